Context: an optimization exercise on an open-source flow, tuned for small area and a short achievable clock period. The choices shown serve that exercise and are no tape-out recipe.
Function was checked by simulation only, so behaviour that the tests miss may differ from the original.
The runs stand in the order in which they began. Some may have run side by side, so a run need not build on the results above it, and the first need not be the original design.
Some runs may be left out. An edit can pass the tests and still lose a function that they never use.
Power and IR drop assume default switching activity.

==> design/flow/design.v <==
localparam int ADDR_W         = 32;
localparam int WORD_W         = 32;
localparam int PAGE_OFFSET_W  = 10;
localparam int PAGE_W         = ADDR_W - PAGE_OFFSET_W;
localparam int LINE_ADDR_W    = 8;
localparam int WORDS_PER_PAGE = 256;
localparam int BUBBLE_CYCLES  = 5;
localparam logic [2:0] ST_IDLE      = 3'd0;
localparam logic [2:0] ST_BUBBLE    = 3'd1;
localparam logic [2:0] ST_PAGE_SEL  = 3'd2;
localparam logic [2:0] ST_LOAD_ADDR = 3'd3;
localparam logic [2:0] ST_FETCH     = 3'd4;
localparam logic [2:0] ST_UPDATE    = 3'd5;
module fill_ctrl
(
    input  logic   clk,
    input  logic   rst_n,
    input  logic   i_hit,
    input  logic   i_last_word,
    output logic   o_latch_page,
    output logic   o_load_addr,
    output logic   o_fetching,
    output logic   o_commit,
    output logic   o_core_bubble,
    output logic   o_clk_enable,
    output logic   o_icache_miss
);
localparam int ADDR_W         = 32;
localparam int WORD_W         = 32;
localparam int PAGE_OFFSET_W  = 10;
localparam int PAGE_W         = ADDR_W - PAGE_OFFSET_W;
localparam int LINE_ADDR_W    = 8;
localparam int WORDS_PER_PAGE = 256;
localparam int BUBBLE_CYCLES  = 5;
localparam logic [2:0] ST_IDLE      = 3'd0;
localparam logic [2:0] ST_BUBBLE    = 3'd1;
localparam logic [2:0] ST_PAGE_SEL  = 3'd2;
localparam logic [2:0] ST_LOAD_ADDR = 3'd3;
localparam logic [2:0] ST_FETCH     = 3'd4;
localparam logic [2:0] ST_UPDATE    = 3'd5;
    logic [2:0] state;
    logic [2:0] state_next;
    logic [$clog2(BUBBLE_CYCLES)-1:0] bubble_cnt;
    logic                             bubble_done;
    always_ff @(posedge clk or negedge rst_n)
    begin
        if (!rst_n)
        begin
            state <= ST_IDLE;
        end
        else
        begin
            state <= state_next;
        end
    end
    always_ff @(posedge clk or negedge rst_n)
    begin
        if (!rst_n)
        begin
            bubble_cnt <= '0;
        end
        else if (state == ST_BUBBLE)
        begin
            bubble_cnt <= bubble_cnt + 1'b1;
        end
        else
        begin
            bubble_cnt <= '0;
        end
    end
    assign bubble_done = (bubble_cnt == BUBBLE_CYCLES - 1);
    always_comb
    begin
        state_next = state;
        case (state)
            ST_IDLE:
            begin
                if (!i_hit)
                begin
                    state_next = ST_BUBBLE;
                end
            end
            ST_BUBBLE:
            begin
                if (bubble_done)
                begin
                    state_next = ST_PAGE_SEL;
                end
            end
            ST_PAGE_SEL:  state_next = ST_LOAD_ADDR;
            ST_LOAD_ADDR: state_next = ST_FETCH;
            ST_FETCH:
            begin
                if (i_last_word)
                begin
                    state_next = ST_UPDATE;
                end
            end
            ST_UPDATE:    state_next = ST_IDLE;
            default:      state_next = ST_IDLE;
        endcase
    end
    assign o_core_bubble = (state == ST_BUBBLE);
    assign o_latch_page  = (state == ST_PAGE_SEL);
    assign o_load_addr   = (state == ST_LOAD_ADDR);
    assign o_fetching    = (state == ST_FETCH);
    assign o_commit      = (state == ST_UPDATE);
    assign o_clk_enable  = (state == ST_IDLE) && i_hit;
    assign o_icache_miss = !i_hit;
endmodule
module page_window
(
    input  logic        clk,
    input  logic        rst_n,
    input  logic [31:0] i_pc_fetch,
    input  logic        i_latch_page,
    input  logic        i_commit,
    output logic [21:0] o_pending_page,
    output logic        o_hit
);
localparam int ADDR_W         = 32;
localparam int WORD_W         = 32;
localparam int PAGE_OFFSET_W  = 10;
localparam int PAGE_W         = ADDR_W - PAGE_OFFSET_W;
localparam int LINE_ADDR_W    = 8;
localparam int WORDS_PER_PAGE = 256;
localparam int BUBBLE_CYCLES  = 5;
localparam logic [2:0] ST_IDLE      = 3'd0;
localparam logic [2:0] ST_BUBBLE    = 3'd1;
localparam logic [2:0] ST_PAGE_SEL  = 3'd2;
localparam logic [2:0] ST_LOAD_ADDR = 3'd3;
localparam logic [2:0] ST_FETCH     = 3'd4;
localparam logic [2:0] ST_UPDATE    = 3'd5;
    logic [ADDR_W-1:0] base;
    logic [ADDR_W-1:0] bound;
    logic [ADDR_W-1:0] pending_base;
    always_ff @(posedge clk or negedge rst_n)
    begin
        if (!rst_n)
        begin
            o_pending_page <= '0;
        end
        else if (i_latch_page)
        begin
            o_pending_page <= i_pc_fetch[ADDR_W-1:PAGE_OFFSET_W];
        end
    end
    assign pending_base = {o_pending_page, {PAGE_OFFSET_W{1'b0}}};
    always_ff @(posedge clk or negedge rst_n)
    begin
        if (!rst_n)
        begin
            base  <= '1;
            bound <= '1;
        end
        else if (i_commit)
        begin
            base  <= pending_base;
            bound <= pending_base + (32'd1 << PAGE_OFFSET_W);
        end
    end
    assign o_hit = (i_pc_fetch >= base) && (i_pc_fetch < bound);
endmodule
module fill_sequencer
(
    input  logic        clk,
    input  logic        rst_n,
    input  logic        i_load_addr,
    input  logic        i_fetching,
    input  logic [21:0] i_pending_page,
    input  logic [31:0] i_spi_fetch,
    input  logic        i_spi_ready,
    output logic [31:0] o_spi_address,
    output logic        o_wr_en,
    output logic [7:0]  o_wr_addr,
    output logic [31:0] o_wr_data,
    output logic        o_last_word
);
localparam int ADDR_W         = 32;
localparam int WORD_W         = 32;
localparam int PAGE_OFFSET_W  = 10;
localparam int PAGE_W         = ADDR_W - PAGE_OFFSET_W;
localparam int LINE_ADDR_W    = 8;
localparam int WORDS_PER_PAGE = 256;
localparam int BUBBLE_CYCLES  = 5;
localparam logic [2:0] ST_IDLE      = 3'd0;
localparam logic [2:0] ST_BUBBLE    = 3'd1;
localparam logic [2:0] ST_PAGE_SEL  = 3'd2;
localparam logic [2:0] ST_LOAD_ADDR = 3'd3;
localparam logic [2:0] ST_FETCH     = 3'd4;
localparam logic [2:0] ST_UPDATE    = 3'd5;
    logic [LINE_ADDR_W-1:0] word_cnt;
    logic                   wr_strobe;
    assign wr_strobe = i_fetching && i_spi_ready;
    always_ff @(posedge clk or negedge rst_n)
    begin
        if (!rst_n)
        begin
            o_spi_address <= '0;
            word_cnt      <= '0;
        end
        else if (i_load_addr)
        begin
            o_spi_address <= {i_pending_page, {PAGE_OFFSET_W{1'b0}}};
            word_cnt      <= '0;
        end
        else if (wr_strobe)
        begin
            o_spi_address <= o_spi_address + 32'd4;
            word_cnt      <= word_cnt + 1'b1;
        end
    end
    assign o_wr_en     = wr_strobe;
    assign o_wr_addr   = o_spi_address[PAGE_OFFSET_W-1:2];
    assign o_wr_data   = i_spi_fetch;
    assign o_last_word = wr_strobe && (word_cnt == 8'(WORDS_PER_PAGE - 1));
endmodule
module code_ram
(
    input  logic        clk,
    input  logic        rst_n,
    input  logic [31:0] i_pc_fetch,
    input  logic        i_hit,
    input  logic        i_wr_en,
    input  logic [7:0]  i_wr_addr,
    input  logic [31:0] i_wr_data,
    output logic [31:0] o_code_fetch
);
localparam int ADDR_W         = 32;
localparam int WORD_W         = 32;
localparam int PAGE_OFFSET_W  = 10;
localparam int PAGE_W         = ADDR_W - PAGE_OFFSET_W;
localparam int LINE_ADDR_W    = 8;
localparam int WORDS_PER_PAGE = 256;
localparam int BUBBLE_CYCLES  = 5;
localparam logic [2:0] ST_IDLE      = 3'd0;
localparam logic [2:0] ST_BUBBLE    = 3'd1;
localparam logic [2:0] ST_PAGE_SEL  = 3'd2;
localparam logic [2:0] ST_LOAD_ADDR = 3'd3;
localparam logic [2:0] ST_FETCH     = 3'd4;
localparam logic [2:0] ST_UPDATE    = 3'd5;
    logic [WORD_W-1:0] mem [0:WORDS_PER_PAGE-1];
    logic [WORD_W-1:0] rd_data;
    logic              hit_q;
    always_ff @(posedge clk)
    begin
        if (i_wr_en)
        begin
            mem[i_wr_addr] <= i_wr_data;
        end
        rd_data <= mem[i_pc_fetch[PAGE_OFFSET_W-1:2]];
    end
    always_ff @(posedge clk or negedge rst_n)
    begin
        if (!rst_n)
        begin
            hit_q <= 1'b0;
        end
        else
        begin
            hit_q <= i_hit;
        end
    end
    assign o_code_fetch = hit_q ? rd_data : '0;
endmodule
module icache_top
(
    input  logic        clk,
    input  logic        rst_n,
    input  logic [31:0] i_pc_fetch,
    output logic [31:0] o_code_fetch,
    input  logic [31:0] i_spi_fetch,
    input  logic        i_spi_ready,
    output logic [31:0] o_spi_address,
    output logic        o_spi_addr_valid,
    output logic        o_clk_enable,
    output logic        o_icache_miss,
    output logic        o_core_bubble
);
    logic        hit;
    logic        latch_page;
    logic        load_addr;
    logic        fetching;
    logic        commit;
    logic [21:0] pending_page;
    logic        wr_en;
    logic [7:0]  wr_addr;
    logic [31:0] wr_data;
    logic        last_word;
    fill_ctrl i_fill_ctrl (
        .clk           (clk),
        .rst_n         (rst_n),
        .i_hit         (hit),
        .i_last_word   (last_word),
        .o_latch_page  (latch_page),
        .o_load_addr   (load_addr),
        .o_fetching    (fetching),
        .o_commit      (commit),
        .o_core_bubble (o_core_bubble),
        .o_clk_enable  (o_clk_enable),
        .o_icache_miss (o_icache_miss)
    );
    page_window i_page_window (
        .clk            (clk),
        .rst_n          (rst_n),
        .i_pc_fetch     (i_pc_fetch),
        .i_latch_page   (latch_page),
        .i_commit       (commit),
        .o_pending_page (pending_page),
        .o_hit          (hit)
    );
    fill_sequencer i_fill_sequencer (
        .clk            (clk),
        .rst_n          (rst_n),
        .i_load_addr    (load_addr),
        .i_fetching     (fetching),
        .i_pending_page (pending_page),
        .i_spi_fetch    (i_spi_fetch),
        .i_spi_ready    (i_spi_ready),
        .o_spi_address  (o_spi_address),
        .o_wr_en        (wr_en),
        .o_wr_addr      (wr_addr),
        .o_wr_data      (wr_data),
        .o_last_word    (last_word)
    );
    code_ram i_code_ram (
        .clk          (clk),
        .rst_n        (rst_n),
        .i_pc_fetch   (i_pc_fetch),
        .i_hit        (hit),
        .i_wr_en      (wr_en),
        .i_wr_addr    (wr_addr),
        .i_wr_data    (wr_data),
        .o_code_fetch (o_code_fetch)
    );
    assign o_spi_addr_valid = fetching;
endmodule
==> design/flow/run.sh <==
#!/bin/bash
# synth_recipe.tcl (not shown) runs the flow's synth.tcl, then flattens the netlist and writes it again
# the make line also repeats each setting of config.mk as NAME=value (left out here)
make -C /OpenROAD-flow-scripts/flow DESIGN_CONFIG=/design/flow/config.mk WORK_HOME=/design/flow/orfs CLKGATE_MAP_FILE= SYNTH_SCRIPT=/design/flow/synth_recipe.tcl finish
==> design/flow/config.mk <==
export PLATFORM = sky130hd
export DESIGN_NAME = icache_top
export DESIGN_NICKNAME = icache_top
export VERILOG_FILES = /design/flow/design.v
export SDC_FILE = /design/flow/constraint.sdc
export NUM_CORES = 4
export LEC_CHECK = 0
export CAP_MARGIN = 20
export CORE_MARGIN = 2
export CORE_UTILIZATION = 40
export PLACE_DENSITY = 0.45
export SLEW_MARGIN = 20
export SYNTH_MEMORY_MAX_BITS = 16384
==> design/flow/constraint.sdc <==
create_clock -name core_clock -period 5.5 [get_ports {clk}]
set_input_delay 1.1000 -clock core_clock [delete_from_list [all_inputs] [get_ports {clk}]]
set_output_delay 1.1000 -clock core_clock [all_outputs]
set_load 0.01 [all_outputs]
==> reports/qor.txt, run 1 <==
===========================================================================
Synthesis warning total ......................................            4
Setup Slack @ Placement ......................................    0.1196 ns
Clock H-tree levels ..........................................            6
Die height ...................................................     895.2 um
Result of the run ............................................  no timing/DRC/antenna violations
TritonCTS clock tree .........................................         done
Post-synthesis average cell area .............................    22.21 um2
Number of buffers added by the clock tree synthesis step .....          875
Hold Crit Class .............................................. input port to register
Number of top-level pins .....................................          135
Vias per cell ................................................        5.927
Antenna violations before repair .............................           80
Worst slew pin tran ..........................................     1.311 ns
Detailed router's first-iteration violation count ............        20850
Data required time of the critical path ......................      4.40 ns
Slew HR ......................................................       0.1258
Via count of the first global-routing pass ...................       161100
Peak supply drop .............................................     366.6 uV
Dominant cells by area after synthesis ....................... sky130_fd_sc_hd__edfxtp_1 (77%), sky130_fd_sc_hd__mux4_2 (13%), sky130_fd_sc_hd__mux2i_1 (1.7%)
Latest clock arrival within the worst-skew pair ..............      1.22 ns
First-pass GRT wire length ...................................   1405000 um
Tcrit/Tclk final .............................................       0.9469
Core region area .............................................   792100 um2
Clock tree buffer depth ......................................            4
Wire per inst ................................................     38.44 um
Net count, final .............................................        15780
Post-route minimum period ....................................     5.208 ns
Maximum clock rate ...........................................    192.0 MHz
Post-synth ARST share ........................................      0.01344
Detailed-route wire length ...................................   1037000 um
CTS root buf ................................................. sky130_fd_sc_hd__clkbuf_16
Predominant post-synthesis flop cell ......................... sky130_fd_sc_hd__edfxtp_1
Fraction of layout cells with a size suffix above 1 ..........       0.2863
Power density relative to cell area .......................... 366.4 nW/um2
Final setup viols ............................................            0
Post-Synthesis Cell Area .....................................   317700 um2
Clock sink count .............................................         8336
Number of synthesized flops with an enable pin ...............         8192
Maximum number of pins on one net before global-route repair .          154
Gr ovfl total ................................................            0
Clock tree skew after final layout ...........................    0.1309 ns
Final antenna-violating net count ............................            0
Count of distinct cell types in the synthesized netlist ......           69
Category of the worst setup path capture point ...............  output port
Chip width ...................................................     895.2 um
Leakage dissipation ..........................................     116.3 nW
Total DRC errors in the routed layout ........................            0
Final hold violation count ...................................            0
FF+latch count, synth ........................................         8336
P&R area growth vs syn .......................................       16.32%
Type of the worst setup path ................................. register to output port
P_sw .........................................................    0.02993 W
FILL cells ...................................................        65760
Routed vias ..................................................       159900
Pins Over Slew Limit .........................................            0
Power Internal ...............................................     0.1055 W
CTS clock-pin slew for the worst setup and hold paths ........      0.06 ns
Count of port buffers added during placement .................          132
Row count ....................................................          327
Endpoint arrival time on the critical path ...................      4.11 ns
Leading cell types by count after synthesis .................. sky130_fd_sc_hd__edfxtp_1 (8192), sky130_fd_sc_hd__mux4_2 (1877), sky130_fd_sc_hd__nand2_1 (559), sky130_fd_sc_hd__mux2i_1 (526), sky130_fd_sc_hd__o22ai_1 (507)
Pre-Repair DR Iteration Count ................................            5
Proportion of power drawn by the clock network ...............        0.423
Share of total power in sequential cells .....................        0.522
Starting density of the core .................................       0.4011
Cell count after synthesis ...................................        14310
Most common cell in the netlist .............................. sky130_fd_sc_hd__edfxtp_1
Overall global routing resource usage ........................       0.2547
RD Place Congestion ..........................................       0.8454
Number of max-cap violations .................................            0
Placed wire-length estimate after detailed placement .........    623500 um
Post-synth top area share ....................................       0.7742
Post-synthesis cell type with the largest combined area ...... sky130_fd_sc_hd__edfxtp_1
Maximum fanout count along the critical path .................            6
RSZ-0062 raised after global routing .........................        false
Sequential share of the synthesized area .....................       0.7852
Final setup margin ...........................................    0.2919 ns
Overall die area .............................................   801500 um2
Combinational cell fraction of total power ...................        0.055
Critical path launch point type ..............................     register
Proportion of total power due to net switching ...............       0.2210
Final core utilization .......................................       0.4666
Smallest hold slack ..........................................    0.2770 ns
===========================================================================
[worst max-delay path: stages (launching register included)]
cell and delay (ns):
sky130_fd_sc_hd__dfstp_2 0.56, sky130_fd_sc_hd__clkinvlp_4 0.15, sky130_fd_sc_hd__ha_1 0.36, sky130_fd_sc_hd__nand4_1 0.14, sky130_fd_sc_hd__nor4_2 0.31, sky130_fd_sc_hd__a32oi_2 0.17, sky130_fd_sc_hd__a21oi_2 0.23, sky130_fd_sc_hd__o21ai_2 0.08
sky130_fd_sc_hd__a211oi_2 0.21, sky130_fd_sc_hd__nor4b_2 0.27, sky130_fd_sc_hd__buf_4 0.17, sky130_fd_sc_hd__dlygate4sd2_1 0.26
[metrics by stage]
| step | setup TNS, ns | power, W | std cells | cell area (um2) |
|---|---|---|---|---|
| after detailed placement | 0 | 0.07951 | 25300 | 341800 |
| after CTS | -0.006246 | 0.1366 | 26910 | 369300 |
| after global routing | 0 | 0.1392 | 26950 | 369500 |
| after global placement | -4.573 | 0.07942 | 25280 | 341500 |
| after floorplan | 0 | 0.07516 | 14310 | 317700 |
| final | 0 | 0.1354 | 26980 | 369600 |
[cell families after synthesis]
| kind of cell | after synthesis | synth area share |
|---|---|---|
| AOI/OAI and AO/OA | 1213 | 0.02541 |
| xor gates and xnor gates | 32 | 0.0008821 |
| adders and majority gates | 62 | 0.002442 |
| buffers and inverters | 861 | 0.01509 |
| DFF | 8336 | 0.7852 |
| muxes | 2446 | 0.1511 |
| other | 1 | 0.00001180 |
| and+or+nand+nor | 1356 | 0.01978 |
[layer usage]
layer	global-route usage	vias up	wire length, um
li1	-	63590	-
met1	0.3746	89050	450000
met2	0.4062	6146	490500
met3	0.03613	1129	69500
met4	0.05961	12	27240
met5	0	-	78
[final timing paths]
| check | endpoint | slack (ns) | cells past startpoint | start |
|---|---|---|---|---|
| worst max-delay path | o_clk_enable | 0.29 | 11 | i_page_window.bound[9] |
| worst min-delay path | i_code_ram.mem[112][24] | 0.28 | 1 | i_spi_fetch[24] |
| max in group asynchronous | i_page_window.base[30] | 4.10 | 3 | rst_n |
| worst max register to register | i_code_ram.mem[232][15] | 1.36 | 8 | i_fill_ctrl.state[2] |
| worst min register to register | i_fill_ctrl.bubble_cnt[0] | 0.48 | 1 | i_fill_ctrl.bubble_cnt[0] |
| min in group asynchronous | i_page_window.o_pending_page[7] | 0.44 | 2 | rst_n |
[cell type report]
cell class,count,area (um2),area share
Antenna cell,76,190.2,0.0005146
Timing Repair Buffer,1261,12860,0.03480
Tap cell,10530,13170,0.03564
Clock buffer,1144,23340,0.06316
Sequential cell,8336,249500,0.6751
Clock inverter,459,4115,0.01114
Inverter,68,276.5,0.0007482
Multi-Input combinational cell,5111,66110,0.1789
[repair_timing]
item	CTS	global route
gates resized for setup	11	7
hold buffers	1	0
endpoints found under the setup margin	1	2
pin swaps	4	2
endpoints found under the hold margin	17	0
setup buffers	5	0
[placed cells by master, fill, tap and decap left out, types with 44 or more instances in the layout]
master / instances
sky130_fd_sc_hd__edfxtp_1: 8192
sky130_fd_sc_hd__mux4_2: 1877
sky130_fd_sc_hd__buf_4: 897
sky130_fd_sc_hd__clkbuf_16: 889
sky130_fd_sc_hd__nand2_1: 532
sky130_fd_sc_hd__mux2i_1: 525
sky130_fd_sc_hd__o22ai_1: 506
sky130_fd_sc_hd__nor2_4: 256
sky130_fd_sc_hd__clkbuf_1: 241
sky130_fd_sc_hd__buf_12: 227
sky130_fd_sc_hd__clkinv_1: 201
sky130_fd_sc_hd__o21ai_0: 188
sky130_fd_sc_hd__clkinv_2: 144
sky130_fd_sc_hd__a22o_1: 127
sky130_fd_sc_hd__nor4_1: 123
sky130_fd_sc_hd__a21oi_1: 96
sky130_fd_sc_hd__clkdlybuf4s50_1: 91
sky130_fd_sc_hd__diode_2: 76
sky130_fd_sc_hd__nor2_1: 67
sky130_fd_sc_hd__dfrtp_1: 66
sky130_fd_sc_hd__inv_1: 64
sky130_fd_sc_hd__ha_1: 62
sky130_fd_sc_hd__bufinv_16: 62
sky130_fd_sc_hd__nand4_1: 59
sky130_fd_sc_hd__nand3_1: 57
sky130_fd_sc_hd__a22oi_1: 52
sky130_fd_sc_hd__and2_1: 51
sky130_fd_sc_hd__nor4_2: 51
sky130_fd_sc_hd__dfstp_2: 45
sky130_fd_sc_hd__a2111oi_0: 44
[power by group through the flow]
stage	clock (W)	combinational, W	sequential [W]
global route	0.0607	0.00790	0.0707
detailed placement	0	0.00752	0.0720
floorplan	0	0.00348	0.0717
CTS	0.0584	0.00756	0.0707
finish	0.0573	0.00748	0.0707
global placement	0	0.00745	0.0720
[registers in the layout, summed over array words and instances, names as in the netlist]
register                        flops
i_page_window.o_pending_page       22
i_page_window.bound                23
i_fill_ctrl.bubble_cnt              3
i_fill_ctrl.state                   3
i_fill_sequencer.o_spi_address     30
i_code_ram.rd_data                 32
i_page_window.base                 22
i_code_ram.mem                   8192
i_fill_sequencer.word_cnt           8
i_code_ram.hit_q                    1
==> inputs of run 2 (changes only) <==
==> design/flow/design.v (replaced) <==
localparam int ADDR_W         = 32;
localparam int WORD_W         = 32;
localparam int PAGE_OFFSET_W  = 10;
localparam int PAGE_W         = ADDR_W - PAGE_OFFSET_W;
localparam int LINE_ADDR_W    = 8;
localparam int WORDS_PER_PAGE = 256;
localparam int BUBBLE_CYCLES  = 5;
module icache_top
(
    input  logic        clk,
    input  logic        rst_n,
    input  logic [31:0] i_pc_fetch,
    output logic [31:0] o_code_fetch,
    input  logic [31:0] i_spi_fetch,
    input  logic        i_spi_ready,
    output logic [31:0] o_spi_address,
    output logic        o_spi_addr_valid,
    output logic        o_clk_enable,
    output logic        o_icache_miss,
    output logic        o_core_bubble
);
localparam int ADDR_W         = 32;
localparam int WORD_W         = 32;
localparam int PAGE_OFFSET_W  = 10;
localparam int PAGE_W         = ADDR_W - PAGE_OFFSET_W;
localparam int LINE_ADDR_W    = 8;
localparam int WORDS_PER_PAGE = 256;
localparam int BUBBLE_CYCLES  = 5;
    localparam int LOG_G  = 3;                           
    localparam int G      = 1 << LOG_G;
    localparam int RING   = 16;                          
    logic        st_idle;
    logic [4:0]  st_bubble;
    logic        st_psel;
    logic        st_load;
    logic        st_fetch;
    logic        st_update;
    logic        st_bubbling;
    logic [PAGE_W-1:0] page;
    logic              page_ok;
    logic              hit;
    logic [LINE_ADDR_W-1:0] cnt;
    logic [LINE_ADDR_W-1:0] wcnt;
    logic [3:0]             rot;
    logic                   wr_strobe;
    logic                   last_word;
    logic [WORD_W-1:0] buf_q [0:G-1];
    logic [WORD_W-1:0] ring  [0:WORDS_PER_PAGE-1];
    assign hit       = page_ok && (i_pc_fetch[ADDR_W-1:PAGE_OFFSET_W] == page);
    assign wr_strobe = st_fetch && i_spi_ready;
    assign last_word = wr_strobe && (cnt == 8'hff);
    always_ff @(posedge clk or negedge rst_n)
    begin
        if (!rst_n)
        begin
            st_idle   <= 1'b1;
            st_bubble <= '0;
            st_psel   <= 1'b0;
            st_load   <= 1'b0;
            st_fetch  <= 1'b0;
            st_update <= 1'b0;
            st_bubbling <= 1'b0;
        end
        else
        begin
            st_idle   <= (st_idle && hit) || st_update;
            st_bubble <= {st_bubble[3:0], st_idle && !hit};
            st_psel   <= st_bubble[4];
            st_load   <= st_psel;
            st_fetch  <= st_load || (st_fetch && !last_word);
            st_update <= last_word;
            st_bubbling <= (st_idle && !hit) || (st_bubbling && !st_bubble[4]);
        end
    end
    always_ff @(posedge clk or negedge rst_n)
    begin
        if (!rst_n)
        begin
            page_ok <= 1'b0;
        end
        else if (st_psel)
        begin
            page_ok <= 1'b0;
        end
        else if (st_update)
        begin
            page_ok <= ~&page;
        end
    end
    always_ff @(posedge clk or negedge rst_n)
    begin
        if (!rst_n)
        begin
            page <= '0;
        end
        else if (st_psel)
        begin
            page <= i_pc_fetch[ADDR_W-1:PAGE_OFFSET_W];
        end
    end
    always_ff @(posedge clk or negedge rst_n)
    begin
        if (!rst_n)
        begin
            cnt <= '0;
        end
        else if (wr_strobe)
        begin
            cnt <= cnt + 1'b1;
        end
    end
    always_ff @(posedge clk)
    begin
        if (wr_strobe)
        begin
            buf_q[cnt[LOG_G-1:0]] <= i_spi_fetch;
        end
    end
    logic [3:0]             wpos;
    logic                   ring_wr;
    logic [WORD_W-1:0]      ring_wdata;
    assign wpos       = wcnt[3:0] - rot - 1'b1;
    assign ring_wr    = (cnt != wcnt) && (wpos[LOG_G-1:0] == '0);
    assign ring_wdata = buf_q[wcnt[LOG_G-1:0]];
    always_ff @(posedge clk or negedge rst_n)
    begin
        if (!rst_n)
        begin
            rot  <= '0;
            wcnt <= '0;
        end
        else
        begin
            rot <= rot + 1'b1;
            if (ring_wr)
            begin
                wcnt <= wcnt + 1'b1;
            end
        end
    end
    always_ff @(posedge clk)
    begin
        for (int h = 0; h < WORDS_PER_PAGE / RING; h++)
        begin
            for (int p = 0; p < RING; p++)
            begin
                if ((p % G == 0) && ring_wr && (wcnt[7:4] == h) && (wpos[3:LOG_G] == p / G))
                begin
                    ring[h * RING + p] <= ring_wdata;
                end
                else
                begin
                    ring[h * RING + p] <= ring[h * RING + (p + 1) % RING];
                end
            end
        end
    end
    logic [LINE_ADDR_W-1:0] ridx;
    logic [3:0]             rpos;
    logic                   bypass;
    logic [15:0]            sel_lo;
    logic [15:0]            sel_hi;
    logic [WORD_W-1:0]      ring_word;
    logic [WORD_W-1:0]      rd_word;
    assign ridx   = i_pc_fetch[PAGE_OFFSET_W-1:2];
    assign rpos   = ridx[3:0] - rot;
    assign bypass = (wcnt != '0) && (ridx >= wcnt);
    always_comb
    begin
        sel_lo = '0;
        sel_hi = '0;
        sel_lo[rpos] = 1'b1;
        sel_hi[ridx[7:4]] = 1'b1;
    end
    always_comb
    begin
        ring_word = '0;
        for (int i = 0; i < WORDS_PER_PAGE; i++)
        begin
            ring_word = ring_word | ({WORD_W{sel_hi[i / 16] & sel_lo[i % 16]}} & ring[i]);
        end
    end
    assign rd_word = bypass ? buf_q[ridx[LOG_G-1:0]] : ring_word;
    always_ff @(posedge clk or negedge rst_n)
    begin
        if (!rst_n)
        begin
            o_code_fetch <= '0;
        end
        else if (hit)
        begin
            o_code_fetch <= rd_word;
        end
        else
        begin
            o_code_fetch <= '0;
        end
    end
    assign o_spi_address    = {page, cnt, 2'b00};
    assign o_spi_addr_valid = st_fetch;
    assign o_core_bubble    = st_bubbling;
    assign o_clk_enable     = st_idle && hit;
    assign o_icache_miss    = !hit;
endmodule
--- a/design/flow/config.mk
+++ b/design/flow/config.mk
@@ -7,7 +7,8 @@
 export LEC_CHECK = 0
 export CAP_MARGIN = 20
 export CORE_MARGIN = 2
-export CORE_UTILIZATION = 40
-export PLACE_DENSITY = 0.45
+export CORE_UTILIZATION = 55
+export PLACE_DENSITY = 0.62
+export SETUP_SLACK_MARGIN = 1.0
 export SLEW_MARGIN = 20
 export SYNTH_MEMORY_MAX_BITS = 16384
==> run 2 against run 1 <==
Area after synthesis is 22% lower. Synthesized cell count rose by 40%. The run now fails in 5_1_grt.
==> reports/qor.txt, run 2 <==
===========================================================================
Post-Synthesis Cell Area .....................................   246600 um2
Synthesis warning total ......................................            2
RD Place Congestion ..........................................        1.437
Count of distinct cell types in the synthesized netlist ......          109
Number of top-level pins .....................................          135
Dominant cells by area after synthesis ....................... sky130_fd_sc_hd__dfxtp_1 (66%), sky130_fd_sc_hd__a22oi_1 (4.9%), sky130_fd_sc_hd__edfxtp_1 (3.1%)
Post-synth top area share ....................................       0.6650
FF+latch count, synth ........................................         8534
First Error .................................................. [ERROR GRT-0116] Global routing finished with congestion. Check the congestion regions in the DRC Viewer.
Gr ovfl total ................................................        11590
Post-synthesis average cell area .............................    12.29 um2
Halt Stage ...................................................      5_1_grt
Via count of the first global-routing pass ...................       270000
Maximum number of pins on one net before global-route repair .           74
Starting density of the core .................................       0.5529
Total instance count after detailed placement ................        28420
Cell count after synthesis ...................................        20060
Leading cell types by count after synthesis .................. sky130_fd_sc_hd__dfxtp_1 (8192), sky130_fd_sc_hd__a22oi_1 (1617), sky130_fd_sc_hd__nand2_1 (1262), sky130_fd_sc_hd__clkbuf_1 (985), sky130_fd_sc_hd__a21oi_1 (919)
Post-synthesis cell type with the largest combined area ...... sky130_fd_sc_hd__dfxtp_1
CTS root buf ................................................. sky130_fd_sc_hd__clkbuf_16
Row count ....................................................          245
Placed wire-length estimate after detailed placement .........   1576000 um
Most common cell in the netlist .............................. sky130_fd_sc_hd__dfxtp_1
Clock tree buffer depth ......................................            4
Overall global routing resource usage ........................       0.9765
Clock H-tree levels ..........................................            6
Count of port buffers added during placement .................          130
Number of buffers added by the clock tree synthesis step .....          779
Post-synth ARST share ........................................      0.01008
First-pass GRT wire length ...................................   2978000 um
Clock sink count .............................................         8534
Predominant post-synthesis flop cell ......................... sky130_fd_sc_hd__dfxtp_1
Result of the run ............................................ stopped before the end
Number of synthesized flops with an enable pin ...............          256
Chip width ...................................................     673.6 um
Sequential share of the synthesized area .....................       0.7049
Die height ...................................................     673.6 um
===========================================================================
run 2: cell types whose count changed after synthesis, sizes merged, moves of 458 or more:
cell,change
dfxtp,+8160
edfxtp,-7936
mux4,-1749
a22oi,+1565
a21oi,+824
clkbuf,+712
nand2,+702
o21ai,+560
nor2,+524
a221oi,+497
a22o,+458
run 2: metrics by stage:
| stage | hold WS (ns) | TNS, ns | instance area, um2 | setup slack [ns] |
|---|---|---|---|---|
| after floorplan | 0.3230 | 0 | 247300 | 0.2758 |
| after global placement | 0.3242 | -33.85 | 295600 | -1.627 |
| after detailed placement | 0.3282 | -19.79 | 296100 | -0.9138 |
| after CTS | 0.2986 | 0 | 327200 | 0.6155 |
run 2: how the worst max path moves through the flow:
stage | from | endpoint | slack, ns | cells past startpoint
2_1_floorplan | i_pc_fetch[2] | o_code_fetch[6] | 0.28 | 20
3_3_place_gp | i_pc_fetch[2] | o_code_fetch[8] | -1.63 | 20
3_5_place_dp | i_pc_fetch[2] | o_code_fetch[8] | -0.91 | 21
4_1_cts | rot[0] | o_code_fetch[31] | 0.62 | 20
run 2: repair_timing:
action	CTS
resized for setup	374
cloned	0
hold buffers	1
setup buffers	165
hold endpoints to repair	30
pin swaps	138
endpoints found under the setup margin	33
run 2: cells by family after synthesis:
| logic type | after synthesis | synth area share |
|---|---|---|
| buffers and inverters | 1426 | 0.02321 |
| other | 1 | 0.00001521 |
| AO/OA/AOI/OAI | 5878 | 0.1751 |
| multiplexers | 257 | 0.01717 |
| adder cells (fa/ha/maj) | 25 | 0.001329 |
| flip-flops | 8534 | 0.7049 |
| XOR/XNOR | 60 | 0.002420 |
| AND/OR/NAND/NOR | 3880 | 0.07587 |
run 2: power groups by stage:
stage | clock (W) | combinational (W) | sequential (W)
floorplan | 0 | 0.00447 | 0.0658
global placement | 0 | 0.0130 | 0.0664
detailed placement | 0 | 0.0132 | 0.0665
CTS | 0.0569 | 0.0135 | 0.0652
run 2: metal layers:
metal	GRT usage	overflow
met4	0.9683	2642
met3	0.9475	1723
met2	1.026	5225
met1	0.9639	1757
met5	0.8871	246
==> inputs of run 3 (changes only) <==
--- a/design/flow/design.v
+++ b/design/flow/design.v
@@ -42,6 +42,7 @@
     logic [LINE_ADDR_W-1:0] cnt;
     logic [LINE_ADDR_W-1:0] wcnt;
     logic [3:0]             rot;
+    logic [3:0]             vpos [0:RING-1];          
     logic                   wr_strobe;
     logic                   last_word;
     logic [WORD_W-1:0] buf_q [0:G-1];
@@ -126,16 +127,29 @@
     begin
         if (!rst_n)
         begin
-            rot  <= '0;
+            for (int p = 0; p < RING; p++)
+            begin
+                vpos[p] <= 4'(p);
+            end
+        end
+        else
+        begin
+            for (int p = 0; p < RING; p++)
+            begin
+                vpos[p] <= vpos[(p + 1) % RING];
+            end
+        end
+    end
+    assign rot = vpos[0];
+    always_ff @(posedge clk or negedge rst_n)
+    begin
+        if (!rst_n)
+        begin
             wcnt <= '0;
         end
-        else
-        begin
-            rot <= rot + 1'b1;
-            if (ring_wr)
-            begin
-                wcnt <= wcnt + 1'b1;
-            end
+        else if (ring_wr)
+        begin
+            wcnt <= wcnt + 1'b1;
         end
     end
     always_ff @(posedge clk)
@@ -156,28 +170,34 @@
         end
     end
     logic [LINE_ADDR_W-1:0] ridx;
-    logic [3:0]             rpos;
     logic                   bypass;
     logic [15:0]            sel_lo;
     logic [15:0]            sel_hi;
     logic [WORD_W-1:0]      ring_word;
     logic [WORD_W-1:0]      rd_word;
     assign ridx   = i_pc_fetch[PAGE_OFFSET_W-1:2];
-    assign rpos   = ridx[3:0] - rot;
     assign bypass = (wcnt != '0) && (ridx >= wcnt);
     always_comb
     begin
-        sel_lo = '0;
         sel_hi = '0;
-        sel_lo[rpos] = 1'b1;
         sel_hi[ridx[7:4]] = 1'b1;
-    end
+        for (int p = 0; p < RING; p++)
+        begin
+            sel_lo[p] = (ridx[3:0] == vpos[p]);
+        end
+    end
+    logic [WORD_W-1:0] ring_out [0:15];
     always_comb
     begin
         ring_word = '0;
-        for (int i = 0; i < WORDS_PER_PAGE; i++)
-        begin
-            ring_word = ring_word | ({WORD_W{sel_hi[i / 16] & sel_lo[i % 16]}} & ring[i]);
+        for (int h = 0; h < 16; h++)
+        begin
+            ring_out[h] = '0;
+            for (int p = 0; p < RING; p++)
+            begin
+                ring_out[h] = ring_out[h] | ({WORD_W{sel_lo[p]}} & ring[h * RING + p]);
+            end
+            ring_word = ring_word | ({WORD_W{sel_hi[h]}} & ring_out[h]);
         end
     end
     assign rd_word = bypass ? buf_q[ridx[LOG_G-1:0]] : ring_word;
==> design/flow/config.mk (replaced) <==
export PLATFORM = sky130hd
export DESIGN_NAME = icache_top
export DESIGN_NICKNAME = icache_top
export VERILOG_FILES = /design/flow/design.v
export SDC_FILE = /design/flow/constraint.sdc
export NUM_CORES = 4
export LEC_CHECK = 0
export CAP_MARGIN = 10
export CORE_MARGIN = 2
export CORE_UTILIZATION = 45
export CTS_CLUSTER_SIZE = 30
export PLACE_DENSITY = 0.55
export SETUP_SLACK_MARGIN = 1.5
export SLEW_MARGIN = 10
export SYNTH_MEMORY_MAX_BITS = 16384
==> run 3 against run 2 <==
Now clean on timing, DRC and antenna. Synthesized cell count decreased by 11%. Area after synthesis fell by 3.1%.
==> reports/qor.txt, run 3 <==
==================================================================================
Result of the run ...................................................  no timing/DRC/antenna violations
P_sw ................................................................    0.02671 W
Proportion of total power due to net switching ......................       0.2180
Final antenna-violating net count ...................................            0
FF+latch count, synth ...............................................         8594
Power Internal ......................................................    0.09583 W
Routed vias .........................................................       156600
Via count of the first global-routing pass ..........................       155900
Vias per cell .......................................................        5.977
Worst slew pin tran .................................................     1.263 ns
Maximum clock rate ..................................................    225.7 MHz
Smallest hold slack .................................................    0.3067 ns
Placed wire-length estimate after detailed placement ................    473700 um
Sequential share of the synthesized area ............................       0.7342
Die height ..........................................................     732.6 um
Pins Over Slew Limit ................................................            0
Final Instance Count excl. Fillers ..................................        26200
RSZ-0062 raised after global routing ................................         true
Predominant post-synthesis flop cell ................................ sky130_fd_sc_hd__dfxtp_1
Depth of the worst register-to-register path ........................           13
Reg-to-reg endpoint ................................................. o_code_fetch[21]
Worst setup path startpoint ......................................... i_pc_fetch[6]
Number of max-cap violations ........................................            0
Chip width ..........................................................     732.6 um
Area after detailed placement .......................................   254600 um2
First-pass GRT wire length ..........................................   1135000 um
Total instance count after detailed placement .......................        24580
Peak supply drop ....................................................     440.2 uV
CTS root buf ........................................................ sky130_fd_sc_hd__clkbuf_16
Number of synthesized flops with an enable pin ......................          256
CTS clock-pin slew for the worst setup and hold paths ...............      0.07 ns
Cell count after synthesis ..........................................        17870
Synthesis warning total .............................................            4
Endpoint of the worst setup timing path ............................. o_code_fetch[21]
Final hold violation count ..........................................            0
Share of total power in sequential cells ............................        0.514
Final setup viols ...................................................            0
Total DRC errors in the routed layout ...............................            0
Row count ...........................................................          267
P&R area growth vs syn ..............................................       19.08%
Startpoint of the lowest-slack register-to-register path ............   vpos[5][0]
Type of the worst setup path ........................................ input port to register
Design Area, Final ..................................................   284500 um2
Tcrit/Tclk final ....................................................       0.8055
Top Family by Delay on Critical Path ................................ simple AND/OR/NAND/NOR gates
Number of buffers added by the clock tree synthesis step ............          801
TritonCTS clock tree ................................................         done
FILL cells ..........................................................        43740
Post-synthesis average cell area ....................................    13.37 um2
Fraction of layout cells with a size suffix above 1 .................       0.1415
Hold Crit Class ..................................................... register to register
Overall die area ....................................................   536700 um2
Post-route minimum period ...........................................     4.430 ns
Starting density of the core ........................................       0.4517
Post-synthesis cell type with the largest combined area ............. sky130_fd_sc_hd__dfxtp_1
Leading cell types by count after synthesis ......................... sky130_fd_sc_hd__dfxtp_1 (8192), sky130_fd_sc_hd__a221oi_1 (1470), sky130_fd_sc_hd__a22o_1 (1470), sky130_fd_sc_hd__a22oi_1 (1156), sky130_fd_sc_hd__nand2_1 (617)
Clock tree buffer depth .............................................            4
Clock H-tree levels .................................................            6
Clock sink count ....................................................         8594
Overall global routing resource usage ...............................       0.2871
Clock tree skew after final layout ..................................   0.08110 ns
Net count, final ....................................................        18590
Post-synth ARST share ...............................................      0.01699
R2R setup slack .....................................................      1.11 ns
Gr ovfl total .......................................................            0
Count of distinct cell types in the synthesized netlist .............           52
Cells traversed along the worst timing path ......................... clkdlybuf4s50_1 > inv_1 > ha_1 > nand3_1 > o31ai_2 > buf_4 > nand2_8 > buf_16 > a31oi_1 > nor4_4 > nand4_1 > buf_6 > o221a_2
Pre-Repair DR Iteration Count .......................................            6
Critical path launch point type .....................................   input port
Post-Synthesis Cell Area ............................................   238900 um2
Latest clock arrival within the worst-skew pair .....................      1.17 ns
Slew HR .............................................................       0.1400
Flip-flop count of the largest register, all copies and words added .         8192
Largest register by flop count ......................................         ring
Proportion of power drawn by the clock network ......................        0.461
Dominant cells by area after synthesis .............................. sky130_fd_sc_hd__dfxtp_1 (69%), sky130_fd_sc_hd__a221oi_1 (5.4%), sky130_fd_sc_hd__a22o_1 (5.4%)
Levels on crit path .................................................           13
Power density relative to cell area ................................. 430.8 nW/um2
Buf/Inv on CP .......................................................            5
CP max stage cell ................................................... sky130_fd_sc_hd__nand4_1
Category of the worst setup path capture point ......................     register
Post-synth top area share ...........................................       0.6866
Detailed router's first-iteration violation count ...................        16680
Endpoint arrival time on the critical path ..........................      5.48 ns
Core region area ....................................................   528800 um2
Most common cell in the netlist ..................................... sky130_fd_sc_hd__dfxtp_1
Maximum fanout count along the critical path ........................            9
Antenna violations before repair ....................................           63
Stage delay of the slowest cell on the critical path ................      0.90 ns
Leakage dissipation .................................................     103.2 nW
Number of top-level pins ............................................          135
Detailed-route wire length ..........................................    812500 um
Top library cells by usage in the layout, fill and taps aside ....... sky130_fd_sc_hd__dfxtp_1 (8192), sky130_fd_sc_hd__a22o_1 (1470), sky130_fd_sc_hd__a221oi_1 (1455)
Wire per inst .......................................................     31.02 um
Maximum number of pins on one net before global-route repair ........           98
Data required time of the critical path .............................      6.55 ns
Count of port buffers added during placement ........................          130
RD Place Congestion .................................................       0.8240
Combinational cell fraction of total power ..........................        0.025
Most common cell after layout, fill and taps aside .................. sky130_fd_sc_hd__dfxtp_1
==================================================================================
## run 3: worst register-to-register path, stage by stage (launching register included)
cell                       delay, ns
sky130_fd_sc_hd__dfstp_2        0.56
sky130_fd_sc_hd__xor2_2         0.19
sky130_fd_sc_hd__nor4_4         0.08
sky130_fd_sc_hd__buf_8          0.16
sky130_fd_sc_hd__buf_12         0.16
sky130_fd_sc_hd__buf_16         0.14
sky130_fd_sc_hd__buf_8          0.13
sky130_fd_sc_hd__a22o_1         0.23
sky130_fd_sc_hd__a221oi_2       0.23
sky130_fd_sc_hd__a31oi_2        0.15
sky130_fd_sc_hd__nor4_4         0.63
sky130_fd_sc_hd__nand4_1        0.91
sky130_fd_sc_hd__buf_6          0.48
sky130_fd_sc_hd__o221a_2        0.29
## run 3: how the worst min path moves through the flow
stage | startpoint | end | slack [ns] | depth (start not counted)
floorplan | ring[101][0] | ring[100][0] | 0.33 | 0
global placement | ring[141][11] | ring[140][11] | 0.33 | 0
detailed placement | ring[158][8] | ring[157][8] | 0.34 | 0
CTS | ring[164][23] | ring[163][23] | 0.30 | 0
global route | ring[178][23] | ring[177][23] | 0.31 | 0
finish | ring[170][2] | ring[169][2] | 0.31 | 0
## run 3: repair_timing
| action | in CTS | in global routing |
|---|---|---|
| setup buffers | 70 | 19 |
| gates cloned | 14 | 13 |
| pin swaps | 30 | 20 |
| resized for setup | 166 | 43 |
| hold buffers | 1 | 0 |
| endpoints found under the setup margin | 219 | 445 |
| hold endpoints to repair | 8 | 0 |
## run 3: kinds of logic (layout without fill, tap and decap cells)
logic type	count (synthesis)	count (layout)	synth area share
AOI/OAI and AO/OA	5639	5639	0.1800
muxes	217	217	0.01592
other	1	27	0.00001570
and+or+nand+nor	1962	1968	0.04034
buffers and inverters	1323	2624	0.02429
adders and majority gates	19	19	0.001027
DFF	8594	8594	0.7342
xor gates and xnor gates	113	113	0.004175
## run 3: power groups by stage
stage / logic, W / registers [W] / clock network, W
2_1_floorplan: 0.00118 / 0.0644 / 0
3_3_place_gp: 0.00295 / 0.0644 / 0
3_5_place_dp: 0.00296 / 0.0644 / 0
4_1_cts: 0.00305 / 0.0630 / 0.0569
5_1_grt: 0.00313 / 0.0630 / 0.0596
6_report: 0.00308 / 0.0630 / 0.0564
## run 3: per-stage QoR
step | util | setup WS, ns | power, W | TNS, ns
2_1_floorplan | - | 1.501 | 0.06553 | 0
3_3_place_gp | 0.4814 | -0.7374 | 0.06734 | -2.871
3_5_place_dp | 0.4815 | -0.7776 | 0.06736 | -1.098
4_1_cts | 0.5365 | 1.249 | 0.1230 | 0
5_1_grt | 0.5378 | 1.200 | 0.1257 | 0
6_report | 0.5379 | 1.070 | 0.1225 | 0
## run 3: layout make-up
class | count | area [um2] | area share
Sequential cell | 8594 | 175400 | 0.6166
Multi-Input combinational cell | 7958 | 59460 | 0.2090
Clock buffer | 1232 | 23950 | 0.08419
Timing Repair Buffer | 1128 | 13570 | 0.04772
Tap cell | 6994 | 8751 | 0.03076
Clock inverter | 246 | 3196 | 0.01123
Inverter | 18 | 70.07 | 0.0002463
Antenna cell | 25 | 62.56 | 0.0002199
## run 3: metal layers
metal | track usage | share of wire
met4 | 0.08253 | 0.033
met2 | 0.4504 | 0.45
met1 | 0.4072 | 0.44
met3 | 0.05148 | 0.081
met5 | 0 | 0.00010
==> inputs of run 4 (changes only) <==
--- a/design/flow/design.v
+++ b/design/flow/design.v
@@ -43,6 +43,7 @@
     logic [LINE_ADDR_W-1:0] wcnt;
     logic [3:0]             rot;
     logic [3:0]             vpos [0:RING-1];          
+    logic [3:0]             vq   [0:RING-1];          
     logic                   wr_strobe;
     logic                   last_word;
     logic [WORD_W-1:0] buf_q [0:G-1];
@@ -129,15 +130,22 @@
         begin
             for (int p = 0; p < RING; p++)
             begin
-                vpos[p] <= 4'(p);
+                vq[p] <= '0;
             end
         end
         else
         begin
             for (int p = 0; p < RING; p++)
             begin
-                vpos[p] <= vpos[(p + 1) % RING];
-            end
+                vq[p] <= vq[(p + 1) % RING] ^ 4'((p + 1) % RING) ^ 4'(p);
+            end
+        end
+    end
+    always_comb
+    begin
+        for (int p = 0; p < RING; p++)
+        begin
+            vpos[p] = vq[p] ^ 4'(p);
         end
     end
     assign rot = vpos[0];
--- a/design/flow/config.mk
+++ b/design/flow/config.mk
@@ -7,9 +7,10 @@
 export LEC_CHECK = 0
 export CAP_MARGIN = 10
 export CORE_MARGIN = 2
-export CORE_UTILIZATION = 45
+export CORE_UTILIZATION = 62
+export CTS_CLUSTER_DIAMETER = 80
 export CTS_CLUSTER_SIZE = 30
-export PLACE_DENSITY = 0.55
-export SETUP_SLACK_MARGIN = 1.5
+export PLACE_DENSITY = 0.7
+export SETUP_SLACK_MARGIN = 1.6
 export SLEW_MARGIN = 10
 export SYNTH_MEMORY_MAX_BITS = 16384
==> run 4 against run 3 <==
Largest cell class unchanged. Register-to-register slack gained 0.36 ns. Die area is 27% lower. Cell area down 8.0%. Worst setup slack better by 0.40 ns. Sequential power rose by 3.3%. Fmax rose by 10%. Clock skew down 0.037 ns. Core utilization grew 15 points. Combinational power grew to 2.7 times the previous value. Worst hold slack worse by 0.22 ns. Area after synthesis is essentially flat. Non-clock buffer count down 107.
==> reports/qor.txt, run 4 <==
==================================================================================
P&R area growth vs syn ..............................................       9.570%
Category of the worst setup path capture point ......................     register
Post-synth top area share ...........................................       0.6863
Result of the run ...................................................  no timing/DRC/antenna violations
Pre-Repair DR Iteration Count .......................................            7
FF+latch count, synth ...............................................         8594
Final hold violation count ..........................................            0
Detailed-route wire length ..........................................    719900 um
Count of port buffers added during placement ........................          130
Latest clock arrival within the worst-skew pair .....................      1.00 ns
M2 GR Usage .........................................................       0.5419
Number of synthesized flops with an enable pin ......................          256
RD Place Congestion .................................................       0.8739
Hold Crit Class ..................................................... input port to asynchronous set/reset pin
Final setup viols ...................................................            0
Overall die area ....................................................   390400 um2
Maximum clock rate ..................................................    248.4 MHz
Post-synthesis cell type with the largest combined area ............. sky130_fd_sc_hd__dfxtp_1
Total DRC errors in the routed layout ...............................            0
Clock tree buffer depth .............................................            4
Clock sink count ....................................................         8594
Final antenna-violating net count ...................................            0
Total power after layout ............................................     0.1034 W
Clock tree skew after final layout ..................................   0.04368 ns
Count of distinct cell types in the synthesized netlist .............           53
Leakage dissipation .................................................     93.73 nW
Post-synth ARST share ...............................................      0.01699
Endpoint arrival time on the critical path ..........................      4.85 ns
Peak supply drop ....................................................     490.2 uV
Met3 track demand over resource in global routing ...................      0.06698
FILL cells ..........................................................        27090
Synthesis warning total .............................................            5
Routed vias .........................................................       155300
Net count, final ....................................................        18070
First-pass GRT wire length ..........................................   1036000 um
Number of buffers added by the clock tree synthesis step ............          327
RSZ-0062 raised after global routing ................................         true
Gr ovfl total .......................................................            0
Data required time of the critical path .............................      6.32 ns
Post-synthesis average cell area ....................................    13.33 um2
Post-Synthesis Cell Area ............................................   238900 um2
Number of top-level pins ............................................          135
Number of max-cap violations ........................................            0
Detailed router's first-iteration violation count ...................        20070
Power density relative to cell area ................................. 395.1 nW/um2
CTS root buf ........................................................ sky130_fd_sc_hd__clkbuf_16
TritonCTS clock tree ................................................         done
Overall global routing resource usage ...............................       0.3567
Leading cell types by count after synthesis ......................... sky130_fd_sc_hd__dfxtp_1 (8192), sky130_fd_sc_hd__a221oi_1 (1388), sky130_fd_sc_hd__a22o_1 (1388), sky130_fd_sc_hd__a22oi_1 (1320), sky130_fd_sc_hd__nand2_1 (620)
Clock H-tree levels .................................................            5
Antenna violations before repair ....................................           44
Fraction of layout cells with a size suffix above 1 .................      0.09253
Type of the worst setup path ........................................ register to register
Slew HR .............................................................       0.2377
Flip-flop and latch area ............................................   175300 um2
Most heavily used metal layer in global routing .....................         met2
Row count ...........................................................          227
Cell count after synthesis ..........................................        17930
Largest register by flop count ......................................         ring
Tcrit/Tclk final ....................................................       0.7321
Via count of the first global-routing pass ..........................       151400
Maximum fanout count along the critical path ........................           27
Core region area ....................................................   382900 um2
R2R setup slack .....................................................      1.47 ns
Met1 track demand over resource .....................................       0.5153
Critical path launch point type .....................................     register
Predominant post-synthesis flop cell ................................ sky130_fd_sc_hd__dfxtp_1
Flip-flop count of the largest register, all copies and words added .         8192
Dominant cells by area after synthesis .............................. sky130_fd_sc_hd__dfxtp_1 (69%), sky130_fd_sc_hd__a221oi_1 (5.1%), sky130_fd_sc_hd__a22o_1 (5.1%)
Chip width ..........................................................     624.8 um
Sequential share of the synthesized area ............................       0.7338
Placed wire-length estimate after detailed placement ................    443700 um
Smallest hold slack .................................................   0.08833 ns
Vias per cell .......................................................        6.721
Wire per inst .......................................................     31.15 um
Pins Over Slew Limit ................................................            0
Post-cts hold buffer count ..........................................            0
Multi-input gate area in the final layout ...........................    59320 um2
Worst slew pin tran .................................................     1.120 ns
CTS clock-pin slew for the worst setup and hold paths ...............      0.12 ns
Die height ..........................................................     624.8 um
Post-route minimum period ...........................................     4.026 ns
Maximum number of pins on one net before global-route repair ........           68
Most common cell after layout, fill and taps aside .................. sky130_fd_sc_hd__dfxtp_1
Top library cells by usage in the layout, fill and taps aside ....... sky130_fd_sc_hd__dfxtp_1 (8192), sky130_fd_sc_hd__a22o_1 (1388), sky130_fd_sc_hd__a221oi_1 (1384)
Most common cell in the netlist ..................................... sky130_fd_sc_hd__dfxtp_1
Starting density of the core ........................................       0.6241
==================================================================================
[run 4: worst paths after layout]
path | start | endpoint | cells after the start
worst max register to register | wcnt[1] | ring[8][0] | 8
worst max-delay path | wcnt[1] | ring[8][0] | 8
worst min-delay path | rst_n | cnt[7] | 1
max in group asynchronous | rst_n | vq[3][0] | 2
min in group core_clock | ring[15][31] | ring[14][31] | 0
worst min register to register | ring[15][31] | ring[14][31] | 0
[run 4: through the flow]
stage / area, um2 / utilization / cells / setup TNS (ns) / worst slack (ns)
floorplan: 239000 / - / 17930 / 0 / 1.569
global placement: 251500 / 0.6568 / 22640 / -0.2973 / -0.1203
detailed placement: 251500 / 0.6569 / 22640 / -0.2852 / -0.1278
CTS: 261400 / 0.6828 / 23070 / 0 / 1.526
global route: 261700 / 0.6837 / 23080 / 0 / 1.516
finish: 261800 / 0.6838 / 23110 / 0 / 1.474
[run 4: layout make-up]
class                   count  share of cell area
diodes                     31           0.0002963
flip-flops and latches   8594              0.6697
multi-input cells        7991              0.2266
clock buffers             352             0.03222
well taps                5038             0.02408
inverters                  46           0.0006691
clock inverters            34            0.001950
repair buffers           1021             0.04448
[run 4: routing by layer]
metal | share of wire | wire, um | up-vias
li1 | - | - | 66810
met3 | 0.11 | 75600 | 1246
met2 | 0.44 | 314900 | 8535
met4 | 0.038 | 27090 | 22
met1 | 0.42 | 302100 | 78700
met5 | 0.00023 | 166 | -
[run 4: logic make-up after synthesis]
family,after synthesis,share of synthesized area
XOR/XNOR,111,0.004100
other,1,0.00001569
AO/OA/AOI/OAI,5648,0.1795
flip-flops,8594,0.7338
adder cells (fa/ha/maj),19,0.001026
AND/OR/NAND/NOR,1992,0.04081
buffers and inverters,1347,0.02495
multiplexers,215,0.01583
[run 4: power breakdown]
group	switching, W	internal [W]
combinational	0.00637	0.00209
clock	0.0185	0.0113
sequential	0.000956	0.0642
total	0.0258	0.0776
[run 4: worst max-delay path, cell delays in order (launching register included)]
cell and delay (ns):
sky130_fd_sc_hd__dfrtp_4 0.68, sky130_fd_sc_hd__fa_1 0.49, sky130_fd_sc_hd__xor2_1 0.19, sky130_fd_sc_hd__a2111oi_4 0.49
sky130_fd_sc_hd__buf_6 0.33, sky130_fd_sc_hd__nand3_4 0.80, sky130_fd_sc_hd__buf_4 0.56, sky130_fd_sc_hd__nand2_1 0.10
sky130_fd_sc_hd__o21ai_0 0.08
[run 4: repair_timing]
item                       CTS  global route
resized for setup          108            52
setup buffers               34             6
setup endpoints to repair  592           279
gates cloned                 5             1
pin swaps                   30            17
==> inputs of run 5 (changes only) <==
--- a/design/flow/design.v
+++ b/design/flow/design.v
@@ -41,7 +41,6 @@
     logic              hit;
     logic [LINE_ADDR_W-1:0] cnt;
     logic [LINE_ADDR_W-1:0] wcnt;
-    logic [3:0]             rot;
     logic [3:0]             vpos [0:RING-1];          
     logic [3:0]             vq   [0:RING-1];          
     logic                   wr_strobe;
@@ -119,15 +118,38 @@
         end
     end
     logic [3:0]             wpos;
+    logic [3:0]             npend;
     logic                   ring_wr;
     logic [WORD_W-1:0]      ring_wdata;
-    assign wpos       = wcnt[3:0] - rot - 1'b1;
-    assign ring_wr    = (cnt != wcnt) && (wpos[LOG_G-1:0] == '0);
+    assign ring_wr    = (npend != '0) && (wpos[LOG_G-1:0] == '0);
     assign ring_wdata = buf_q[wcnt[LOG_G-1:0]];
     always_ff @(posedge clk or negedge rst_n)
     begin
         if (!rst_n)
         begin
+            wpos  <= 4'hf;
+            npend <= '0;
+        end
+        else
+        begin
+            if (!ring_wr)
+            begin
+                wpos <= wpos - 1'b1;
+            end
+            if (wr_strobe && !ring_wr)
+            begin
+                npend <= npend + 1'b1;
+            end
+            else if (!wr_strobe && ring_wr)
+            begin
+                npend <= npend - 1'b1;
+            end
+        end
+    end
+    always_ff @(posedge clk or negedge rst_n)
+    begin
+        if (!rst_n)
+        begin
             for (int p = 0; p < RING; p++)
             begin
                 vq[p] <= '0;
@@ -148,7 +170,6 @@
             vpos[p] = vq[p] ^ 4'(p);
         end
     end
-    assign rot = vpos[0];
     always_ff @(posedge clk or negedge rst_n)
     begin
         if (!rst_n)
@@ -208,22 +229,29 @@
             ring_word = ring_word | ({WORD_W{sel_hi[h]}} & ring_out[h]);
         end
     end
-    assign rd_word = bypass ? buf_q[ridx[LOG_G-1:0]] : ring_word;
-    always_ff @(posedge clk or negedge rst_n)
-    begin
-        if (!rst_n)
-        begin
-            o_code_fetch <= '0;
-        end
-        else if (hit)
-        begin
-            o_code_fetch <= rd_word;
-        end
-        else
-        begin
-            o_code_fetch <= '0;
-        end
-    end
+    logic [WORD_W-1:0] rd_q;
+    logic [WORD_W-1:0] byp_q;
+    logic              bypass_q;
+    logic              hit_q;
+    always_ff @(posedge clk)
+    begin
+        rd_q     <= ring_word;
+        byp_q    <= buf_q[ridx[LOG_G-1:0]];
+        bypass_q <= bypass;
+    end
+    always_ff @(posedge clk or negedge rst_n)
+    begin
+        if (!rst_n)
+        begin
+            hit_q <= 1'b0;
+        end
+        else
+        begin
+            hit_q <= hit;
+        end
+    end
+    assign rd_word      = bypass_q ? byp_q : rd_q;
+    assign o_code_fetch = hit_q ? rd_word : '0;
     assign o_spi_address    = {page, cnt, 2'b00};
     assign o_spi_addr_valid = st_fetch;
     assign o_core_bubble    = st_bubbling;
==> design/flow/flow/run.sh (new file) <==
#!/bin/bash
# Own layout flow: the standard flow, with plain buffers on the ports and
# cell sizing not held to the same footprint. The tool output goes to a log
# file in the work folder.
set -euo pipefail
W=$(pwd)
bash standard.sh MATCH_CELL_FOOTPRINT=0 "BUFFER_PORTS_ARGS=-buffer_cell sky130_fd_sc_hd__buf_4" finish > $W/flow_layout.log 2>&1
==> design/flow/standard.sh (new file) <==
#!/bin/bash
# synth_recipe.tcl (not shown) runs the flow's synth.tcl, then flattens the netlist and writes it again
# the make line also repeats each setting of config.mk as NAME=value (left out here)
make -C /OpenROAD-flow-scripts/flow DESIGN_CONFIG=/design/flow/config.mk WORK_HOME=/design/flow/orfs CLKGATE_MAP_FILE= SYNTH_SCRIPT=/design/flow/synth_recipe.tcl "${@:-finish}"
--- a/design/flow/config.mk
+++ b/design/flow/config.mk
@@ -7,10 +7,10 @@
 export LEC_CHECK = 0
 export CAP_MARGIN = 10
 export CORE_MARGIN = 2
-export CORE_UTILIZATION = 62
+export CORE_UTILIZATION = 52
 export CTS_CLUSTER_DIAMETER = 80
 export CTS_CLUSTER_SIZE = 30
-export PLACE_DENSITY = 0.7
-export SETUP_SLACK_MARGIN = 1.6
+export PLACE_DENSITY = 0.6
+export SETUP_SLACK_MARGIN = 2.0
 export SLEW_MARGIN = 10
 export SYNTH_MEMORY_MAX_BITS = 16384
removed: design/flow/run.sh
==> run 5 against run 4 <==
Wire length is 0.33% lower. Via count fell by 3.8%. Cell area is 0.21% lower. Critical path depth is 1 lower. Clock-buffer cell count grew 10. Fmax rose by 9.3%. Critical endpoint is now ring[96][9]. Highest routed layer unchanged.
==> reports/qor.txt, run 5 <==
=====================================================================================================
Proportion of power drawn by the clock network .........................................        0.285
Die height .............................................................................     681.8 um
CTS root buf ........................................................................... sky130_fd_sc_hd__clkbuf_16
Count of port buffers added during placement ...........................................          130
Clock H-tree levels ....................................................................            5
Buf/Inv on CP ..........................................................................            2
Sequential share of the synthesized area ...............................................       0.7369
Maximum number of pins on one net before global-route repair ...........................           91
Final antenna-violating net count ......................................................            0
Flip-flop count of the largest register, all copies and words added ....................         8192
Via count of the first global-routing pass .............................................       147600
Area share of and/or/nand/nor cells after synthesis ....................................      0.03833
Number of synthesized flops with an enable pin .........................................          256
Clock tree skew after final layout .....................................................   0.06136 ns
Worst slew pin tran ....................................................................     1.335 ns
Overall die area .......................................................................   464900 um2
CP max stage cell ...................................................................... sky130_fd_sc_hd__nand3_1
Largest family of logic cells by synthesized area ...................................... compound AO/OA/AOI/OAI gates
TritonCTS clock tree ...................................................................         done
Design Area, Final .....................................................................   261300 um2
Post-Synthesis Cell Area ...............................................................   238900 um2
Leading cell types by count after synthesis ............................................ sky130_fd_sc_hd__dfxtp_1 (8257), sky130_fd_sc_hd__a221oi_1 (1536), sky130_fd_sc_hd__a22o_1 (1536), sky130_fd_sc_hd__clkbuf_1 (1036), sky130_fd_sc_hd__a22oi_1 (1024)
Top library cells by usage in the layout, fill and taps aside .......................... sky130_fd_sc_hd__dfxtp_1 (8245), sky130_fd_sc_hd__a22o_1 (1536), sky130_fd_sc_hd__a221oi_1 (1536)
Final setup viols ......................................................................            0
Clock tree buffer depth ................................................................            4
Predominant post-synthesis flop cell ................................................... sky130_fd_sc_hd__dfxtp_1
Largest register by flop count .........................................................         ring
Compound-Gate Fraction of Synth Area ...................................................       0.1801
Endpoint arrival time on the critical path .............................................      4.55 ns
Most common cell after layout, fill and taps aside ..................................... sky130_fd_sc_hd__dfxtp_1
RSZ-0062 raised after global routing ...................................................         true
Routed vias ............................................................................       149400
First-pass GRT wire length .............................................................   1031000 um
Post-cts hold buffer count .............................................................            0
Pins Over Slew Limit ...................................................................            0
P&R area growth vs syn .................................................................       9.352%
P_sw ...................................................................................    0.02779 W
Wire per inst ..........................................................................     29.92 um
Chip width .............................................................................     681.8 um
Clock sink count .......................................................................         8636
Critical path launch point type ........................................................     register
Maximum clock rate .....................................................................    271.4 MHz
Post-synth ARST share ..................................................................      0.01424
Most common cell in the netlist ........................................................ sky130_fd_sc_hd__dfxtp_1
Detailed router's first-iteration violation count ......................................        16090
Core region area .......................................................................   456800 um2
Count of distinct cell types in the synthesized netlist ................................           46
Peak supply drop .......................................................................     567.0 uV
Final total negative setup slack .......................................................         0 ns
Post-route minimum period ..............................................................     3.684 ns
Power Internal .........................................................................    0.08018 W
Gr ovfl total ..........................................................................            0
Starting density of the core ...........................................................       0.5231
Xor/xnor share of the synthesized area .................................................     0.003959
Net count, final .......................................................................        17850
Proportion of total power due to net switching .........................................       0.2574
Data required time of the critical path ................................................      6.36 ns
Synthesis warning total ................................................................            5
Number of top-level pins ...............................................................          135
Post-synthesis cell type with the largest combined area ................................ sky130_fd_sc_hd__dfxtp_1
Detailed-route wire length .............................................................    717500 um
Top Family by Delay on Critical Path ................................................... simple AND/OR/NAND/NOR gates
Post-synthesis share of cell area spent on full adders, half adders and majority gates .     0.001131
Latest clock arrival within the worst-skew pair ........................................      1.01 ns
Hold Crit Class ........................................................................ input port to asynchronous set/reset pin
Stage delay of the slowest cell on the critical path ...................................      0.88 ns
CTS clock-pin slew for the worst setup and hold paths ..................................      0.11 ns
Share of total power in sequential cells ...............................................        0.628
Tcrit/Tclk final .......................................................................       0.6699
Dominant cells by area after synthesis ................................................. sky130_fd_sc_hd__dfxtp_1 (69%), sky130_fd_sc_hd__a221oi_1 (5.6%), sky130_fd_sc_hd__a22o_1 (5.6%)
Post-synthesis average cell area .......................................................    13.36 um2
Slew HR ................................................................................      0.09073
Combinational cell fraction of total power .............................................        0.087
Final hold violation count .............................................................            0
Cell count after synthesis .............................................................        17890
RD Place Congestion ....................................................................       0.8235
Row count ..............................................................................          248
Multiplexer share of the synthesized area ..............................................      0.01747
Number of max-cap violations ...........................................................            0
Placed wire-length estimate after detailed placement ...................................    427600 um
Overall global routing resource usage ..................................................       0.2979
Leakage dissipation ....................................................................     93.35 nW
FF+latch count, synth ..................................................................         8636
Power density relative to cell area .................................................... 413.3 nW/um2
Number of buffers added by the clock tree synthesis step ...............................          335
Result of the run ......................................................................  no timing/DRC/antenna violations
Antenna violations before repair .......................................................           25
Type of the worst setup path ........................................................... register to register
Category of the worst setup path capture point .........................................     register
Total DRC errors in the routed layout ..................................................            0
Vias per cell ..........................................................................        6.231
Pre-Repair DR Iteration Count ..........................................................            8
Cells traversed along the worst timing path ............................................ inv_1 > ha_1 > nor3b_2 > nand3_1 > nor2_4 > buf_4 > a21oi_1
Maximum fanout count along the critical path ...........................................           38
Fraction of layout cells with a size suffix above 1 ....................................      0.09046
Post-synth top area share ..............................................................       0.6918
Area after detailed placement ..........................................................   251100 um2
=====================================================================================================
run 5: changes by cell type in the layout (fill, tap and decap cells not counted), sizes merged, moves of 296 or more:
cell	before	now
a21oi	484	931
o21ai	549	102
nand2	621	122
nor2	579	969
a22oi	1320	1024
run 5: path summary, 6_finish.rpt:
kind / slack [ns] / end / start / depth (start not counted)
max: 1.82 / ring[96][9] / wpos[0] / 7
min: 0.16 / page[0] / rst_n / 1
max reg2reg: 1.82 / ring[96][9] / wpos[0] / 7
min reg2reg: 0.32 / ring[13][11] / ring[14][11] / 0
max in group asynchronous: 4.17 / vq[13][3] / rst_n / 2
min in group core_clock: 0.32 / ring[13][11] / ring[14][11] / 0
run 5: power groups by stage:
stage               Combinational (W)  Clock, W  Sequential (W)
floorplan                     0.00424         0          0.0684
global placement              0.00916         0          0.0691
detailed placement            0.00919         0          0.0692
CTS                           0.00922    0.0311          0.0678
global route                  0.00956    0.0332          0.0681
finish                        0.00938    0.0308          0.0678
run 5: area by class of cell:
type | instances | area (um2)
Fill cell | 37130 | 195500
Sequential cell | 8636 | 176100
Multi-Input combinational cell | 7907 | 58970
Timing Repair Buffer | 836 | 8922
Clock buffer | 362 | 8727
Tap cell | 6125 | 7664
Clock inverter | 53 | 681.9
Inverter | 49 | 186.4
Antenna cell | 11 | 27.53
run 5: cell families (layout without fill, tap and decap cells):
kind of cell,count (synthesis),after routing
mux,250,250
xor+xnor,108,108
compound gates,5648,5648
buf+inv,1349,1300
fa+ha+maj,21,21
other cells,1,13
simple gates,1876,1878
flops,8636,8636
run 5: stage by stage:
stage	hold WS [ns]	total power [W]	setup slack (ns)	utilization	std cells
floorplan	0.3308	0.07265	1.512	-	17890
global placement	0.3318	0.07826	0.6998	0.5496	23490
detailed placement	0.3347	0.07835	0.8099	0.5497	23490
CTS	0.1495	0.1080	1.754	0.5714	23960
global route	0.2013	0.1109	1.696	0.5720	23970
finish	0.1567	0.1080	1.816	0.5720	23980
run 5: layer usage:
metal,wire length (um),global-route usage
met5,82,0
met3,51600,0.03634
met1,324400,0.4369
met2,322000,0.4702
met4,19450,0.07296
run 5: timing repair:
item / CTS / global route
hold endpoints to repair: 0 / 0
gates cloned: 0 / 2
resized for setup: 26 / 16
endpoints found under the setup margin: 309 / 193
setup buffers: 50 / 11
pin swaps: 20 / 8
==> inputs of run 6 (changes only) <==
==> design/flow/run.sh (new file) <==
#!/bin/bash
# synth_recipe.tcl (not shown) runs the flow's synth.tcl, then flattens the netlist and writes it again
# the make line also repeats each setting of config.mk as NAME=value (left out here)
make -C /OpenROAD-flow-scripts/flow DESIGN_CONFIG=/design/flow/config.mk WORK_HOME=/design/flow/orfs CLKGATE_MAP_FILE= SYNTH_SCRIPT=/design/flow/synth_recipe.tcl finish
--- a/design/flow/config.mk
+++ b/design/flow/config.mk
@@ -8,8 +8,8 @@
 export CAP_MARGIN = 10
 export CORE_MARGIN = 2
 export CORE_UTILIZATION = 52
-export CTS_CLUSTER_DIAMETER = 80
-export CTS_CLUSTER_SIZE = 30
+export CTS_CLUSTER_DIAMETER = 70
+export CTS_CLUSTER_SIZE = 25
 export PLACE_DENSITY = 0.6
 export SETUP_SLACK_MARGIN = 2.0
 export SLEW_MARGIN = 10
removed: design/flow/flow/run.sh
removed: design/flow/standard.sh
==> run 6 against run 5 <==
Still clean on timing, DRC and antenna. Register-to-register slack improved by 0.31 ns. Clock power up about 20%. Flip-flop and latch count unchanged. Wire length is 0.41% higher. Combinational power is 2.5% higher. Clock-buffer cell count grew 120. Worst hold slack worse by 0.0031 ns. Critical endpoint is now o_clk_enable.
==> reports/qor.txt, run 6 <==
==================================================================================
Detailed-route wire length ..........................................    720500 um
CP max stage cell ................................................... sky130_fd_sc_hd__clkdlybuf4s50_1
Antenna violations before repair ....................................           36
Leakage dissipation .................................................     95.76 nW
Maximum clock rate ..................................................    269.2 MHz
Number of max-cap violations ........................................            0
Stage delay of the slowest cell on the critical path ................      0.44 ns
Startpoint of the lowest-slack register-to-register path ............    vq[10][1]
Area after detailed placement .......................................   251600 um2
Post-Synthesis Cell Area ............................................   238900 um2
Predominant post-synthesis flop cell ................................ sky130_fd_sc_hd__dfxtp_1
Post-synth top area share ...........................................       0.6918
Number of top-level pins ............................................          135
Count of distinct cell types in the synthesized netlist .............           46
Pins Over Slew Limit ................................................            0
FILL cells ..........................................................        36600
Final total negative setup slack ....................................         0 ns
Count of port buffers added during placement ........................          130
Category of the worst setup path capture point ......................  output port
Row count ...........................................................          248
Post-synthesis average cell area ....................................    13.36 um2
Slew HR .............................................................       0.2523
Most common cell in the netlist ..................................... sky130_fd_sc_hd__dfxtp_1
Flip-flop and latch area ............................................   176100 um2
Final setup viols ...................................................            0
Maximum fanout count along the critical path ........................            2
Latest clock arrival within the worst-skew pair .....................      1.04 ns
Overall global routing resource usage ...............................       0.2987
Smallest hold slack .................................................    0.1535 ns
Hold Crit Class ..................................................... input port to asynchronous set/reset pin
Post-synth ARST share ...............................................      0.01424
Placed wire-length estimate after detailed placement ................    433200 um
Fraction of layout cells with a size suffix above 1 .................       0.1012
Routed vias .........................................................       150700
Core region area ....................................................   456800 um2
Leading cell types by count after synthesis ......................... sky130_fd_sc_hd__dfxtp_1 (8257), sky130_fd_sc_hd__a221oi_1 (1536), sky130_fd_sc_hd__a22o_1 (1536), sky130_fd_sc_hd__clkbuf_1 (1036), sky130_fd_sc_hd__a22oi_1 (1024)
RD Place Congestion .................................................       0.8292
Pre-Repair DR Iteration Count .......................................            6
Die height ..........................................................     681.8 um
Multi-input gate area in the final layout ...........................    59360 um2
FF+latch count, synth ...............................................         8636
Number of buffers added by the clock tree synthesis step ............          430
Chip width ..........................................................     681.8 um
Synthesis warning total .............................................            5
Data required time of the critical path .............................      4.40 ns
RSZ-0062 raised after global routing ................................         true
Cell count after synthesis ..........................................        17890
Top library cells by usage in the layout, fill and taps aside ....... sky130_fd_sc_hd__dfxtp_1 (8237), sky130_fd_sc_hd__a22o_1 (1536), sky130_fd_sc_hd__a221oi_1 (1534)
Vias per cell .......................................................        6.213
Starting density of the core ........................................       0.5231
Clock sink count ....................................................         8636
Number of synthesized flops with an enable pin ......................          256
Post-cts hold buffer count ..........................................            0
Most common cell after layout, fill and taps aside .................. sky130_fd_sc_hd__dfxtp_1
Flip-flop count of the largest register, all copies and words added .         8192
Critical path launch point type .....................................   input port
Cells traversed along the worst timing path ......................... clkdlybuf4s50_1 > xor2_1 > nor4_1 > nand4_1 > nor3_2 > buf_4 > and2_4 > buf_6
Result of the run ...................................................  no timing/DRC/antenna violations
CTS root buf ........................................................ sky130_fd_sc_hd__clkbuf_16
R2R setup slack .....................................................      2.13 ns
Tcrit/Tclk final ....................................................       0.6754
Depth of the worst register-to-register path ........................           10
Design Area, Final ..................................................   266900 um2
Clock tree skew after final layout ..................................   0.09027 ns
Power density relative to cell area ................................. 428.9 nW/um2
Buf/Inv on CP .......................................................            3
Largest register by flop count ......................................         ring
Post-synthesis cell type with the largest combined area ............. sky130_fd_sc_hd__dfxtp_1
Gr ovfl total .......................................................            0
Type of the worst setup path ........................................ input port to output port
Clock tree buffer depth .............................................            4
Total DRC errors in the routed layout ...............................            0
Final hold violation count ..........................................            0
Wire per inst .......................................................     29.71 um
Net count, final ....................................................        17970
Maximum number of pins on one net before global-route repair ........           92
Top Family by Delay on Critical Path ................................ buffers and inverters
First-pass GRT wire length ..........................................   1034000 um
Detailed router's first-iteration violation count ...................        14900
Final antenna-violating net count ...................................            0
Dominant cells by area after synthesis .............................. sky130_fd_sc_hd__dfxtp_1 (69%), sky130_fd_sc_hd__a221oi_1 (5.6%), sky130_fd_sc_hd__a22o_1 (5.6%)
Levels on crit path .................................................            8
Endpoint arrival time on the critical path ..........................      2.61 ns
Final core utilization ..............................................       0.5843
Sequential share of the synthesized area ............................       0.7369
Post-route minimum period ...........................................     3.715 ns
Worst slew pin tran .................................................     1.111 ns
Via count of the first global-routing pass ..........................       149900
Peak supply drop ....................................................     337.3 uV
CTS clock-pin slew for the worst setup and hold paths ...............      0.08 ns
TritonCTS clock tree ................................................         done
Worst setup path startpoint ......................................... i_pc_fetch[26]
P&R area growth vs syn ..............................................       11.71%
Clock H-tree levels .................................................            5
Overall die area ....................................................   464900 um2
==================================================================================
==> run 6: layout make-up <==
cell class | count | area share
clock inverters | 191 | 0.009151
clock buffers | 482 | 0.04255
inverters | 49 | 0.0006985
flip-flops and latches | 8636 | 0.6599
multi-input cells | 7905 | 0.2224
diodes | 5 | 0.00004688
well taps | 6125 | 0.02871
repair buffers | 858 | 0.03653
==> run 6: cell families after synthesis <==
group | after synthesis | synth area share
AO/OA/AOI/OAI | 5648 | 0.1801
flip-flops | 8636 | 0.7369
XOR/XNOR | 108 | 0.003959
AND/OR/NAND/NOR | 1876 | 0.03833
multiplexers | 250 | 0.01747
buffers and inverters | 1349 | 0.02213
adder cells (fa/ha/maj) | 21 | 0.001131
other | 1 | 0.00001570
==> run 6: routing by layer <==
layer | wire (um) | global-route usage | share of wire
met5 | 42 | 0.004582 | 0.000058
met4 | 23440 | 0.09103 | 0.033
met3 | 51240 | 0.04198 | 0.071
met2 | 325000 | 0.4734 | 0.45
met1 | 320700 | 0.4252 | 0.45
==> run 6: through the flow <==
step           power, W  worst slack, ns  instances
3_5_place_dp    0.07839           0.3216      23520
2_1_floorplan   0.07265            1.512      17890
4_1_cts          0.1146            1.703      24220
3_3_place_gp    0.07832           0.1722      23520
6_report         0.1145            1.785      24250
5_1_grt          0.1176            1.718      24250
==> run 6: timing repair <==
action                     CTS  global route
cloned                       2             6
setup buffers               26            22
resized for setup          209            74
pin swaps                   12            16
setup endpoints to repair   66            60
==> run 6: path summary, 6_finish.rpt <==
kind / endpoint
max: o_clk_enable
min: page[6]
max reg2reg: rd_q[13]
min reg2reg: ring[134][3]
max in group asynchronous: wpos[3]
min in group core_clock: ring[134][3]
==> run 6: power breakdown <==
group	internal [W]	switching, W
Clock	0.0164	0.0206
Sequential	0.0660	0.00187
Combinational	0.00258	0.00703
Total	0.0849	0.0295

[afterwards: timing with drivers on the ports]
In the flow no input, the clock included, has a driving cell. The finished layouts below were timed again as built, in two steps. Step 1 (the two cells are an assumption about what drives the block):
set clk [get_ports {clk}]
set_driving_cell -lib_cell sky130_fd_sc_hd__clkbuf_16 $clk
set_driving_cell -lib_cell sky130_fd_sc_hd__buf_2 [delete_from_list [all_inputs] $clk]
Step 2 times the ports against the registers' clock, not the clock port: input delays grow and output delays shrink by t, the midpoint of the rising clock arrivals with the driver on. Three values: ideal, step 1, step 2; two values: the first two.
| run | t (ns) | setup slack, ns | worst hold slack (ns) | slew at the worst register clock pin (ns) | cell pins on the clock port's net |
|---|---|---|---|---|---|
| run 1 | 1.299 | 0.292 / 0.145 / 0.009 | 0.277 / 0.182 / 0.480 | 0.07 / 0.07 | 1 |
| run 3 | 1.264 | 1.070 / 1.068 / -0.195 | 0.307 / 0.307 / 0.307 | 0.07 / 0.07 | 1 |
| run 4 | 1.107 | 1.474 / 1.474 / 0.607 | 0.088 / 0.004 / 0.336 | 0.12 / 0.12 | 1 |
| run 5 | 1.098 | 1.816 / 1.774 / 0.842 | 0.157 / 0.075 / 0.319 | 0.12 / 0.12 | 1 |
| run 6 | 1.113 | 1.785 / 1.699 / 0.980 | 0.154 / 0.078 / 0.320 | 0.10 / 0.10 | 1 |
With both steps, setup timing fails in run 3, where it was met with ideal ports. The setup slack of run 3, which loses most, moves by -0.002 ns with the drivers and by -1.265 ns with both steps.
